What follows belongs to an exercise in optimizing a design on an open flow for small area, a short achievable clock period and few clock cycles per item; a production flow would make more cautious choices. The RTL was checked by simulation tests, not by an equivalence proof against the original design. Order is by start time. A run may have started before the one above it ended, and the first run may already hold edits. Not every run is shown, and edits may drop behaviour that the tests do not exercise. Power and IR drop assume default switching activity.

==> flow/design.v <==
module bounded_ordered_list_engine_top (
	input  logic               clk,
	input  logic               arst_n,
	input  logic               start,
	output logic               busy,
	input  logic [2:0]         req_type,
	input  logic [4:0]         position,
	input  logic signed [31:0] value,
	output logic               done,
	output logic [2:0]         status,
	output logic signed [31:0] out_value,
	output logic [4:0]         out_position,
	output logic [4:0]         removed_count,
	output logic [4:0]         entry_count
);
	localparam int N = 16;
	localparam logic [2:0] R_INS_AT = 3'd0, R_INS_SORT = 3'd1, R_DEL_AT = 3'd2,
		R_DEL_EQ = 3'd3, R_SEARCH = 3'd4, R_XMIN = 3'd5;
	localparam logic [2:0] ST_OK = 3'd0, ST_EMPTY = 3'd1, ST_BADPOS = 3'd2, ST_FULL = 3'd3,
		ST_NOTFOUND = 3'd4;
	logic [N-1:0][31:0] lst;      
	logic [N-1:0] vld;            
	logic [4:0]   cnt;            
	logic [N*N-1:0] less;         
	logic         rv;             
	logic [2:0]   rtype;
	logic [31:0]  rval;
	logic [N-1:0] rp1h;           
	logic [N-1:0] rpth;           
	logic [4:0]   racc;           
	logic is_ia, is_is, is_da, is_de, is_se, is_xm;
	assign is_ia = (rtype == R_INS_AT);
	assign is_is = (rtype == R_INS_SORT);
	assign is_da = (rtype == R_DEL_AT);
	assign is_de = (rtype == R_DEL_EQ);
	assign is_se = (rtype == R_SEARCH);
	assign is_xm = (rtype == R_XMIN);
	logic full, empty;
	assign full  = vld[N-1];
	assign empty = !vld[0];
	logic [N-1:0] eq, gt, lt, e, g, m;
	for (genvar i = 0; i < N; i++) begin : g_cmp
		assign eq[i] = (lst[i] == rval);
		assign gt[i] = ({~lst[i][31], lst[i][30:0]} > {~rval[31], rval[30:0]});
		assign lt[i] = !eq[i] && !gt[i];
		assign e[i]  = eq[i] && vld[i];
		assign g[i]  = gt[i] || !vld[i];
	end
	for (genvar i = 0; i < N; i++) begin : g_min
		logic [N-1:0] ok;
		for (genvar j = 0; j < N; j++) begin : g_j
			if (j < i) begin : g_lo
				assign ok[j] = less[j*N+i];
			end else if (j > i) begin : g_hi
				assign ok[j] = !vld[j] || !less[i*N+j];
			end else begin : g_self
				assign ok[j] = vld[i];
			end
		end
		assign m[i] = &ok;
	end
	logic [N-1:0] te, tgs, tm;
	always_comb begin
		te[0] = e[0]; tgs[0] = g[0]; tm[0] = m[0];
		for (int i = 1; i < N; i++) begin
			te[i]  = te[i-1]  | e[i];
			tgs[i] = tgs[i-1] | g[i];
			tm[i]  = tm[i-1]  | m[i];
		end
	end
	logic any_eq, multi_eq;
	assign any_eq   = te[N-1];
	assign multi_eq = |(e & {te[N-2:0], 1'b0});
	logic ins_pos_ok, del_pos_ok;
	assign ins_pos_ok = |(rp1h & {vld[N-2:0], 1'b1});
	assign del_pos_ok = |(rp1h & vld);
	logic do_ins, do_del, more;
	logic [N-1:0] tg, td;         
	assign do_ins = rv && !full && ((is_ia && ins_pos_ok) || is_is);
	assign do_del = rv && ((is_da && del_pos_ok) || (is_de && any_eq) || (is_xm && !empty));
	assign tg = is_ia ? rpth : tgs;
	assign td = is_da ? rpth : (is_de ? te : tm);
	assign more = is_de && multi_eq;
	assign busy = rv && more;
	assign done = rv && !more;
	always_comb begin
		status = ST_OK;
		case (rtype)
			R_INS_AT:   status = full ? ST_FULL : (ins_pos_ok ? ST_OK : ST_BADPOS);
			R_INS_SORT: status = full ? ST_FULL : ST_OK;
			R_DEL_AT:   status = empty ? ST_EMPTY : (del_pos_ok ? ST_OK : ST_BADPOS);
			R_DEL_EQ:   status = empty ? ST_EMPTY : ((racc == 5'd0 && !any_eq) ? ST_NOTFOUND : ST_OK);
			R_SEARCH:   status = empty ? ST_EMPTY : (any_eq ? ST_OK : ST_NOTFOUND);
			R_XMIN:     status = empty ? ST_EMPTY : ST_OK;
			default:    status = ST_OK;
		endcase
	end
	logic [N-1:0] vsel, psel;
	assign vsel = is_da ? (rp1h & vld) : (is_xm ? m : '0);
	assign psel = is_se ? (te & ~{te[N-2:0], 1'b0}) : (is_xm ? m : '0);
	always_comb begin
		out_value = '0;
		out_position = '0;
		for (int i = 0; i < N; i++) begin
			out_value = out_value | (lst[i] & {32{vsel[i]}});
			out_position = out_position | (5'(i + 1) & {5{psel[i]}});
		end
	end
	assign removed_count = is_de ? racc + 5'(any_eq) : 5'd0;
	assign entry_count = do_ins ? cnt + 5'd1 : (do_del ? cnt - 5'd1 : cnt);
	logic accept;
	assign accept = start && !busy;
	always_ff @(posedge clk or negedge arst_n) begin
		if (!arst_n) begin
			rv <= 1'b0;
		end else begin
			rv <= accept || more && rv;
		end
	end
	always_ff @(posedge clk) begin
		if (accept) begin
			rtype <= req_type;
			rval  <= value;
			racc  <= '0;
			for (int i = 0; i < N; i++) begin
				rp1h[i] <= (position == 5'(i + 1));
				rpth[i] <= (position != 5'd0) && (position <= 5'(i + 1));
			end
		end else begin
			racc <= racc + 5'd1;
		end
	end
	always_ff @(posedge clk or negedge arst_n) begin
		if (!arst_n) begin
			vld <= '0;
			cnt <= '0;
		end else if (do_ins) begin
			vld <= {vld[N-2:0], 1'b1};
			cnt <= cnt + 5'd1;
		end else if (do_del) begin
			vld <= {1'b0, vld[N-1:1]};
			cnt <= cnt - 5'd1;
		end
	end
	for (genvar i = 0; i < N; i++) begin : g_ent
		logic after, at;              
		if (i == 0) begin : g_h
			assign after = 1'b0;
			assign at = tg[0];
		end else begin : g_t
			assign after = tg[i-1];
			assign at = tg[i] && !tg[i-1];
		end
		logic [31:0] prv, nxt;
		if (i == 0) begin : g_p0
			assign prv = lst[0];
		end else begin : g_p
			assign prv = lst[i-1];
		end
		if (i == N - 1) begin : g_nl
			assign nxt = lst[i];
		end else begin : g_n
			assign nxt = lst[i+1];
		end
		always_ff @(posedge clk) begin
			if (do_ins) begin
				if (after) lst[i] <= prv;
				else if (at) lst[i] <= rval;
			end else if (do_del) begin
				if (td[i]) lst[i] <= nxt;
			end
		end
		for (genvar j = i + 1; j < N; j++) begin : g_less
			logic ins_keep_i, ins_move, del_keep_i, del_move;
			if (j - 1 > i) begin : g_ki
				assign ins_keep_i = less[i*N+j-1];
			end else begin : g_ki0
				assign ins_keep_i = 1'b0;    
			end
			if (i > 0) begin : g_mv
				assign ins_move = less[(i-1)*N+j-1];
			end else begin : g_mv0
				assign ins_move = 1'b0;      
			end
			if (j < N - 1) begin : g_dl
				assign del_keep_i = less[i*N+j+1];
				assign del_move = less[(i+1)*N+j+1];
			end else begin : g_dl0
				assign del_keep_i = less[i*N+j];
				assign del_move = less[i*N+j];
			end
			always_ff @(posedge clk) begin
				if (do_ins) begin
					if (tg[j] && !tg[j-1]) less[i*N+j] <= gt[i];
					else if (tg[j-1]) begin
						if (!tg[i]) less[i*N+j] <= ins_keep_i;
						else if (at) less[i*N+j] <= lt[j-1];
						else less[i*N+j] <= ins_move;
					end
				end else if (do_del) begin
					if (td[j]) begin
						if (!td[i]) less[i*N+j] <= del_keep_i;
						else less[i*N+j] <= del_move;
					end
				end
			end
		end
	end
endmodule
==> flow/run.sh <==
#!/bin/bash
# synth_recipe.tcl (not shown) runs the flow's synth.tcl, then flattens the netlist and writes it again
# the make line also repeats each setting of config.mk as NAME=value (left out here)
make -C /OpenROAD-flow-scripts/flow DESIGN_CONFIG=/design/flow/config.mk WORK_HOME=/design/flow/orfs CLKGATE_MAP_FILE= SYNTH_SCRIPT=/design/flow/synth_recipe.tcl finish
==> flow/config.mk <==
export PLATFORM = sky130hd
export DESIGN_NAME = bounded_ordered_list_engine_top
export DESIGN_NICKNAME = bounded_ordered_list_engine_top
export VERILOG_FILES = /design/flow/design.v
export SDC_FILE = /design/flow/constraint.sdc
export NUM_CORES = 4
export LEC_CHECK = 0
export CAP_MARGIN = 20
export CORE_MARGIN = 2
export CORE_UTILIZATION = 40
export SLEW_MARGIN = 20
==> flow/constraint.sdc <==
create_clock -name core_clock -period 20.0 [get_ports {clk}]
set_input_delay 4.0000 -clock core_clock [delete_from_list [all_inputs] [get_ports {clk}]]
set_output_delay 4.0000 -clock core_clock [all_outputs]
set_load 0.01 [all_outputs]
==> qor.yml, run 1 <==
status:
  run_status: "complete, no violations"
power:
  p_leak_nw: 24.2
  switching_share: 0.408
  p_sw_mw: 2.59
  p_int_mw: 3.76
  power_frac_seq: 0.377
  pwr-share-clk: 0.270
  p_comb_frac: 0.353
  ir_drop_mv: 0.0676
  power_density_nw_per_um2: 103
cts:
  cts_made_buffers: 90
  cts_setup_buffers: 0
  clk_pin_slew_worst_paths_ns: 0.06
  post_cts_resized: 0
  htreeDepth: 3
  cts_max_path_buffers: 3
  clk_latency_ns: 0.76
  root_buffer: "clkbuf_16"
  cts.sinks: 726
  postCtsHoldBufs: 0
  cts_tree: "done"
timing:
  finalSetupViolations: 0
  timing.fmax_ghz: 0.0885
  maxSlewHeadroom: 0.144
  hold_violations: 0
  tightest_slew_ns: 1.27
  min_period_over_period: 0.565
  maxSlewViolCount: 0
  skew_ns: 0.0508
  tns_ns: 0
  rsz0062_at_grt: "false"
  min_period_ns: 11.30
synthesis:
  netlist_area_sq_um: 55100
  netlist_instances: 6005
  synth_top_area_frac: 0.381
  ys_ff_latch: 726
  async_flop_share: 0.0303
  yosys.area.top_type: "edfxtp_1"
  syn_area_per_cell_sq_um: 9.18
  synth_edf_count: 699
  synth.yosys.seq_area_share: 0.392
  synth_warnings: 1
  synth.area.top_cells: "edfxtp_1 (38%), ha_1 (12%), mux2i_1 (7.0%)"
  synth_flop_cell: "edfxtp_1"
  synth_nets: 6566
  yosysMostFrequentCell: "nand2_1"
  netlist_top_cells_count: "nand2_1 (903), edfxtp_1 (699), o21ai_0 (604), ha_1 (518), nor2_1 (458)"
  synth.distinct_cells: 95
layout:
  nets: 6476
  area_growth_syn_to_layout_pct: 11.3
  fillers: 13200
  multiInputGateArea_sq_um: 32100
  drive_above_1_share: 0.0702
  final-instance-count-excl-fill: 7784
  seq_area_sq_um: 21600
die:
  start_util: 0.402
  dieArea_sq_um: 141000
  rows: 136
  core_area_sq_um: 137000
  floorplan.io_pins: 95
  fp.dieW_um: 375
  die_h_um: 375
global_route:
  grt_pass1_wl_um: 379000
  grt-ovfl-total: 0
  grt_pass1_vias: 49500
  grt_max_degree: 240
  antenna_found_initial: 5
  grtUsageTotal: 0.373
critical_path:
  crit_type: "reg2out"
  startpoint: "rval[27]$_DFFE_PP_"
  cp_data_required_time_ns: 16.00
  reg2reg_depth: 15
  critPathCapture: "entry_count[0]"
  critPathLaunchType: "flop"
  timing.rr.end: "g_ent[12].g_less[13].del_move$_DFFE_PP_"
  cp_max_fo: 31
  reg2reg_from: "rval[27]$_DFFE_PP_"
  end_kind: "output pin"
  crit_arrival_ns: 7.30
  ff2ff_setup_slack_ns: 11.90
drt:
  firstDrtPassIters: 11
  viasPerCell: 6.96
  ant_nets: 0
  drc: 0
  num_vias: 54200
  drt_iter0_drc: 9166
  wire_per_inst_um: 34.9
  routed_wl_um: 272000
place:
  place_congestion: 1.05
  post-dp-hpwl_um: 183000
  port_buffers: 94
  dp.cells: 7617
hold_path:
  min_path_type: "reg2reg"
flow_run:
  maxCapViolCount: 0
-- layer usage --
layer	vias up	wire, um	global-route usage
li1	22800	-	-
met2	4220	112000	0.543
met3	1059	33700	0.0931
met1	26100	105000	0.495
met4	2	21000	0.233
met5	-	10	0
-- cell usage in the layout, fill, tap and decap left out, types with 145 or more instances in the layout --
cell      count
nand2_1     902
ha_1        518
edfxtp_1    699
nand4_1     202
a21oi_1     402
o21ai_0     587
nor2_1      456
a22o_1      145
mux2i_1     383
a221oi_1    160
-- registers in the layout, summed over array words and instances, names as in the netlist --
signal and count:
cnt 5, g_ent.g_less.del_keep_i 16, g_ent.g_less.del_move 95, g_ent.g_less.ins_keep_i 4, g_ent.g_less.ins_move 5, lst 512
racc 5, rp1h 16, rpth 16, rtype 3, rv 1, rval 32
vld 16
-- power by group through the flow --
stage	Sequential, mW	Combinational [mW]	Clock [mW]
after floorplan	2.20	1.36	0
after global placement	2.39	2.12	0
after detailed placement	2.39	2.15	0
after CTS	2.36	2.16	1.72
after global routing	2.39	2.38	1.77
final	2.39	2.24	1.71
-- cell families (layout without fill, tap and decap cells) --
logic type / Yosys count / count (layout) / share of synthesized area
compound gates: 1857 / 1857 / 0.215
xor+xnor: 12 / 12 / 0.00191
fa+ha+maj: 519 / 519 / 0.118
buf+inv: 526 / 507 / 0.0372
flops: 726 / 726 / 0.392
mux: 426 / 426 / 0.0784
other cells: 0 / 4 / 0
simple gates: 1939 / 1939 / 0.158
-- how the worst min path moves through the flow --
| stage | startpoint | cells past startpoint | to | slack (ns) |
|---|---|---|---|---|
| 2_1_floorplan | racc[0]$_SDFF_PP0_ | 1 | racc[0]$_SDFF_PP0_ | 0.44 |
| 3_3_place_gp | cnt[4]$_DFF_PN0_ | 1 | cnt[4]$_DFF_PN0_ | 0.46 |
| 3_5_place_dp | cnt[4]$_DFF_PN0_ | 1 | cnt[4]$_DFF_PN0_ | 0.45 |
| 4_1_cts | cnt[4]$_DFF_PN0_ | 1 | cnt[4]$_DFF_PN0_ | 0.47 |
| 5_1_grt | cnt[4]$_DFF_PN0_ | 1 | cnt[4]$_DFF_PN0_ | 0.48 |
| 6_report | cnt[4]$_DFF_PN0_ | 1 | cnt[4]$_DFF_PN0_ | 0.46 |
-- area by class of cell --
cell class | count | share of cell area
diodes | 4 | 0.000163
inverters | 111 | 0.00679
repair buffers | 233 | 0.0325
flip-flops and latches | 726 | 0.353
well taps | 1794 | 0.0366
multi-input cells | 4753 | 0.523
clock inverters | 54 | 0.0102
clock buffers | 109 | 0.0382
-- per-stage QoR --
step	area (sq um)	utilization	setup WS, ns	hold slack (ns)	power (mW)
5_1_grt	61300	0.447	8.54	0.479	6.54
4_1_cts	61300	0.447	8.96	0.469	6.24
6_report	61400	0.447	8.70	0.463	6.35
2_1_floorplan	55100	-	11.76	0.445	3.57
3_5_place_dp	58400	0.426	9.76	0.450	4.55
3_3_place_gp	58300	0.425	9.49	0.457	4.51
-- worst max-delay path, cell delays in order (launching register included) --
cell             delay (ns)
edfxtp_1               0.55
clkinv_1               0.81
ha_1                   0.66
nand4_1                0.29
nor4_1                 1.06
nand3_1                0.44
nand4_1                0.32
nor4_1                 0.07
buf_4                  0.17
nand2_1                0.17
nor2_1                 0.11
a21oi_1                0.30
o21ai_4                0.17
buf_4                  0.39
nand2_1                0.18
xnor2_1                0.17
clkdlybuf4s50_1        0.58
Testbench counts, summed over its fixed seeds: cycles 16,171, items 16,000.
==> run 2, diff against run 1 <==
==> flow/design.v (replaced) <==
module bounded_ordered_list_engine_top (
	input  logic               clk,
	input  logic               arst_n,
	input  logic               start,
	output logic               busy,
	input  logic [2:0]         req_type,
	input  logic [4:0]         position,
	input  logic signed [31:0] value,
	output logic               done,
	output logic [2:0]         status,
	output logic signed [31:0] out_value,
	output logic [4:0]         out_position,
	output logic [4:0]         removed_count,
	output logic [4:0]         entry_count
);
	localparam int N = 16;
	localparam logic [2:0] R_INS_AT = 3'd0, R_INS_SORT = 3'd1, R_DEL_AT = 3'd2,
		R_DEL_EQ = 3'd3, R_SEARCH = 3'd4, R_XMIN = 3'd5;
	localparam logic [2:0] ST_OK = 3'd0, ST_EMPTY = 3'd1, ST_BADPOS = 3'd2, ST_FULL = 3'd3,
		ST_NOTFOUND = 3'd4;
	logic [N-1:0][31:0] lst;      
	logic [N-1:0] vld;            
	logic [4:0]   cnt;            
	logic [N*N-1:0] less;         
	logic         rv;             
	logic         is_ia, is_is, is_de, is_se;
	logic [31:0]  rval;
	logic [N-1:0] rpth;           
	logic [N-1:0] eqv;            
	logic [N-1:0] gv;             
	logic [N-1:0] tmn;            
	logic         ins_q;          
	logic         dfix_q;         
	logic         nf_q;           
	logic [2:0]   st_q;           
	logic [31:0]  oval_q;         
	logic [4:0]   oposx_q;        
	logic [4:0]   eca_q, ecb_q;   
	logic [4:0]   rrem;           
	logic [N-1:0] te, tgs;        
	always_comb begin
		te[0] = eqv[0]; tgs[0] = gv[0];
		for (int i = 1; i < N; i++) begin
			te[i]  = te[i-1]  | eqv[i];
			tgs[i] = tgs[i-1] | gv[i];
		end
	end
	logic any_eq, multi_eq;
	assign any_eq   = te[N-1];
	assign multi_eq = |(eqv & {te[N-2:0], 1'b0});
	logic do_ins, do_del, more;
	logic [N-1:0] tg, td;         
	assign do_ins = rv && ins_q;
	assign do_del = rv && (dfix_q || (is_de && any_eq));
	assign tg = is_ia ? rpth : tgs;
	assign td = is_de ? te : (rpth | tmn);
	assign more = is_de && multi_eq;
	assign busy = rv && more;
	assign done = rv && !more;
	logic [N-1:0] first_eq;
	assign first_eq = eqv & ~{te[N-2:0], 1'b0};
	logic [4:0] spos;
	always_comb begin
		spos = '0;
		for (int i = 0; i < N; i++) spos = spos | (5'(i + 1) & {5{first_eq[i]}});
	end
	assign status = (nf_q && !any_eq) ? ST_NOTFOUND : st_q;
	assign out_value = oval_q;
	assign out_position = oposx_q | (is_se ? spos : 5'd0);
	assign removed_count = (is_de && any_eq) ? rrem : 5'd0;
	assign entry_count = (is_de && !any_eq) ? ecb_q : eca_q;
	logic [N-1:0] s_prv, s_val, s_nxt;    
	logic [N-1:0][31:0] lst_n;
	logic [N*N-1:0] less_n;
	logic [N-1:0] vld_n;
	logic [4:0]   cnt_n;
	assign vld_n = do_ins ? {vld[N-2:0], 1'b1} : (do_del ? {1'b0, vld[N-1:1]} : vld);
	assign cnt_n = do_ins ? cnt + 5'd1 : (do_del ? cnt - 5'd1 : cnt);
	always_ff @(posedge clk or negedge arst_n) begin
		if (!arst_n) begin
			vld <= '0;
			cnt <= '0;
		end else begin
			vld <= vld_n;
			cnt <= cnt_n;
		end
	end
	for (genvar i = 0; i < N; i++) begin : g_ent
		logic after, at;              
		if (i == 0) begin : g_h
			assign after = 1'b0;
			assign at = tg[0];
		end else begin : g_t
			assign after = tg[i-1];
			assign at = tg[i] && !tg[i-1];
		end
		assign s_prv[i] = do_ins && after;
		assign s_val[i] = do_ins && at;
		assign s_nxt[i] = do_del && td[i];
		logic [31:0] prv, nxt;
		if (i == 0) begin : g_p0
			assign prv = lst[0];
		end else begin : g_p
			assign prv = lst[i-1];
		end
		if (i == N - 1) begin : g_nl
			assign nxt = lst[i];
		end else begin : g_n
			assign nxt = lst[i+1];
		end
		logic s_keep;
		assign s_keep = !(s_prv[i] || s_val[i] || s_nxt[i]);
		assign lst_n[i] = (prv & {32{s_prv[i]}}) | (rval & {32{s_val[i]}}) | (nxt & {32{s_nxt[i]}})
		                | (lst[i] & {32{s_keep}});
		always_ff @(posedge clk) lst[i] <= lst_n[i];
		for (genvar j = 0; j < N; j++) begin : g_less
			if (j <= i) begin : g_none
				assign less_n[i*N+j] = 1'b0;
			end else begin : g_pair
				logic ins_keep_i, ins_move, del_keep_i, del_move;
				if (j - 1 > i) begin : g_ki
					assign ins_keep_i = less[i*N+j-1];
				end else begin : g_ki0
					assign ins_keep_i = 1'b0;    
				end
				if (i > 0) begin : g_mv
					assign ins_move = less[(i-1)*N+j-1];
				end else begin : g_mv0
					assign ins_move = 1'b0;      
				end
				if (j < N - 1) begin : g_dl
					assign del_keep_i = less[i*N+j+1];
					assign del_move = less[(i+1)*N+j+1];
				end else begin : g_dl0
					assign del_keep_i = less[i*N+j];
					assign del_move = less[i*N+j];
				end
				logic [5:0] sl;               
				assign sl[0] = do_ins && tg[j] && !tg[j-1];
				assign sl[1] = do_ins && tg[j-1] && !tg[i];
				assign sl[2] = do_ins && tg[j-1] && at;
				assign sl[3] = do_ins && tg[j-1] && tg[i] && !at;
				assign sl[4] = do_del && td[j] && !td[i];
				assign sl[5] = do_del && td[j] && td[i];
				assign less_n[i*N+j] = (sl[0] && gv[i]) || (sl[1] && ins_keep_i)
				                    || (sl[2] && !eqv[j-1] && !gv[j-1])
				                    || (sl[3] && ins_move) || (sl[4] && del_keep_i)
				                    || (sl[5] && del_move) || (!(|sl) && less[i*N+j]);
				always_ff @(posedge clk) less[i*N+j] <= less_n[i*N+j];
			end
		end
	end
	logic [N-1:0] m_n, tm_n;
	for (genvar i = 0; i < N; i++) begin : g_min
		logic [N-1:0] ok;
		for (genvar j = 0; j < N; j++) begin : g_j
			if (j < i) begin : g_lo
				assign ok[j] = less_n[j*N+i];
			end else if (j > i) begin : g_hi
				assign ok[j] = !vld_n[j] || !less_n[i*N+j];
			end else begin : g_self
				assign ok[j] = vld_n[i];
			end
		end
		assign m_n[i] = &ok;
	end
	always_comb begin
		tm_n[0] = m_n[0];
		for (int i = 1; i < N; i++) tm_n[i] = tm_n[i-1] | m_n[i];
	end
	logic accept;
	assign accept = start && !busy;
	always_ff @(posedge clk or negedge arst_n) begin
		if (!arst_n) begin
			rv <= 1'b0;
		end else begin
			rv <= accept || busy;
		end
	end
	logic a_ia, a_is, a_da, a_de, a_se, a_xm;
	assign a_ia = (req_type == R_INS_AT);
	assign a_is = (req_type == R_INS_SORT);
	assign a_da = (req_type == R_DEL_AT);
	assign a_de = (req_type == R_DEL_EQ);
	assign a_se = (req_type == R_SEARCH);
	assign a_xm = (req_type == R_XMIN);
	logic [N-1:0] a_p1h, a_pth;
	for (genvar i = 0; i < N; i++) begin : g_pos
		assign a_p1h[i] = (position == 5'(i + 1));
		assign a_pth[i] = (position != 5'd0) && (position <= 5'(i + 1));
	end
	logic full_n, empty_n, inspos_ok, delpos_ok, a_ins, a_dfix;
	assign full_n    = vld_n[N-1];
	assign empty_n   = !vld_n[0];
	assign inspos_ok = |(a_p1h & {vld_n[N-2:0], 1'b1});
	assign delpos_ok = |(a_p1h & vld_n);
	assign a_ins  = !full_n && ((a_ia && inspos_ok) || a_is);
	assign a_dfix = (a_da && delpos_ok) || (a_xm && !empty_n);
	logic [2:0] a_st;
	always_comb begin
		a_st = ST_OK;
		case (req_type)
			R_INS_AT:   a_st = full_n ? ST_FULL : (inspos_ok ? ST_OK : ST_BADPOS);
			R_INS_SORT: a_st = full_n ? ST_FULL : ST_OK;
			R_DEL_AT:   a_st = empty_n ? ST_EMPTY : (delpos_ok ? ST_OK : ST_BADPOS);
			R_DEL_EQ, R_SEARCH, R_XMIN: a_st = empty_n ? ST_EMPTY : ST_OK;
			default:    a_st = ST_OK;
		endcase
	end
	logic [N-1:0] vsel;
	assign vsel = (a_p1h & vld_n & {N{a_da}}) | (m_n & {N{a_xm}});
	logic [31:0] a_oval;
	logic [4:0]  a_oposx;
	always_comb begin
		a_oval = '0;
		a_oposx = '0;
		for (int i = 0; i < N; i++) begin
			a_oval = a_oval | (lst_n[i] & {32{vsel[i]}});
			a_oposx = a_oposx | (5'(i + 1) & {5{m_n[i] && a_xm}});
		end
	end
	function automatic logic [1:0] cmp32(input logic [31:0] a, input logic [31:0] b);
		logic [31:0] g0, e0;
		logic [15:0] g1, e1;
		logic [7:0]  g2, e2;
		logic [3:0]  g3, e3;
		logic [1:0]  g4, e4;
		g0 = a & ~b;
		g0[31] = !a[31] && b[31];
		e0 = ~(a ^ b);
		for (int k = 0; k < 16; k++) begin
			g1[k] = g0[2*k+1] | (e0[2*k+1] & g0[2*k]);
			e1[k] = e0[2*k+1] & e0[2*k];
		end
		for (int k = 0; k < 8; k++) begin
			g2[k] = g1[2*k+1] | (e1[2*k+1] & g1[2*k]);
			e2[k] = e1[2*k+1] & e1[2*k];
		end
		for (int k = 0; k < 4; k++) begin
			g3[k] = g2[2*k+1] | (e2[2*k+1] & g2[2*k]);
			e3[k] = e2[2*k+1] & e2[2*k];
		end
		for (int k = 0; k < 2; k++) begin
			g4[k] = g3[2*k+1] | (e3[2*k+1] & g3[2*k]);
			e4[k] = e3[2*k+1] & e3[2*k];
		end
		cmp32 = {g4[1] | (e4[1] & g4[0]), e4[1] & e4[0]};
	endfunction
	logic [N-1:0] a_eq, a_gt;
	for (genvar i = 0; i < N; i++) begin : g_cmp
		logic [1:0] c;
		assign c = cmp32(lst_n[i], value);
		assign a_eq[i] = c[0] && vld_n[i];
		if (i < N - 1) begin : g_gt
			assign a_gt[i] = c[1] || !vld_n[i];
		end else begin : g_gt_last
			assign a_gt[i] = 1'b1;    
		end
	end
	logic [N-1:0] c_eq;
	for (genvar i = 0; i < N; i++) begin : g_ceq
		if (i < N - 1) begin : g_c
			assign c_eq[i] = te[i] ? eqv[i+1] : eqv[i];
		end else begin : g_c_last
			assign c_eq[i] = 1'b0;
		end
	end
	always_ff @(posedge clk) begin
		if (accept) begin
			tmn     <= tm_n & {N{a_xm}};
			is_ia   <= a_ia;
			is_is   <= a_is;
			is_de   <= a_de;
			is_se   <= a_se;
			rval    <= value;
			rpth    <= a_pth & {N{a_da || a_ia}};
			eqv     <= a_eq;
			gv      <= a_gt;
			ins_q   <= a_ins;
			dfix_q  <= a_dfix;
			nf_q    <= (a_se || a_de) && !empty_n;
			st_q    <= a_st;
			oval_q  <= a_oval;
			oposx_q <= a_oposx;
			ecb_q   <= cnt_n;
			eca_q   <= a_ins ? cnt_n + 5'd1 : ((a_dfix || a_de) ? cnt_n - 5'd1 : cnt_n);
			rrem    <= 5'd1;
		end else begin
			eqv     <= c_eq;
			tmn     <= '0;
			ins_q   <= 1'b0;
			dfix_q  <= 1'b0;
			nf_q    <= 1'b0;
			st_q    <= ST_OK;
			oval_q  <= '0;
			oposx_q <= '0;
			ecb_q   <= cnt_n;
			eca_q   <= cnt_n - 5'd1;
			rrem    <= rrem + 5'd1;
		end
	end
endmodule
==> flow/flow/run.sh (new file) <==
#!/bin/bash
# The standard layout (standard.sh: standard synthesis, then ORFS
# floorplan to finish), with timing repair asked to leave extra setup slack
# so that the layout is sized for a shorter period than the 20 ns it is
# constrained to. Clock period, I/O delays and loads stay the design's.
set -euo pipefail
export SETUP_SLACK_MARGIN=$(cat flow/margin)
bash standard.sh > standard_flow.log 2>&1
==> flow/flow/margin (new file) <==
14
==> flow/standard.sh (new file) <==
#!/bin/bash
# synth_recipe.tcl (not shown) runs the flow's synth.tcl, then flattens the netlist and writes it again
# the make line also repeats each setting of config.mk as NAME=value (left out here)
make -C /OpenROAD-flow-scripts/flow DESIGN_CONFIG=/design/flow/config.mk WORK_HOME=/design/flow/orfs CLKGATE_MAP_FILE= SYNTH_SCRIPT=/design/flow/synth_recipe.tcl "${@:-finish}"
--- a/flow/config.mk
+++ b/flow/config.mk
@@ -7,5 +7,7 @@
 export LEC_CHECK = 0
+export ABC_AREA = 1
 export CAP_MARGIN = 20
 export CORE_MARGIN = 2
-export CORE_UTILIZATION = 40
+export CORE_UTILIZATION = 25
+export PLACE_DENSITY = 0.45
 export SLEW_MARGIN = 20
removed: flow/run.sh
==> run 2 against run 1 <==
Still clean. Critical path depth shrank 3. Area after synthesis grew 1.1%. Cell area is 11% higher. Non-clock buffer count is 291 higher. Sequential share of layout area decreased by 10 points. Combinational power increased by 120%. Utilization shrank 14 points. Largest power group is now combinational cells.
==> qor.yml, run 2 <==
power:
  power_density_nw_per_um2: 141
  p_int_mw: 4.63
  p_leak_nw: 29.2
  p_comb_frac: 0.505
  pwr-share-clk: 0.205
  ir_drop_mv: 0.0741
  power_frac_seq: 0.291
  p_sw_mw: 4.97
  switching_share: 0.518
cts:
  clk_pin_slew_worst_paths_ns: 0.06
  cts_made_buffers: 104
  cts_tree: "done"
  clk_latency_ns: 0.79
  cts_max_path_buffers: 3
  htreeDepth: 3
  cts.sinks: 809
  root_buffer: "clkbuf_16"
global_route:
  grt_max_degree: 48
  grt_pass1_vias: 63700
  grt-ovfl-total: 0
  grt_pass1_wl_um: 522000
  grtUsageTotal: 0.327
  antenna_found_initial: 18
layout:
  regMostFlops: "lst"
  largest_reg_flops: 512
  nets: 9012
  area_growth_syn_to_layout_pct: 22.5
  drive_above_1_share: 0.126
  fillers: 24500
  layout_common_cells: "nand2_1 (2,940), dfxtp_1 (701), inv_1 (588)"
  final_common_cell: "nand2_1"
drt:
  drc: 0
  viasPerCell: 5.69
  num_vias: 65700
  firstDrtPassIters: 6
  drt_iter0_drc: 7701
  wire_per_inst_um: 33.8
  ant_nets: 0
  routed_wl_um: 391000
place:
  place_congestion: 0.995
  preCtsSetupSlack_ns: 11.93
  port_buffers: 94
  post-dp-hpwl_um: 290000
critical_path:
  end_kind: "output pin"
  crit_type: "reg2out"
  ff2ff_setup_slack_ns: 13.95
  critPathLaunchType: "flop"
  crit_arrival_ns: 3.29
  cp_max_fo: 4
  cp_data_required_time_ns: 16.00
synthesis:
  ys_ff_latch: 809
  synth_flop_cell: "dfxtp_1"
  synth_edf_count: 80
  synth_top_area_frac: 0.254
  syn_area_per_cell_sq_um: 6.77
  netlist_area_sq_um: 55800
  synth_warnings: 1
  netlist_top_cells_count: "nand2_1 (3,050), dfxtp_1 (707), inv_1 (620), nor2_1 (601), ha_1 (485)"
  synth.yosys.seq_area_share: 0.307
  yosysMostFrequentCell: "nand2_1"
  async_flop_share: 0.0272
  synth.area.top_cells: "dfxtp_1 (25%), nand2_1 (21%), ha_1 (11%)"
  synth_nets: 8765
  synth.distinct_cells: 72
  netlist_instances: 8237
  yosys.area.top_type: "dfxtp_1"
die:
  dieArea_sq_um: 227000
  die_h_um: 476
  floorplan.io_pins: 95
  rows: 173
  start_util: 0.251
  fp.dieW_um: 476
  core_area_sq_um: 222000
timing:
  finalSetupViolations: 0
  min_period_ns: 7.29
  timing.fmax_ghz: 0.137
  maxSlewHeadroom: 0.287
  hold_violations: 0
  tightest_slew_ns: 1.06
  min_period_over_period: 0.364
  worst_slack_ns: 12.71
  maxSlewViolCount: 0
  rsz0062_at_grt: "true"
  tns_ns: 0
  skew_ns: 0.0513
flow_run:
  maxCapViolCount: 0
hold_path:
  min_path_type: "reg2reg"
status:
  run_status: "complete, no violations"
run 2: cell count changes in the layout (fill, tap and decap cells not counted), sizes merged, moves of 123 or more:
| cell | before | now |
|---|---|---|
| dfxtp | 5 | 707 |
| a221oi | 160 | 24 |
| o21ai | 616 | 310 |
| o2111ai | 5 | 321 |
| nand2 | 903 | 3079 |
| a22o | 145 | 1 |
| nand3 | 93 | 448 |
| edfxtp | 699 | 80 |
| inv | 85 | 625 |
| buf | 139 | 442 |
| mux2i | 383 | 0 |
| nor2 | 458 | 625 |
| a31oi | 127 | 4 |
run 2: critical path, cell delays in order (launching register included):
cell	delay [ns]
edfxtp_1	0.43
nor2_4	0.17
nand2_4	0.11
nor2_8	0.17
nand3_4	0.14
nor2_4	0.13
inv_2	0.07
o21ai_2	0.12
o211ai_1	0.29
o41ai_2	0.41
inv_2	0.17
buf_6	0.15
nor2_4	0.07
buf_6	0.11
run 2: final cells by class:
type	instances	area (sq um)	share of cell area
multi-input combinational	6383	36300	0.531
clock inverter	38	359	0.00526
timing repair inverter	1	7.51	0.000110
timing repair buffer	524	5240	0.0767
sequential	809	17100	0.251
inverter	661	2560	0.0376
clock buffer	153	3010	0.0441
antenna	7	17.5	0.000256
tap	2975	3720	0.0545
run 2: worst paths after layout:
check / to / start / cells past startpoint
setup / recovery: done / eqv[1]$_DFFE_PP_ / 13
hold / removal: rrem[0]$_SDFF_PP1_ / rrem[0]$_SDFF_PP1_ / 1
setup reg to reg: eqv[5]$_DFFE_PP_ / eqv[11]$_DFFE_PP_ / 24
hold reg to reg: rrem[0]$_SDFF_PP1_ / rrem[0]$_SDFF_PP1_ / 1
max in group asynchronous: vld[1]$_DFF_PN0_ / arst_n / 2
min in group asynchronous: cnt[1]$_DFF_PN0_ / arst_n / 2
run 2: cells by family after synthesis:
group                    count (synthesis)  synth area share
flip-flops                             809             0.307
AO/OA/AOI/OAI                         1388             0.168
XOR/XNOR                                29           0.00456
buffers and inverters                 1049            0.0770
multiplexers                             2          0.000404
adder cells (fa/ha/maj)                485             0.109
AND/OR/NAND/NOR                       4475             0.334
run 2: metrics by stage:
step	hold slack [ns]	std cells	power [mW]	util	cell area (sq um)
floorplan	0.397	8237	5.05	-	55800
global placement	0.416	11100	7.17	0.272	60500
detailed placement	0.415	11200	7.18	0.273	60600
CTS	0.429	11500	9.33	0.299	66400
global route	0.451	11500	9.98	0.307	68300
finish	0.426	11600	9.61	0.308	68300
run 2: power groups by stage:
stage	logic (mW)	clock network (mW)	registers [mW]
global route	5.11	2.03	2.83
CTS	4.57	1.98	2.77
detailed placement	4.37	0	2.80
finish	4.85	1.97	2.79
floorplan	2.48	0	2.57
global placement	4.36	0	2.81
run 2: timing repair:
item,CTS,global route
setup endpoints to repair,112,92
gates resized for setup,413,309
setup buffers,112,70
gates cloned,10,10
pin swaps,69,124
hold buffers,0,0
run 2: routing by layer:
layer	up-vias	track usage	part of all wire
li1	28700	-	-
met1	32100	0.382	0.38
met2	3743	0.528	0.45
met3	1202	0.0529	0.078
met4	8	0.265	0.097
met5	-	0	0.00012
Testbench counts for the RTL of run 2, summed over its fixed seeds: cycles 16,171, items 16,000.
==> run 3, diff against run 2 <==
--- a/flow/design.v
+++ b/flow/design.v
@@ -20,2 +20,11 @@
 		ST_NOTFOUND = 3'd4;
+	function automatic logic [15:0] pre_or(input logic [15:0] x);
+		logic [15:0] y;
+		y = x;
+		y = y | {y[14:0], 1'b0};
+		y = y | {y[13:0], 2'b0};
+		y = y | {y[11:0], 4'b0};
+		y = y | {y[7:0], 8'b0};
+		pre_or = y;
+	endfunction
 	logic [N-1:0][31:0] lst;      
@@ -25,3 +34,4 @@
 	logic         rv;             
-	logic         is_ia, is_is, is_de, is_se;
+	logic         dde_q;          
+	logic         is_ia, is_is, is_de;
 	logic [31:0]  rval;
@@ -33,40 +43,22 @@
 	logic         dfix_q;         
-	logic         nf_q;           
+	logic         done_q, busy_q;
 	logic [2:0]   st_q;           
-	logic [31:0]  oval_q;         
-	logic [4:0]   oposx_q;        
-	logic [4:0]   eca_q, ecb_q;   
-	logic [4:0]   rrem;           
+	logic [31:0]  oval_q;
+	logic [4:0]   opos_q, orem_q, ocnt_q;
 	logic [N-1:0] te, tgs;        
-	always_comb begin
-		te[0] = eqv[0]; tgs[0] = gv[0];
-		for (int i = 1; i < N; i++) begin
-			te[i]  = te[i-1]  | eqv[i];
-			tgs[i] = tgs[i-1] | gv[i];
-		end
-	end
-	logic any_eq, multi_eq;
-	assign any_eq   = te[N-1];
-	assign multi_eq = |(eqv & {te[N-2:0], 1'b0});
-	logic do_ins, do_del, more;
+	assign te  = pre_or(eqv);
+	assign tgs = pre_or(gv);
+	logic do_ins, do_del;
 	logic [N-1:0] tg, td;         
 	assign do_ins = rv && ins_q;
-	assign do_del = rv && (dfix_q || (is_de && any_eq));
+	assign do_del = rv && (dfix_q || dde_q);
 	assign tg = is_ia ? rpth : tgs;
 	assign td = is_de ? te : (rpth | tmn);
-	assign more = is_de && multi_eq;
-	assign busy = rv && more;
-	assign done = rv && !more;
-	logic [N-1:0] first_eq;
-	assign first_eq = eqv & ~{te[N-2:0], 1'b0};
-	logic [4:0] spos;
-	always_comb begin
-		spos = '0;
-		for (int i = 0; i < N; i++) spos = spos | (5'(i + 1) & {5{first_eq[i]}});
-	end
-	assign status = (nf_q && !any_eq) ? ST_NOTFOUND : st_q;
+	assign busy = busy_q;
+	assign done = done_q;
+	assign status = st_q;
 	assign out_value = oval_q;
-	assign out_position = oposx_q | (is_se ? spos : 5'd0);
-	assign removed_count = (is_de && any_eq) ? rrem : 5'd0;
-	assign entry_count = (is_de && !any_eq) ? ecb_q : eca_q;
+	assign out_position = opos_q;
+	assign removed_count = orem_q;
+	assign entry_count = ocnt_q;
 	logic [N-1:0] s_prv, s_val, s_nxt;    
@@ -166,15 +158,5 @@
 	end
-	always_comb begin
-		tm_n[0] = m_n[0];
-		for (int i = 1; i < N; i++) tm_n[i] = tm_n[i-1] | m_n[i];
-	end
+	assign tm_n = pre_or(m_n);
 	logic accept;
-	assign accept = start && !busy;
-	always_ff @(posedge clk or negedge arst_n) begin
-		if (!arst_n) begin
-			rv <= 1'b0;
-		end else begin
-			rv <= accept || busy;
-		end
-	end
+	assign accept = start && !busy_q;
 	logic a_ia, a_is, a_da, a_de, a_se, a_xm;
@@ -198,13 +180,2 @@
 	assign a_dfix = (a_da && delpos_ok) || (a_xm && !empty_n);
-	logic [2:0] a_st;
-	always_comb begin
-		a_st = ST_OK;
-		case (req_type)
-			R_INS_AT:   a_st = full_n ? ST_FULL : (inspos_ok ? ST_OK : ST_BADPOS);
-			R_INS_SORT: a_st = full_n ? ST_FULL : ST_OK;
-			R_DEL_AT:   a_st = empty_n ? ST_EMPTY : (delpos_ok ? ST_OK : ST_BADPOS);
-			R_DEL_EQ, R_SEARCH, R_XMIN: a_st = empty_n ? ST_EMPTY : ST_OK;
-			default:    a_st = ST_OK;
-		endcase
-	end
 	logic [N-1:0] vsel;
@@ -259,6 +230,29 @@
 	end
-	logic [N-1:0] c_eq;
+	logic [N-1:0] ta;
+	assign ta = pre_or(a_eq);
+	logic a_any, a_multi;
+	assign a_any   = ta[N-1];
+	assign a_multi = |(a_eq & {ta[N-2:0], 1'b0});
+	logic [4:0] a_spos;
+	always_comb begin
+		a_spos = 5'(a_eq[0]);
+		for (int i = 1; i < N; i++)
+			a_spos = a_spos | (5'(i + 1) & {5{a_eq[i] && !ta[i-1]}});
+	end
+	logic [2:0] a_st;
+	always_comb begin
+		a_st = ST_OK;
+		case (req_type)
+			R_INS_AT:   a_st = full_n ? ST_FULL : (inspos_ok ? ST_OK : ST_BADPOS);
+			R_INS_SORT: a_st = full_n ? ST_FULL : ST_OK;
+			R_DEL_AT:   a_st = empty_n ? ST_EMPTY : (delpos_ok ? ST_OK : ST_BADPOS);
+			R_DEL_EQ, R_SEARCH: a_st = empty_n ? ST_EMPTY : (a_any ? ST_OK : ST_NOTFOUND);
+			R_XMIN:     a_st = empty_n ? ST_EMPTY : ST_OK;
+			default:    a_st = ST_OK;
+		endcase
+	end
+	logic [N-1:0] c_eq, tc;
 	for (genvar i = 0; i < N; i++) begin : g_ceq
 		if (i < N - 1) begin : g_c
-			assign c_eq[i] = te[i] ? eqv[i+1] : eqv[i];
+			assign c_eq[i] = te[i] && eqv[i+1];
 		end else begin : g_c_last
@@ -267,5 +261,20 @@
 	end
+	assign tc = pre_or(c_eq);
+	logic c_multi;
+	assign c_multi = |(c_eq & {tc[N-2:0], 1'b0});
+	logic more_n;
+	assign more_n = accept ? (a_de && a_multi) : c_multi;
+	always_ff @(posedge clk or negedge arst_n) begin
+		if (!arst_n) begin
+			rv <= 1'b0;
+			done_q <= 1'b0;
+			busy_q <= 1'b0;
+		end else begin
+			rv <= accept || busy_q;
+			done_q <= (accept || busy_q) && !more_n;
+			busy_q <= (accept || busy_q) && more_n;
+		end
+	end
 	always_ff @(posedge clk) begin
 		if (accept) begin
-			tmn     <= tm_n & {N{a_xm}};
 			is_ia   <= a_ia;
@@ -273,3 +282,2 @@
 			is_de   <= a_de;
-			is_se   <= a_se;
 			rval    <= value;
@@ -278,23 +286,15 @@
 			gv      <= a_gt;
+			tmn     <= tm_n & {N{a_xm}};
 			ins_q   <= a_ins;
 			dfix_q  <= a_dfix;
-			nf_q    <= (a_se || a_de) && !empty_n;
+			dde_q   <= a_de && a_any;
 			st_q    <= a_st;
 			oval_q  <= a_oval;
-			oposx_q <= a_oposx;
-			ecb_q   <= cnt_n;
-			eca_q   <= a_ins ? cnt_n + 5'd1 : ((a_dfix || a_de) ? cnt_n - 5'd1 : cnt_n);
-			rrem    <= 5'd1;
+			opos_q  <= a_oposx | (a_se ? a_spos : 5'd0);
+			orem_q  <= 5'(a_de && a_any);
+			ocnt_q  <= a_ins ? cnt_n + 5'd1 : ((a_dfix || (a_de && a_any)) ? cnt_n - 5'd1 : cnt_n);
 		end else begin
 			eqv     <= c_eq;
-			tmn     <= '0;
-			ins_q   <= 1'b0;
-			dfix_q  <= 1'b0;
-			nf_q    <= 1'b0;
-			st_q    <= ST_OK;
-			oval_q  <= '0;
-			oposx_q <= '0;
-			ecb_q   <= cnt_n;
-			eca_q   <= cnt_n - 5'd1;
-			rrem    <= rrem + 5'd1;
+			orem_q  <= orem_q + 5'd1;
+			ocnt_q  <= cnt_n - 5'd1;
 		end
==> run 3 against run 2 <==
Via count rose by 5.2%. First-iteration DRC count rose by 7.5%. Global-route usage rose by 4.4 points. Still clean on timing, DRC and antenna. Routed wire length rose by 14%. Die area rose by 2.6%. Total power fell by 14%. Clock skew rose by 0.039 ns. Flip-flop and latch count fell by 3. Sequential power fell by 7.5%.
==> qor.yml, run 3 <==
synthesis:
  netlist_top_cells_count: "nand2_1 (2,408), inv_1 (796), nor2_1 (705), dfxtp_1 (658), nand3_1 (548)"
  async_flop_share: 0.0298
  yosysMostFrequentCell: "nand2_1"
  netlist_area_sq_um: 57200
  synth_top_area_frac: 0.230
  synth_nets: 8914
  synth.distinct_cells: 70
  ys_ff_latch: 806
  synth_flop_cell: "dfxtp_1"
  netlist_instances: 8386
  yosys.area.top_type: "dfxtp_1"
  syn_area_per_cell_sq_um: 6.82
  synth_warnings: 1
  synth.area.top_cells: "dfxtp_1 (23%), nand2_1 (16%), ha_1 (11%)"
  synth.yosys.seq_area_share: 0.306
  synth_edf_count: 124
critical_path:
  cp_max_fo: 29
  crit_arrival_ns: 7.07
  end_kind: "flop"
  crit_buf_inv: 6
  slowest_stage: "o21ai_0"
  cp_top_family: "simple AND/OR/NAND/NOR gates"
  critPathLaunchType: "flop"
  max_stage_delay_ns: 0.71
  ff2ff_setup_slack_ns: 13.60
  reg2reg_from: "dde_q$_DFFE_PP_"
  timing.rr.end: "busy_q$_DFF_PN0_"
  cp_data_required_time_ns: 20.67
  crit_type: "reg2reg"
  reg2reg_depth: 28
global_route:
  grt_max_degree: 48
  grtUsageTotal: 0.370
  grt_pass1_vias: 66800
  antenna_found_initial: 36
  grt_pass1_wl_um: 586000
  grt-ovfl-total: 0
drt:
  drc: 0
  wire_per_inst_um: 37.9
  viasPerCell: 5.86
  firstDrtPassIters: 6
  num_vias: 69200
  drt_iter0_drc: 8280
  routed_wl_um: 447000
  ant_nets: 0
die:
  core_area_sq_um: 227000
  dieArea_sq_um: 233000
  die_h_um: 482
  rows: 175
  fp.dieW_um: 482
  floorplan.io_pins: 95
  start_util: 0.251
layout:
  area_growth_syn_to_layout_pct: 23.8
  finalInstanceArea_sq_um: 70800
  largest_reg_flops: 512
  final_common_cell: "nand2_1"
  regMostFlops: "lst"
  drive_above_1_share: 0.139
  nets: 9206
  final_util: 0.311
  layout_common_cells: "nand2_1 (2,319), inv_1 (753), dfxtp_1 (658)"
timing:
  hold_violations: 0
  min_period_ns: 6.40
  rsz0062_at_grt: "true"
  tightest_slew_ns: 1.15
  tns_ns: 0
  skew_ns: 0.0899
  timing.fmax_ghz: 0.156
  worst_slack_ns: 13.60
  maxSlewViolCount: 0
  maxSlewHeadroom: 0.234
  min_period_over_period: 0.320
  finalSetupViolations: 0
cts:
  clk_latency_ns: 0.85
  cts_max_path_buffers: 3
  cts_made_buffers: 109
  htreeDepth: 3
  clk_pin_slew_worst_paths_ns: 0.06
  cts_tree: "done"
  cts.sinks: 806
  root_buffer: "clkbuf_16"
place:
  place_congestion: 1.05
  port_buffers: 94
  post-dp-hpwl_um: 342000
  preCtsSetupSlack_ns: 11.29
  dpl-instance-area_sq_um: 62500
power:
  p_leak_nw: 30.6
  ir_drop_mv: 0.0623
  power_density_nw_per_um2: 117
flow_run:
  maxCapViolCount: 0
hold_path:
  hold_depth: 2
  min_path_type: "reg2reg"
  hold_end: "lst[24]$_DFF_P_"
  hp-start: "lst[24]$_DFF_P_"
status:
  run_status: "complete, no violations"
[run 3: cell count changes after synthesis, sizes merged, moves of 49 or more]
| cell | delta |
|---|---|
| a21oi | +142 |
| o21ai | +147 |
| a22oi | +75 |
| o2111ai | -191 |
| nor2 | +114 |
| nand2 | -613 |
| clkbuf | -75 |
| o22ai | +81 |
| dfxtp | -49 |
| nand3 | +137 |
| inv | +209 |
[run 3: cells by family (layout without fill, tap and decap cells)]
| group | Yosys count | count (layout) | synth area share |
|---|---|---|---|
| simple gates | 4174 | 4177 | 0.313 |
| buf+inv | 1213 | 1597 | 0.0865 |
| other cells | 0 | 17 | 0 |
| fa+ha+maj | 485 | 485 | 0.106 |
| compound gates | 1695 | 1695 | 0.187 |
| mux | 1 | 1 | 0.000197 |
| xor+xnor | 12 | 12 | 0.00184 |
| flops | 806 | 806 | 0.306 |
[run 3: where the power goes]
group	internal (mW)	switching, mW	leakage, nW
clock network	1.15	0.913	1.75
logic	1.01	2.64	21.9
registers	2.16	0.422	6.96
[run 3: layer usage]
| layer | part of all wire | track usage | vias up |
|---|---|---|---|
| li1 | - | - | 29500 |
| met1 | 0.37 | 0.418 | 34000 |
| met2 | 0.44 | 0.581 | 4197 |
| met3 | 0.079 | 0.0768 | 1503 |
| met4 | 0.12 | 0.353 | 18 |
| met5 | 0.00030 | 0 | - |
[run 3: area by class of cell]
class	count	area, sq um
Sequential cell	806	17500
Clock inverter	65	586
Tap cell	3009	3760
Antenna cell	17	42.5
Multi-Input combinational cell	6370	37400
Fill cell	24900	157000
Inverter	864	3360
Clock buffer	141	3010
Timing Repair Buffer	527	5230
[run 3: worst min-delay path, cell delays in order (launching register included)]
cell	delay [ns]
dfxtp_1	0.33
nand2_1	0.06
o221ai_2	0.07
[run 3: through the flow]
stage	power [mW]	hold WS, ns	instances
2_1_floorplan	4.30	0.458	8386
3_3_place_gp	5.89	0.494	11400
3_5_place_dp	5.90	0.495	11400
4_1_cts	8.08	0.509	11700
5_1_grt	8.60	0.541	11800
6_report	8.30	0.503	11800
[run 3: what timing repair did]
item / in CTS / in global routing
gates resized for setup: 537 / 200
endpoints found under the hold margin: 0 / 0
setup buffers: 128 / 50
hold buffers: 0 / 0
pin swaps: 105 / 85
endpoints found under the setup margin: 121 / 61
cloned: 8 / 4
[run 3: worst max-delay path by stage]
stage	to	startpoint	slack, ns	cells past startpoint
final	busy_q$_DFF_PN0_	dde_q$_DFFE_PP_	13.60	28
after global routing	opos_q[0]$_DFFE_PP_	value[13]	13.61	22
after CTS	opos_q[0]$_DFFE_PP_	value[10]	13.77	20
after detailed placement	ocnt_q[4]$_DFF_P_	value[15]	11.29	17
after global placement	ocnt_q[0]$_DFF_P_	value[15]	11.23	16
after floorplan	opos_q[0]$_DFFE_PP_	value[15]	13.66	19
Testbench counts for the RTL of run 3, summed over its fixed seeds: cycles 16,171, items 16,000.
==> run 4, diff against run 3 <==
--- a/flow/design.v
+++ b/flow/design.v
@@ -32,6 +32,6 @@
 	logic [4:0]   cnt;            
-	logic [N*N-1:0] less;         
+	logic [N-1:0][3:0] rk;        
 	logic         rv;             
 	logic         dde_q;          
-	logic         is_ia, is_is, is_de;
+	logic         is_ia, is_de;
 	logic [31:0]  rval;
@@ -40,3 +40,2 @@
 	logic [N-1:0] gv;             
-	logic [N-1:0] tmn;            
 	logic         ins_q;          
@@ -55,3 +54,3 @@
 	assign tg = is_ia ? rpth : tgs;
-	assign td = is_de ? te : (rpth | tmn);
+	assign td = is_de ? te : rpth;
 	assign busy = busy_q;
@@ -65,3 +64,3 @@
 	logic [N-1:0][31:0] lst_n;
-	logic [N*N-1:0] less_n;
+	logic [N-1:0][3:0] rk_n;
 	logic [N-1:0] vld_n;
@@ -107,52 +106,55 @@
 		always_ff @(posedge clk) lst[i] <= lst_n[i];
-		for (genvar j = 0; j < N; j++) begin : g_less
-			if (j <= i) begin : g_none
-				assign less_n[i*N+j] = 1'b0;
-			end else begin : g_pair
-				logic ins_keep_i, ins_move, del_keep_i, del_move;
-				if (j - 1 > i) begin : g_ki
-					assign ins_keep_i = less[i*N+j-1];
-				end else begin : g_ki0
-					assign ins_keep_i = 1'b0;    
-				end
-				if (i > 0) begin : g_mv
-					assign ins_move = less[(i-1)*N+j-1];
-				end else begin : g_mv0
-					assign ins_move = 1'b0;      
-				end
-				if (j < N - 1) begin : g_dl
-					assign del_keep_i = less[i*N+j+1];
-					assign del_move = less[(i+1)*N+j+1];
-				end else begin : g_dl0
-					assign del_keep_i = less[i*N+j];
-					assign del_move = less[i*N+j];
-				end
-				logic [5:0] sl;               
-				assign sl[0] = do_ins && tg[j] && !tg[j-1];
-				assign sl[1] = do_ins && tg[j-1] && !tg[i];
-				assign sl[2] = do_ins && tg[j-1] && at;
-				assign sl[3] = do_ins && tg[j-1] && tg[i] && !at;
-				assign sl[4] = do_del && td[j] && !td[i];
-				assign sl[5] = do_del && td[j] && td[i];
-				assign less_n[i*N+j] = (sl[0] && gv[i]) || (sl[1] && ins_keep_i)
-				                    || (sl[2] && !eqv[j-1] && !gv[j-1])
-				                    || (sl[3] && ins_move) || (sl[4] && del_keep_i)
-				                    || (sl[5] && del_move) || (!(|sl) && less[i*N+j]);
-				always_ff @(posedge clk) less[i*N+j] <= less_n[i*N+j];
-			end
-		end
-	end
-	logic [N-1:0] m_n, tm_n;
-	for (genvar i = 0; i < N; i++) begin : g_min
-		logic [N-1:0] ok;
-		for (genvar j = 0; j < N; j++) begin : g_j
-			if (j < i) begin : g_lo
-				assign ok[j] = less_n[j*N+i];
-			end else if (j > i) begin : g_hi
-				assign ok[j] = !vld_n[j] || !less_n[i*N+j];
-			end else begin : g_self
-				assign ok[j] = vld_n[i];
-			end
-		end
-		assign m_n[i] = &ok;
+		logic [3:0] adj, adj_prv, adj_nxt;
+		assign adj = rk[i] + 4'(do_ins && (gv[i] || (eqv[i] && tg[i])))
+		                   - 4'(do_del && (rk[i] > rdel));
+		if (i == 0) begin : g_ap0
+			assign adj_prv = adj;
+		end else begin : g_ap
+			assign adj_prv = g_ent[i-1].adj;
+		end
+		if (i == N - 1) begin : g_anl
+			assign adj_nxt = adj;
+		end else begin : g_an
+			assign adj_nxt = g_ent[i+1].adj;
+		end
+		assign rk_n[i] = (adj_prv & {4{s_prv[i]}}) | (rnew & {4{s_val[i]}}) | (adj_nxt & {4{s_nxt[i]}})
+		               | (adj & {4{s_keep}});
+		always_ff @(posedge clk) rk[i] <= rk_n[i];
+	end
+	logic [N-1:0] before_new;
+	assign before_new = vld & ~gv & ~(eqv & tg);
+	logic [3:0] rnew;
+	always_comb begin
+		rnew = '0;
+		for (int i = 0; i < N; i++) rnew = rnew + 4'(before_new[i]);
+	end
+	logic [N-1:0] dh;
+	assign dh = td & ~{td[N-2:0], 1'b0};
+	logic [3:0] rdel;
+	always_comb begin
+		rdel = '0;
+		for (int i = 0; i < N; i++) rdel = rdel | (rk[i] & {4{dh[i]}});
+	end
+	logic [N-1:0] z0, z1, zs, m_n, tm_n;
+	for (genvar i = 0; i < N; i++) begin : g_z
+		assign z0[i] = vld[i] && (rk[i] == 4'd0);
+		assign z1[i] = vld[i] && (rk[i] == 4'd1);
+	end
+	assign zs = (do_del && (rdel == 4'd0)) ? z1 : z0;
+	for (genvar i = 0; i < N; i++) begin : g_mn
+		logic zp, zn;
+		if (i == 0) begin : g_zp0
+			assign zp = 1'b0;
+		end else begin : g_zp
+			assign zp = zs[i-1];
+		end
+		if (i == N - 1) begin : g_zn0
+			assign zn = 1'b0;
+		end else begin : g_zn
+			assign zn = zs[i+1];
+		end
+		assign m_n[i] = s_val[i] ? (before_new == '0)
+		              : s_prv[i] ? (zp && !(before_new == '0))
+		              : s_nxt[i] ? zn
+		              : (zs[i] && !(do_ins && (before_new == '0)));
 	end
@@ -230,13 +232,33 @@
 	end
-	logic [N-1:0] ta;
-	assign ta = pre_or(a_eq);
+	function automatic logic [6:0] match_tree(input logic [15:0] x);   
+		logic [7:0] a1, m1; logic [1:0] p1 [8];
+		logic [3:0] a2, m2; logic [2:0] p2 [4];
+		logic [1:0] a3, m3; logic [3:0] p3 [2];
+		for (int k = 0; k < 8; k++) begin
+			a1[k] = x[2*k] | x[2*k+1];
+			m1[k] = x[2*k] & x[2*k+1];
+			p1[k] = x[2*k] ? 2'b01 : 2'b10;
+		end
+		for (int k = 0; k < 4; k++) begin
+			a2[k] = a1[2*k] | a1[2*k+1];
+			m2[k] = m1[2*k] | m1[2*k+1] | (a1[2*k] & a1[2*k+1]);
+			p2[k] = a1[2*k] ? {1'b0, p1[2*k]}
+			                : {p1[2*k+1][1], !p1[2*k+1][1], p1[2*k+1][0]};
+		end
+		for (int k = 0; k < 2; k++) begin
+			a3[k] = a2[2*k] | a2[2*k+1];
+			m3[k] = m2[2*k] | m2[2*k+1] | (a2[2*k] & a2[2*k+1]);
+			p3[k] = a2[2*k] ? {1'b0, p2[2*k]}
+			                : {p2[2*k+1][2], !p2[2*k+1][2], p2[2*k+1][1:0]};
+		end
+		match_tree = {a3[0] | a3[1], m3[0] | m3[1] | (a3[0] & a3[1]),
+		              a3[0] ? {1'b0, p3[0]} : {p3[1][3], !p3[1][3], p3[1][2:0]}};
+	endfunction
+	logic [6:0] a_mt;
 	logic a_any, a_multi;
-	assign a_any   = ta[N-1];
-	assign a_multi = |(a_eq & {ta[N-2:0], 1'b0});
+	assign a_mt = match_tree(a_eq);
+	assign a_any = a_mt[6];
+	assign a_multi = a_mt[5];
 	logic [4:0] a_spos;
-	always_comb begin
-		a_spos = 5'(a_eq[0]);
-		for (int i = 1; i < N; i++)
-			a_spos = a_spos | (5'(i + 1) & {5{a_eq[i] && !ta[i-1]}});
-	end
+	assign a_spos = a_mt[4:0] & {5{a_any}};
 	logic [2:0] a_st;
@@ -278,11 +300,11 @@
 	always_ff @(posedge clk) begin
+		rval <= value;
+		rpth <= (a_pth & {N{a_da || a_ia}}) | (tm_n & {N{a_xm}});
+		gv   <= a_gt;
+	end
+	always_ff @(posedge clk) begin
 		if (accept) begin
 			is_ia   <= a_ia;
-			is_is   <= a_is;
 			is_de   <= a_de;
-			rval    <= value;
-			rpth    <= a_pth & {N{a_da || a_ia}};
 			eqv     <= a_eq;
-			gv      <= a_gt;
-			tmn     <= tm_n & {N{a_xm}};
 			ins_q   <= a_ins;
==> flow/flow/margin (replaced) <==
13
==> run 4 against run 3 <==
Cell area decreased by 13%. Utilization decreased by 1.6 points. First-iteration DRC count decreased by 25%. Synthesized cell count decreased by 13%. Still clean. Flip-flop and latch count decreased by 72. Largest cell class unchanged. Critical path type is now in2reg. Critical path depth decreased by 15. Worst setup slack got worse by 0.64 ns. Non-clock buffer count decreased by 186. Total power increased by 9.3%.
==> qor.yml, run 4 <==
layout:
  layout_common_cells: "nand2_1 (1,937), inv_1 (862), dfxtp_1 (665)"
  final_common_cell: "nand2_1"
  fillers: 23000
  nets: 8173
  regMostFlops: "lst"
  area_growth_syn_to_layout_pct: 17.6
  drive_above_1_share: 0.0796
  largest_reg_flops: 512
synthesis:
  synth_edf_count: 45
  syn_area_per_cell_sq_um: 7.14
  synth_nets: 8038
  netlist_top_cells_count: "nand2_1 (1,946), inv_1 (876), dfxtp_1 (665), ha_1 (632), a21oi_1 (459)"
  yosys.area.top_type: "dfxtp_1"
  synth_top_area_frac: 0.254
  ys_ff_latch: 734
  yosysMostFrequentCell: "nand2_1"
  netlist_area_sq_um: 52400
  async_flop_share: 0.0327
  netlist_instances: 7337
  synth_flop_cell: "dfxtp_1"
  synth.area.top_cells: "dfxtp_1 (25%), ha_1 (15%), nand2_1 (14%)"
  synth.distinct_cells: 69
  synth_warnings: 4
  synth.yosys.seq_area_share: 0.291
global_route:
  antenna_found_initial: 17
  grt_max_degree: 45
  grtUsageTotal: 0.289
  grt_pass1_vias: 55600
  grt-ovfl-total: 0
  grt_use_met2: 0.463
  grt_use_met1: 0.355
  grt_busiest_layer: "met2"
  grt_util_met3: 0.0320
  grt_pass1_wl_um: 433000
cts:
  cts.sinks: 734
  htreeDepth: 3
  clk_pin_slew_worst_paths_ns: 0.06
  cts_max_path_buffers: 3
  clk_latency_ns: 0.76
  postCtsHoldBufs: 0
  cts_made_buffers: 96
  cts_tree: "done"
  root_buffer: "clkbuf_16"
critical_path:
  crit_type: "in2reg"
  crit_arrival_ns: 7.57
  end_kind: "flop"
  cp_max_fo: 32
  critPathLaunchType: "input pin"
  cp_data_required_time_ns: 20.53
drt:
  firstDrtPassIters: 6
  drt_iter0_drc: 6244
  ant_nets: 0
  num_vias: 57100
  routed_wl_um: 318000
  viasPerCell: 5.51
  wire_per_inst_um: 30.7
  drc: 0
timing:
  maxSlewViolCount: 0
  finalSetupViolations: 0
  min_period_over_period: 0.352
  worst_slack_ns: 12.96
  hold_violations: 0
  timing.fmax_ghz: 0.142
  tns_ns: 0
  min_period_ns: 7.04
  rsz0062_at_grt: "false"
  skew_ns: 0.0346
  tightest_slew_ns: 1.08
  maxSlewHeadroom: 0.282
die:
  dieArea_sq_um: 213000
  rows: 168
  floorplan.io_pins: 95
  fp.dieW_um: 462
  start_util: 0.251
  core_area_sq_um: 209000
  die_h_um: 462
power:
  power_density_nw_per_um2: 147
  ir_drop_mv: 0.127
  p_leak_nw: 27.6
  p_sw_mw: 4.48
  total_power_mw: 9.07
  pwr-share-clk: 0.213
  p_comb_frac: 0.517
  switching_share: 0.494
  p_int_mw: 4.59
  power_frac_seq: 0.271
place:
  place_congestion: 1.02
  post-dp-hpwl_um: 254000
  preCtsSetupSlack_ns: 10.82
  port_buffers: 94
status:
  run_status: "complete, no violations"
flow_run:
  maxCapViolCount: 0
hold_path:
  min_path_type: "reg2reg"
run 4: changes by cell type after synthesis, moves of 57 or more:
cell / delta
nand2_1: -462
nor2_1: -307
nand3_1: -235
ha_1: +147
o21ai_0: -116
o211ai_1: +98
inv_1: +80
edfxtp_1: -79
nand4_1: -74
o22ai_1: +57
run 4: repair_timing:
item                                    CTS  global route
endpoints found under the setup margin   50            34
pin swaps                                13            18
gates resized for setup                  58            67
setup buffers                            39             8
run 4: stage by stage:
| step | utilization | cells | hold slack, ns | cell area (sq um) |
|---|---|---|---|---|
| after floorplan | - | 7337 | 0.464 | 52400 |
| after global placement | 0.274 | 10100 | 0.487 | 57300 |
| after detailed placement | 0.274 | 10100 | 0.490 | 57300 |
| after CTS | 0.293 | 10300 | 0.503 | 61300 |
| after global routing | 0.295 | 10400 | 0.543 | 61600 |
| final | 0.295 | 10400 | 0.506 | 61600 |
run 4: cells by family after synthesis:
family                   Yosys count  share of synthesized area
AND/OR/NAND/NOR                 2979                      0.238
AO/OA/AOI/OAI                   1685                      0.209
buffers and inverters           1225                     0.0917
flip-flops                       734                      0.291
adder cells (fa/ha/maj)          658                      0.161
XOR/XNOR                          56                    0.00936
run 4: layout make-up:
| cell class | count | area [sq um] | area share |
|---|---|---|---|
| diodes | 9 | 22.5 | 0.000365 |
| clock buffers | 129 | 2770 | 0.0449 |
| clock inverters | 46 | 612 | 0.00993 |
| inverters | 921 | 3480 | 0.0565 |
| multi-input cells | 5378 | 33100 | 0.537 |
| flip-flops and latches | 734 | 15300 | 0.248 |
| well taps | 2805 | 3510 | 0.0569 |
| repair buffers | 341 | 2900 | 0.0471 |
run 4: worst max-delay path, stage by stage:
cell	delay [ns]
clkdlybuf4s50_1	0.75
nor3_4	0.74
inv_1	0.20
a21oi_1	0.17
nand2_1	0.14
nand2_1	0.15
buf_6	0.47
nand2_1	0.30
nand2_1	0.14
inv_1	0.05
nand4_1	0.08
nor2_1	0.05
nand2_1	0.23
run 4: final timing paths:
kind,from,to,slack [ns],cells past startpoint
max in group asynchronous,arst_n,vld[2]$_DFF_PN0_,15.88,2
min in group asynchronous,arst_n,cnt[4]$_DFF_PN0_,3.69,2
worst min register to register,lst[191]$_DFF_P_,lst[191]$_DFF_P_,0.51,2
worst min-delay path,lst[191]$_DFF_P_,lst[191]$_DFF_P_,0.51,2
worst max register to register,is_de$_DFFE_PP_,oval_q[19]$_DFFE_PP_,13.14,27
worst max-delay path,req_type[1],oval_q[15]$_DFFE_PP_,12.96,13
run 4: routing by layer:
metal,vias to the layer above,wire length (um)
li1,25700,-
met1,27900,128000
met2,2716,142000
met3,799,19400
met4,0,29200
met5,-,0
run 4: power by group through the flow:
| stage | Clock [mW] | Sequential [mW] | Combinational (mW) |
|---|---|---|---|
| 5_1_grt | 2.00 | 2.50 | 5.06 |
| 3_5_place_dp | 0 | 2.47 | 4.50 |
| 3_3_place_gp | 0 | 2.47 | 4.45 |
| 6_report | 1.93 | 2.45 | 4.69 |
| 4_1_cts | 1.96 | 2.44 | 4.55 |
| 2_1_floorplan | 0 | 2.32 | 2.69 |
Testbench counts for the RTL of run 4, summed over its fixed seeds: cycles 16,171, items 16,000.
==> run 5, diff against run 4 <==
==> flow/flow/margin (replaced) <==
14
==> run 5 against run 4 <==
Non-clock buffer count increased by 225. Flip-flop and latch count unchanged. Sequential share of layout area decreased by 2.0 points. Worst setup slack improved by 0.81 ns. Fmax increased by 13%. Clock skew increased by 0.0077 ns. Register-to-register slack improved by 0.68 ns. Utilization increased by 2.6 points. Sequential power about the same. Combinational power increased by 15%. Critical path type unchanged.
==> qor.yml, run 5 <==
synthesis:
  synth_flop_cell: "dfxtp_1"
  synth.distinct_cells: 69
  syn_area_per_cell_sq_um: 7.14
  synth_top_area_frac: 0.254
  yosys.area.top_type: "dfxtp_1"
  netlist_instances: 7337
  netlist_top_cells_count: "nand2_1 (1,946), inv_1 (876), dfxtp_1 (665), ha_1 (632), a21oi_1 (459)"
  synth_edf_count: 45
  synth.area.top_cells: "dfxtp_1 (25%), ha_1 (15%), nand2_1 (14%)"
  yosysMostFrequentCell: "nand2_1"
  synth_warnings: 4
  synth.yosys.seq_area_share: 0.291
  netlist_area_sq_um: 52400
  ys_ff_latch: 734
  synth_nets: 8038
  async_flop_share: 0.0327
layout:
  layout_common_cells: "nand2_1 (1,854), inv_1 (799), dfxtp_1 (665)"
  area_growth_syn_to_layout_pct: 28.0
  final_util: 0.321
  final_common_cell: "nand2_1"
  regMostFlops: "lst"
  largest_reg_flops: 512
  nets: 8399
  drive_above_1_share: 0.156
timing:
  maxSlewHeadroom: 0.154
  timing.fmax_ghz: 0.161
  hold_violations: 0
  tns_ns: 0
  tightest_slew_ns: 1.27
  finalSetupViolations: 0
  skew_ns: 0.0424
  min_period_ns: 6.23
  rsz0062_at_grt: "true"
  min_period_over_period: 0.311
  maxSlewViolCount: 0
critical_path:
  max_stage_delay_ns: 0.50
  cp_data_required_time_ns: 20.65
  crit_type: "in2reg"
  cp_common_cell: "nand2_2"
  cp_max_fo: 16
  crit_arrival_ns: 6.88
  end_kind: "flop"
  ff2ff_setup_slack_ns: 13.82
  worstPathCellList: "buf_8, inv_1, buf_12, ha_1, nand2_2, nor4_4, nor4b_4, nand3_4, nand2_2, nor2_2, inv_2, nor2_4, nand3_4, nor2_4, o21ai_4, nand2_4, nand2_4, nand2_2, nand3_2, a21oi_2"
  critPathLaunchType: "input pin"
  slowest_stage: "nor4b_4"
drt:
  routed_wl_um: 380000
  drt_iter0_drc: 9035
  firstDrtPassIters: 8
  viasPerCell: 5.86
  num_vias: 62200
  drc: 0
  ant_nets: 0
  wire_per_inst_um: 35.8
cts:
  clk_pin_slew_worst_paths_ns: 0.06
  clk_latency_ns: 0.79
  cts_max_path_buffers: 3
  postCtsHoldBufs: 0
  htreeDepth: 3
  cts_tree: "done"
  cts.sinks: 734
  root_buffer: "clkbuf_16"
  cts_made_buffers: 93
hold_path:
  min_path_type: "reg2reg"
flow_run:
  maxCapViolCount: 0
die:
  dieArea_sq_um: 213000
  rows: 168
  fp.dieW_um: 462
  floorplan.io_pins: 95
  core_area_sq_um: 209000
  start_util: 0.251
  die_h_um: 462
global_route:
  grt_pass1_vias: 57700
  grt_pass1_wl_um: 494000
  grtUsageTotal: 0.338
  antenna_found_initial: 46
  grt_max_degree: 43
  grt-ovfl-total: 0
power:
  power_density_nw_per_um2: 146
  p_leak_nw: 29.5
  ir_drop_mv: 0.181
status:
  run_status: "complete, no violations"
place:
  place_congestion: 1.03
  post-dp-hpwl_um: 270000
  port_buffers: 94
run 5: cell type report:
cell class	count	area, sq um
sequential	734	15300
tap	2805	3510
antenna	23	57.6
inverter	921	3610
fill	22600	142000
clock buffer	132	2770
timing repair buffer	566	5980
clock inverter	40	523
multi-input combinational	5382	35400
run 5: layer usage:
layer	track usage	vias up	wire, um
met5	0	-	222
li1	-	26200	-
met1	0.415	30300	144000
met3	0.0911	1283	43100
met4	0.264	30	36800
met2	0.500	4301	156000
run 5: repair_timing:
action / CTS / global route
endpoints found under the setup margin: 123 / 80
gates cloned: 14 / 9
pin swaps: 102 / 119
gates resized for setup: 630 / 274
setup buffers: 197 / 55
run 5: worst paths after layout:
check / end / cells after the start / startpoint
worst max register to register: busy_q$_DFF_PN0_ / 33 / gv[2]$_DFF_P_
worst min-delay path: orem_q[4]$_SDFF_PP0_ / 2 / orem_q[4]$_SDFF_PP0_
worst max-delay path: ocnt_q[3]$_DFF_P_ / 20 / value[8]
max in group asynchronous: vld[1]$_DFF_PN0_ / 2 / arst_n
min in group asynchronous: cnt[4]$_DFF_PN0_ / 2 / arst_n
worst min register to register: orem_q[4]$_SDFF_PP0_ / 2 / orem_q[4]$_SDFF_PP0_
run 5: where the power goes:
group | internal [mW] | total [mW] | switching, mW
clock network | 1.09 | 1.91 | 0.811
logic | 1.66 | 5.41 | 3.75
registers | 2.05 | 2.45 | 0.395
run 5: through the flow:
stage / power, mW / instances / worst slack (ns) / hold slack, ns / instance area (sq um)
final: 9.76 / 10600 / 13.77 / 0.515 / 67100
after global routing: 10.2 / 10600 / 13.68 / 0.542 / 67000
after global placement: 7.08 / 10100 / 10.74 / 0.495 / 57500
after detailed placement: 7.13 / 10100 / 10.67 / 0.497 / 57500
after floorplan: 5.02 / 7337 / 13.59 / 0.464 / 52500
after CTS: 9.38 / 10500 / 13.79 / 0.511 / 65100
run 5: cells by family (layout without fill, tap and decap cells):
kind of cell	count (synthesis)	count (layout)	synth area share
and+or+nand+nor	2979	2983	0.238
AOI/OAI and AO/OA	1685	1685	0.209
buffers and inverters	1225	1659	0.0917
DFF	734	734	0.291
adders and majority gates	658	658	0.161
xor gates and xnor gates	56	56	0.00936
other	0	23	0
run 5: critical path, delay by kind of cell:
kind | cells | cell delay, ns
and+or+nand+nor | 13 | 1.98
adders and majority gates | 1 | 0.30
AOI/OAI and AO/OA | 2 | 0.13
buffers and inverters | 4 | 0.44
==> run 6, diff against run 5 <==
==> flow/flow/run.sh (replaced) <==
#!/bin/bash
# The standard layout (standard.sh: standard synthesis, then ORFS
# floorplan to finish), with two changes to how it is made:
# - timing repair is asked to leave extra setup slack (flow/margin, in ns), so
#   that the layout is sized for a shorter period than the 20 ns it is
#   constrained to;
# - the port buffers are plain buffers (buf_4) rather than the delay cells
#   buffer_ports picks by default.
# Clock period, I/O delays, loads and every other setting stay the design's.
set -euo pipefail
export SETUP_SLACK_MARGIN=$(cat flow/margin)
export BUFFER_PORTS_ARGS="-buffer_cell sky130_fd_sc_hd__buf_4"
bash standard.sh > standard_flow.log 2>&1
==> run 6 against run 5 <==
Register-to-register slack worse by 0.27 ns. Utilization down 1.5 points. Count of clock-buffer cells in the layout up 8. Routed wire length down 4.0%. Cell area down 4.7%. Highest routed layer unchanged. Still clean. Die area unchanged. Hold slack worse by 0.0040 ns. Flip-flop and latch count unchanged. Global-route usage down 0.90 points. Sequential power about the same. Worst setup slack worse by 0.29 ns. Critical endpoint is now busy_q$_DFF_PN0_. Non-clock buffer count down 101. Largest power group unchanged.
==> qor.yml, run 6 <==
status:
  run_status: "complete, no violations"
drt:
  wire_per_inst_um: 34.7
  ant_nets: 0
  viasPerCell: 5.80
  drc: 0
  drt_iter0_drc: 8613
  routed_wl_um: 364000
  firstDrtPassIters: 7
  num_vias: 61000
synthesis:
  synth_flop_cell: "dfxtp_1"
  netlist_area_sq_um: 52400
  synth.distinct_cells: 69
  synth_nets: 8038
  synth_warnings: 4
  netlist_instances: 7337
  yosysMostFrequentCell: "nand2_1"
  synth_top_area_frac: 0.254
  syn_area_per_cell_sq_um: 7.14
  ys_ff_latch: 734
  netlist_top_cells_count: "nand2_1 (1,946), inv_1 (876), dfxtp_1 (665), ha_1 (632), a21oi_1 (459)"
  synth.yosys.seq_area_share: 0.291
  synth_edf_count: 45
  synth.area.top_cells: "dfxtp_1 (25%), ha_1 (15%), nand2_1 (14%)"
  yosys.area.top_type: "dfxtp_1"
  async_flop_share: 0.0327
critical_path:
  cp_max_fo: 3
  cp_data_required_time_ns: 20.68
  cp_top_family: "simple AND/OR/NAND/NOR gates"
  reg2reg_depth: 33
  critPathLaunchType: "input pin"
  slowest_stage: "nor4_4"
  crit_cells: 23
  end_kind: "flop"
  crit_buf_inv: 7
  crit_arrival_ns: 7.20
  crit_type: "in2reg"
  worstPathCellList: "buf_12, clkinvlp_4, buf_6, buf_6, ha_1, nand4_1, inv_2, nand2_4, nor4_4, nand3_4, inv_4, nor2_2, inv_2, nor2_4, nand3_4, nand2_2, o211ai_1, nor2_1, o21ai_1, nand2_1, nand2_2, nand2_1, nor2_1"
  max_stage_delay_ns: 0.49
layout:
  regMostFlops: "lst"
  final_util: 0.306
  final-instance-count-excl-fill: 10500
  final_common_cell: "nand2_1"
  largest_reg_flops: 512
  area_growth_syn_to_layout_pct: 22.0
  drive_above_1_share: 0.126
  finalInstanceArea_sq_um: 63900
  nets: 8299
  layout_common_cells: "nand2_1 (1,910), inv_1 (821), dfxtp_1 (665)"
cts:
  cts_made_buffers: 95
  cts.sinks: 734
  cts_max_path_buffers: 3
  clk_latency_ns: 0.77
  htreeDepth: 3
  cts_tree: "done"
  clk_pin_slew_worst_paths_ns: 0.06
  root_buffer: "clkbuf_16"
timing:
  tightest_slew_ns: 1.10
  hold_violations: 0
  finalSetupViolations: 0
  maxSlewViolCount: 0
  skew_ns: 0.0361
  tns_ns: 0
  min_period_ns: 6.52
  min_period_over_period: 0.326
  rsz0062_at_grt: "true"
  timing.fmax_ghz: 0.153
  maxSlewHeadroom: 0.260
die:
  die_h_um: 462
  fp.dieW_um: 462
  dieArea_sq_um: 213000
  start_util: 0.251
  floorplan.io_pins: 95
  rows: 168
  core_area_sq_um: 209000
global_route:
  grt_pass1_vias: 57100
  grtUsageTotal: 0.329
  antenna_found_initial: 32
  grt_max_degree: 43
  grt-ovfl-total: 0
  grt_pass1_wl_um: 483000
power:
  total_power_mw: 9.42
  p_leak_nw: 28.5
  ir_drop_mv: 0.198
  power_density_nw_per_um2: 147
place:
  post-dp-hpwl_um: 264000
  place_congestion: 1.04
  dpl-instance-area_sq_um: 57100
  dp.cells: 10100
  port_buffers: 94
flow_run:
  maxCapViolCount: 0
hold_path:
  hold_depth: 2
  min_path_type: "reg2reg"
==> run 6: cell counts after synthesis <==
Identical to the previous run, type by type.
==> run 6: path summary, 6_finish.rpt <==
path / to / slack [ns] / from
setup / recovery: busy_q$_DFF_PN0_ / 13.48 / value[15]
hold / removal: orem_q[4]$_SDFF_PP0_ / 0.51 / orem_q[4]$_SDFF_PP0_
setup reg to reg: busy_q$_DFF_PN0_ / 13.55 / is_ia$_DFFE_PP_
hold reg to reg: orem_q[4]$_SDFF_PP0_ / 0.51 / orem_q[4]$_SDFF_PP0_
max in group asynchronous: vld[0]$_DFF_PN0_ / 16.40 / arst_n
min in group asynchronous: cnt[4]$_DFF_PN0_ / 3.21 / arst_n
==> run 6: power by group <==
group          switching, mW  total (mW)  internal (mW)
clock network          0.800        1.87           1.07
logic                   3.62        5.12           1.50
registers              0.388        2.44           2.05
==> run 6: area by class of cell <==
cell class                      instances  area (sq um)
Antenna cell                           21          52.6
Clock buffer                          140          2700
Clock inverter                         39           518
Fill cell                           22800        145000
Inverter                              921          3590
Multi-Input combinational cell       5380         34000
Sequential cell                       734         15300
Tap cell                             2805          3510
Timing Repair Buffer                  465          4240
Timing Repair inverter                  1          5.00
==> run 6: tightest hold or removal path, stage by stage, from the launching register on <==
cell and delay [ns]:
dfxtp_1 0.34, xor2_1 0.07, nor2_1 0.07
==> run 6: stage by stage <==
step	worst slack, ns	hold WS [ns]
floorplan	13.59	0.464
detailed placement	11.30	0.499
global placement	11.46	0.493
global route	13.46	0.538
CTS	13.54	0.513
finish	13.48	0.511
==> run 6: per-layer routing <==
layer	vias to the layer above	track usage	wire length, um
met5	-	0	74
met4	12	0.246	32200
met3	1146	0.0939	41800
met2	4324	0.485	151000
met1	29500	0.406	140000
li1	26000	-	-
==> run 6: kinds of logic after synthesis <==
kind of cell,share of synthesized area
adder cells (fa/ha/maj),0.161
XOR/XNOR,0.00936
flip-flops,0.291
buffers and inverters,0.0917
AND/OR/NAND/NOR,0.238
AO/OA/AOI/OAI,0.209
==> run 6: timing repair <==
| item | in CTS | in global routing |
|---|---|---|
| resized for setup | 226 | 156 |
| endpoints found under the setup margin | 89 | 72 |
| setup buffers | 140 | 46 |
| pin swaps | 63 | 75 |
| hold buffers | 0 | 0 |
| gates cloned | 2 | 2 |
==> run 7, diff against run 6 <==
--- a/flow/design.v
+++ b/flow/design.v
@@ -33,11 +33,11 @@
 	logic [N-1:0][3:0] rk;        
-	logic         rv;             
+	logic         ins_q;          
+	logic         dfix_q;         
 	logic         dde_q;          
-	logic         is_ia, is_de;
+	logic         is_q;           
+	logic [N-1:0] ia_at, ia_aft;  
+	logic [N-1:0] dth;            
 	logic [31:0]  rval;
-	logic [N-1:0] rpth;           
 	logic [N-1:0] eqv;            
 	logic [N-1:0] gv;             
-	logic         ins_q;          
-	logic         dfix_q;         
 	logic         done_q, busy_q;
@@ -51,6 +51,6 @@
 	logic [N-1:0] tg, td;         
-	assign do_ins = rv && ins_q;
-	assign do_del = rv && (dfix_q || dde_q);
-	assign tg = is_ia ? rpth : tgs;
-	assign td = is_de ? te : rpth;
+	assign do_ins = ins_q;
+	assign do_del = dfix_q || dde_q;
+	assign tg = ia_at | ia_aft | (tgs & {N{is_q}});
+	assign td = dth | (te & {N{dde_q}});
 	assign busy = busy_q;
@@ -79,13 +79,13 @@
 	for (genvar i = 0; i < N; i++) begin : g_ent
-		logic after, at;              
+		logic is_after, is_at;
 		if (i == 0) begin : g_h
-			assign after = 1'b0;
-			assign at = tg[0];
+			assign is_after = 1'b0;
+			assign is_at = tgs[0];
 		end else begin : g_t
-			assign after = tg[i-1];
-			assign at = tg[i] && !tg[i-1];
+			assign is_after = tgs[i-1];
+			assign is_at = tgs[i] && !tgs[i-1];
 		end
-		assign s_prv[i] = do_ins && after;
-		assign s_val[i] = do_ins && at;
-		assign s_nxt[i] = do_del && td[i];
+		assign s_prv[i] = ia_aft[i] || (is_q && is_after);
+		assign s_val[i] = ia_at[i] || (is_q && is_at);
+		assign s_nxt[i] = td[i];
 		logic [31:0] prv, nxt;
@@ -290,9 +290,13 @@
 		if (!arst_n) begin
-			rv <= 1'b0;
 			done_q <= 1'b0;
 			busy_q <= 1'b0;
+			ins_q  <= 1'b0;
+			dfix_q <= 1'b0;
+			dde_q  <= 1'b0;
 		end else begin
-			rv <= accept || busy_q;
 			done_q <= (accept || busy_q) && !more_n;
 			busy_q <= (accept || busy_q) && more_n;
+			ins_q  <= accept && a_ins;
+			dfix_q <= accept && a_dfix;
+			dde_q  <= accept ? (a_de && a_any) : busy_q;
 		end
@@ -300,5 +304,8 @@
 	always_ff @(posedge clk) begin
-		rval <= value;
-		rpth <= (a_pth & {N{a_da || a_ia}}) | (tm_n & {N{a_xm}});
-		gv   <= a_gt;
+		rval   <= value;
+		gv     <= a_gt;
+		is_q   <= accept && a_ins && a_is;
+		ia_at  <= a_p1h & {N{accept && a_ins && a_ia}};
+		ia_aft <= {a_pth[N-2:0], 1'b0} & {N{accept && a_ins && a_ia}};
+		dth    <= ((a_pth & {N{a_da}}) | (tm_n & {N{a_xm}})) & {N{accept && a_dfix}};
 	end
@@ -306,8 +313,3 @@
 		if (accept) begin
-			is_ia   <= a_ia;
-			is_de   <= a_de;
 			eqv     <= a_eq;
-			ins_q   <= a_ins;
-			dfix_q  <= a_dfix;
-			dde_q   <= a_de && a_any;
 			st_q    <= a_st;
==> run 7 against run 6 <==
Non-clock buffer count grew 33. Still clean on timing, DRC and antenna. Global-route usage grew 1.8 points. Count of clock-buffer cells in the layout grew 8. Routed wire length grew 7.9%. Fmax shrank 1.9%. Sequential power shrank 5%. Utilization grew 0.44 points. Synthesized cell count grew 3.2%. Largest cell class unchanged. Sequential share of layout area grew 0.069 points.
==> qor.yml, run 7 <==
drt:
  wire_per_inst_um: 36.4
  num_vias: 63500
  firstDrtPassIters: 7
  routed_wl_um: 393000
  viasPerCell: 5.88
  ant_nets: 0
  drt_iter0_drc: 9839
  drc: 0
timing:
  maxSlewHeadroom: 0.125
  min_period_ns: 6.64
  finalSetupViolations: 0
  min_period_over_period: 0.332
  timing.fmax_ghz: 0.151
  maxSlewViolCount: 0
  skew_ns: 0.0494
  whs_ns: 0.494
  rsz0062_at_grt: "true"
  tightest_slew_ns: 1.30
  tns_ns: 0
  worst_slack_ns: 13.36
  hold_violations: 0
synthesis:
  netlist_instances: 7570
  async_flop_share: 0.0341
  synth_top_area_frac: 0.260
  yosys.area.top_type: "dfxtp_1"
  synth_edf_count: 40
  yosysMostFrequentCell: "nand2_1"
  synth_flop_cell: "dfxtp_1"
  netlist_top_cells_count: "nand2_1 (2,114), inv_1 (836), dfxtp_1 (697), ha_1 (632), nor2_1 (495)"
  syn_area_per_cell_sq_um: 7.08
  netlist_area_sq_um: 53600
  ys_ff_latch: 763
  synth_warnings: 4
  synth_nets: 8271
  synth.distinct_cells: 66
  synth.yosys.seq_area_share: 0.295
  synth.area.top_cells: "dfxtp_1 (26%), nand2_1 (15%), ha_1 (15%)"
cts:
  clk_latency_ns: 0.81
  postCtsHoldBufs: 0
  cts_max_path_buffers: 3
  cts_tree: "done"
  root_buffer: "clkbuf_16"
  htreeDepth: 3
  cts.sinks: 763
  clk_pin_slew_worst_paths_ns: 0.07
  cts_made_buffers: 101
critical_path:
  crit_arrival_ns: 7.32
  reg2reg_from: "gv[1]$_DFF_P_"
  critPathLaunchType: "input pin"
  cp_data_required_time_ns: 20.68
  crit_type: "in2reg"
  cp_max_fo: 17
  startpoint: "value[26]"
  end_kind: "flop"
layout:
  nets: 8566
  final_common_cell: "nand2_1"
  finalInstanceArea_sq_um: 66000
  regMostFlops: "lst"
  area_growth_syn_to_layout_pct: 23.1
  layout_common_cells: "nand2_1 (2,063), inv_1 (786), dfxtp_1 (695)"
  final-instance-count-excl-fill: 10800
  largest_reg_flops: 512
  final_util: 0.310
  drive_above_1_share: 0.135
die:
  floorplan.io_pins: 95
  die_h_um: 467
  core_area_sq_um: 213000
  fp.dieW_um: 467
  dieArea_sq_um: 218000
  start_util: 0.252
  rows: 169
power:
  total_power_mw: 10.7
  power_density_nw_per_um2: 163
  p_leak_nw: 29.3
  ir_drop_mv: 0.442
place:
  port_buffers: 94
  place_congestion: 1.07
  dp.cells: 10400
  preCtsSetupSlack_ns: 11.58
  post-dp-hpwl_um: 291000
  dpl-instance-area_sq_um: 58700
hold_path:
  min_path_type: "reg2reg"
  hp-start: "orem_q[3]$_SDFF_PP0_"
global_route:
  antenna_found_initial: 57
  grt_pass1_vias: 58200
  grt-ovfl-total: 0
  grt_max_degree: 38
  grt_pass1_wl_um: 516000
  grtUsageTotal: 0.347
flow_run:
  maxCapViolCount: 0
status:
  run_status: "complete, no violations"
-- run 7: cell count changes after synthesis, moves of 45 or more --
cell and delta:
a22oi_1 -45, o211ai_1 -107, nand3_1 +63, o2111ai_1 +80
nor2_1 +97, nand2_1 +168
-- run 7: repair_timing --
action / CTS / global route
pin swaps: 78 / 47
cloned: 1 / 2
setup endpoints to repair: 177 / 92
gates resized for setup: 298 / 102
setup buffers: 157 / 27
-- run 7: cell families (layout without fill, tap and decap cells) --
kind of cell | after synthesis | after routing | synth area share
AOI/OAI and AO/OA | 1575 | 1575 | 0.192
DFF | 763 | 763 | 0.295
and+or+nand+nor | 3342 | 3343 | 0.260
xor gates and xnor gates | 55 | 55 | 0.00899
buffers and inverters | 1177 | 1558 | 0.0861
adders and majority gates | 658 | 658 | 0.157
other | 0 | 26 | 0
-- run 7: final timing paths --
path                                        end  slack (ns)  cells past startpoint
max                            busy_q$_DFF_PN0_       13.36                     21
min                        orem_q[3]$_SDFF_PP0_        0.49                      2
max reg2reg                    done_q$_DFF_PN0_       13.36                     28
min reg2reg                orem_q[3]$_SDFF_PP0_        0.49                      2
max in group asynchronous      vld[8]$_DFF_PN0_       16.50                      1
min in group asynchronous      done_q$_DFF_PN0_        3.15                      1
-- run 7: layout make-up --
cell class | instances | area [sq um]
inverter | 869 | 3380
timing repair inverter | 1 | 5.00
clock buffer | 148 | 2980
antenna | 26 | 65.1
fill | 23100 | 147000
clock inverter | 42 | 731
tap | 2821 | 3530
timing repair buffer | 498 | 4330
multi-input combinational | 5631 | 35200
sequential | 763 | 15800
-- run 7: routing by layer --
metal,vias to the layer above,track usage,wire (um)
li1,26800,-,-
met1,30900,0.462,160000
met2,4672,0.485,155000
met3,1082,0.0973,48100
met4,24,0.224,30400
met5,-,0.00527,312
-- run 7: critical path, cell delays in order --
cell and delay (ns):
buf_4 0.15, inv_1 0.07, buf_6 0.24, ha_1 0.28, nand2_1 0.08, inv_1 0.04
nand4_1 0.20, buf_4 0.18, nor4_4 0.03, buf_4 0.18, nand4_1 0.22, nand2_1 0.14
a22o_1 0.22, a21oi_1 0.13, nand3_1 0.11, a21oi_1 0.13, nand4_1 0.44, nand2_1 0.20
nand2_1 0.09, nand2_1 0.09, nor2_1 0.05
-- run 7: power breakdown --
part	internal (mW)	leakage (nW)	total, mW	switching [mW]
logic	1.90	21.1	6.32	4.42
clock network	1.25	1.81	2.11	0.857
registers	1.99	6.40	2.31	0.321
total	5.14	29.3	10.7	5.60
Testbench counts for the RTL of run 7, summed over its fixed seeds: cycles 16,171, items 16,000.
==> run 8, diff against run 7 <==
--- a/flow/design.v
+++ b/flow/design.v
@@ -33,11 +33,11 @@
 	logic [N-1:0][3:0] rk;        
-	logic         ins_q;          
-	logic         dfix_q;         
+	logic         rv;             
 	logic         dde_q;          
-	logic         is_q;           
-	logic [N-1:0] ia_at, ia_aft;  
-	logic [N-1:0] dth;            
+	logic         is_ia, is_de;
 	logic [31:0]  rval;
+	logic [N-1:0] rpth;           
 	logic [N-1:0] eqv;            
 	logic [N-1:0] gv;             
+	logic         ins_q;          
+	logic         dfix_q;         
 	logic         done_q, busy_q;
@@ -51,6 +51,6 @@
 	logic [N-1:0] tg, td;         
-	assign do_ins = ins_q;
-	assign do_del = dfix_q || dde_q;
-	assign tg = ia_at | ia_aft | (tgs & {N{is_q}});
-	assign td = dth | (te & {N{dde_q}});
+	assign do_ins = rv && ins_q;
+	assign do_del = rv && (dfix_q || dde_q);
+	assign tg = is_ia ? rpth : tgs;
+	assign td = is_de ? te : rpth;
 	assign busy = busy_q;
@@ -79,13 +79,13 @@
 	for (genvar i = 0; i < N; i++) begin : g_ent
-		logic is_after, is_at;
+		logic after, at;              
 		if (i == 0) begin : g_h
-			assign is_after = 1'b0;
-			assign is_at = tgs[0];
+			assign after = 1'b0;
+			assign at = tg[0];
 		end else begin : g_t
-			assign is_after = tgs[i-1];
-			assign is_at = tgs[i] && !tgs[i-1];
+			assign after = tg[i-1];
+			assign at = tg[i] && !tg[i-1];
 		end
-		assign s_prv[i] = ia_aft[i] || (is_q && is_after);
-		assign s_val[i] = ia_at[i] || (is_q && is_at);
-		assign s_nxt[i] = td[i];
+		assign s_prv[i] = do_ins && after;
+		assign s_val[i] = do_ins && at;
+		assign s_nxt[i] = do_del && td[i];
 		logic [31:0] prv, nxt;
@@ -290,13 +290,9 @@
 		if (!arst_n) begin
+			rv <= 1'b0;
 			done_q <= 1'b0;
 			busy_q <= 1'b0;
-			ins_q  <= 1'b0;
-			dfix_q <= 1'b0;
-			dde_q  <= 1'b0;
 		end else begin
+			rv <= accept || busy_q;
 			done_q <= (accept || busy_q) && !more_n;
 			busy_q <= (accept || busy_q) && more_n;
-			ins_q  <= accept && a_ins;
-			dfix_q <= accept && a_dfix;
-			dde_q  <= accept ? (a_de && a_any) : busy_q;
 		end
@@ -304,8 +300,5 @@
 	always_ff @(posedge clk) begin
-		rval   <= value;
-		gv     <= a_gt;
-		is_q   <= accept && a_ins && a_is;
-		ia_at  <= a_p1h & {N{accept && a_ins && a_ia}};
-		ia_aft <= {a_pth[N-2:0], 1'b0} & {N{accept && a_ins && a_ia}};
-		dth    <= ((a_pth & {N{a_da}}) | (tm_n & {N{a_xm}})) & {N{accept && a_dfix}};
+		rval <= value;
+		rpth <= (a_pth & {N{a_da || a_ia}}) | (tm_n & {N{a_xm}});
+		gv   <= a_gt;
 	end
@@ -313,3 +306,8 @@
 		if (accept) begin
+			is_ia   <= a_ia;
+			is_de   <= a_de;
 			eqv     <= a_eq;
+			ins_q   <= a_ins;
+			dfix_q  <= a_dfix;
+			dde_q   <= a_de && a_any;
 			st_q    <= a_st;
@@ -321,2 +319,5 @@
 			eqv     <= c_eq;
+			st_q    <= ST_OK;
+			oval_q  <= '0;
+			opos_q  <= '0;
 			orem_q  <= orem_q + 5'd1;
--- a/flow/config.mk
+++ b/flow/config.mk
@@ -10,4 +10,4 @@
 export CORE_MARGIN = 2
-export CORE_UTILIZATION = 25
-export PLACE_DENSITY = 0.45
+export CORE_UTILIZATION = 30
+export PLACE_DENSITY = 0.55
 export SLEW_MARGIN = 20
==> run 8 against run 7 <==
Cell area shrank 4.7%. Sequential share of layout area down 0.31 points. Die area is 19% lower. Largest cell class unchanged. Via count fell by 2.1%. Fmax is 0.11% lower. Register-to-register slack about the same.
==> qor.yml, run 8 <==
cts:
  root_buffer: "clkbuf_16"
  cts_made_buffers: 92
  clk_latency_ns: 0.79
  cts_max_path_buffers: 3
  cts.sinks: 734
  clk_pin_slew_worst_paths_ns: 0.06
  postCtsHoldBufs: 0
  cts_tree: "done"
  htreeDepth: 3
timing:
  skew_ns: 0.0966
  min_period_ns: 6.65
  hold_violations: 0
  rsz0062_at_grt: "true"
  maxSlewHeadroom: 0.135
  tightest_slew_ns: 1.28
  timing.fmax_ghz: 0.150
  worst_slack_ns: 13.35
  whs_ns: 0.510
  min_period_over_period: 0.333
  finalSetupViolations: 0
  maxSlewViolCount: 0
  tns_ns: 0
critical_path:
  max_stage_delay_ns: 0.86
  cp_data_required_time_ns: 20.64
  crit_buf_inv: 12
  end_kind: "flop"
  crit_type: "reg2reg"
  crit_arrival_ns: 7.29
  cp_max_fo: 32
  cp_top_family: "buffers and inverters"
  slowest_stage: "o2111ai_1"
  critPathLaunchType: "flop"
place:
  place_congestion: 1.09
  dp.cells: 9783
  port_buffers: 94
  preCtsSetupSlack_ns: 11.47
  post-dp-hpwl_um: 255000
synthesis:
  synth.yosys.seq_area_share: 0.284
  synth.area.top_cells: "dfxtp_1 (27%), nand2_1 (15%), ha_1 (15%)"
  async_flop_share: 0.0327
  syn_area_per_cell_sq_um: 6.98
  ys_ff_latch: 734
  synth_nets: 8194
  yosys.area.top_type: "dfxtp_1"
  synth_flop_cell: "dfxtp_1"
  synth_warnings: 4
  synth_top_area_frac: 0.270
  netlist_area_sq_um: 52300
  synth.distinct_cells: 65
  synth_edf_count: 5
  netlist_instances: 7493
  yosysMostFrequentCell: "nand2_1"
  netlist_top_cells_count: "nand2_1 (2,144), inv_1 (801), dfxtp_1 (705), ha_1 (632), nor2_1 (521)"
layout:
  layout_common_cells: "nand2_1 (2,123), inv_1 (755), dfxtp_1 (704)"
  final_common_cell: "nand2_1"
  regMostFlops: "lst"
  largest_reg_flops: 512
  drive_above_1_share: 0.120
  area_growth_syn_to_layout_pct: 20.2
  nets: 8440
  final-instance-count-excl-fill: 10200
global_route:
  grt_util_met3: 0.142
  grt_use_met1: 0.465
  grtUsageTotal: 0.378
  antenna_found_initial: 43
  grt-ovfl-total: 0
  grt_max_degree: 59
  grt_pass1_wl_um: 470000
  grt_use_met2: 0.528
  grt_pass1_vias: 57700
  grt_busiest_layer: "met2"
power:
  p_leak_nw: 28.9
  power_density_nw_per_um2: 148
  ir_drop_mv: 0.116
  total_power_mw: 9.31
die:
  rows: 153
  dieArea_sq_um: 178000
  fp.dieW_um: 422
  floorplan.io_pins: 95
  start_util: 0.301
  die_h_um: 422
  core_area_sq_um: 174000
drt:
  num_vias: 62200
  firstDrtPassIters: 8
  wire_per_inst_um: 34.6
  routed_wl_um: 352000
  ant_nets: 0
  drc: 0
  viasPerCell: 6.12
  drt_iter0_drc: 8993
flow_run:
  maxCapViolCount: 0
hold_path:
  min_path_type: "reg2reg"
status:
  run_status: "complete, no violations"
run 8: worst paths after layout:
| kind | slack [ns] | start | cells past startpoint | endpoint |
|---|---|---|---|---|
| min in group asynchronous | 3.16 | arst_n | 1 | vld[12]$_DFF_PN0_ |
| max in group asynchronous | 16.49 | arst_n | 1 | rv$_DFF_PN0_ |
| min reg2reg | 0.51 | orem_q[0]$_DFF_P_ | 1 | orem_q[0]$_DFF_P_ |
| max reg2reg | 13.35 | gv[2]$_DFF_P_ | 28 | opos_q[1]$_SDFF_PN0_ |
| min | 0.51 | orem_q[0]$_DFF_P_ | 1 | orem_q[0]$_DFF_P_ |
| max | 13.35 | gv[2]$_DFF_P_ | 28 | opos_q[1]$_SDFF_PN0_ |
run 8: layout make-up:
| class | count | area (sq um) |
|---|---|---|
| fillers | 18500 | 111000 |
| multi-input cells | 5605 | 34500 |
| flip-flops and latches | 734 | 14900 |
| repair buffers | 456 | 3960 |
| inverters | 848 | 3300 |
| well taps | 2325 | 2910 |
| clock buffers | 126 | 2640 |
| clock inverters | 42 | 603 |
| diodes | 32 | 80.1 |
| repair inverters | 2 | 15.0 |
run 8: metrics by stage:
stage,area (sq um),util
2_1_floorplan,52500,-
3_3_place_gp,56400,0.325
3_5_place_dp,56500,0.325
4_1_cts,61900,0.356
5_1_grt,62800,0.362
6_report,62900,0.362
run 8: power by group:
part / switching [mW] / internal, mW / leakage (nW) / total (mW)
Sequential: 0.432 / 2.03 / 6.19 / 2.47
Clock: 0.781 / 1.07 / 1.59 / 1.85
Combinational: 3.48 / 1.51 / 21.2 / 5.00
run 8: cells by family after synthesis:
logic type,count (synthesis),synth area share
compound gates,1686,0.209
xor+xnor,56,0.00937
fa+ha+maj,659,0.161
buf+inv,1155,0.0855
flops,734,0.284
simple gates,3203,0.251
run 8: layer usage:
layer	vias up	share of wire
met2	5121	0.39
li1	26300	-
met1	29300	0.37
met4	30	0.094
met5	-	0.0016
met3	1387	0.14
run 8: repair_timing:
action	CTS	global route
pin swaps	67	49
resized for setup	229	88
cloned	3	1
endpoints found under the setup margin	90	80
setup buffers	122	61
Testbench counts for the RTL of run 8, summed over its fixed seeds: cycles 16,171, items 16,000.
==> run 9, diff against run 8 <==
==> flow/flow/margin (replaced) <==
13.5
--- a/flow/config.mk
+++ b/flow/config.mk
@@ -10,4 +10,4 @@
 export CORE_MARGIN = 2
-export CORE_UTILIZATION = 30
-export PLACE_DENSITY = 0.55
+export CORE_UTILIZATION = 25
+export PLACE_DENSITY = 0.45
 export SLEW_MARGIN = 20
==> run 9 against run 8 <==
Still clean. Routed wire length rose by 9.8%. Global-route usage shrank 2.9 points. Fmax down 0.37%. Total power is 2.6% higher. Combinational power up 1%. Sequential share of layout area fell by 0.18 points. Cell area up 0.74%. Sequential power barely moved. Non-clock buffer count shrank 29. Count of clock-buffer cells in the layout rose by 8. Worst setup slack got worse by 0.025 ns. Critical path depth decreased by 6. Critical endpoint is now ocnt_q[2]$_DFF_P_. Largest cell class unchanged.
==> qor.yml, run 9 <==
synthesis:
  async_flop_share: 0.0327
  synth.yosys.seq_area_share: 0.284
  netlist_instances: 7493
  synth_nets: 8194
  synth_flop_cell: "dfxtp_1"
  netlist_area_sq_um: 52300
  synth_top_area_frac: 0.270
  syn_area_per_cell_sq_um: 6.98
  yosysMostFrequentCell: "nand2_1"
  netlist_top_cells_count: "nand2_1 (2,144), inv_1 (801), dfxtp_1 (705), ha_1 (632), nor2_1 (521)"
  synth_edf_count: 5
  ys_ff_latch: 734
  synth_warnings: 4
  synth.distinct_cells: 65
  yosys.area.top_type: "dfxtp_1"
  synth.area.top_cells: "dfxtp_1 (27%), nand2_1 (15%), ha_1 (15%)"
timing:
  min_period_ns: 6.68
  maxSlewHeadroom: 0.0980
  min_period_over_period: 0.334
  finalSetupViolations: 0
  maxSlewViolCount: 0
  hold_violations: 0
  timing.fmax_ghz: 0.150
  skew_ns: 0.0507
  tns_ns: 0
  rsz0062_at_grt: "true"
  tightest_slew_ns: 1.34
power:
  p_comb_frac: 0.529
  p_sw_mw: 4.87
  ir_drop_mv: 0.114
  p_int_mw: 4.69
  power_density_nw_per_um2: 151
  pwr-share-clk: 0.212
  switching_share: 0.509
  p_leak_nw: 28.9
  power_frac_seq: 0.259
die:
  fp.dieW_um: 461
  floorplan.io_pins: 95
  core_area_sq_um: 207000
  die_h_um: 461
  rows: 167
  start_util: 0.252
  dieArea_sq_um: 213000
global_route:
  grt-ovfl-total: 0
  grt_pass1_vias: 56700
  grt_pass1_wl_um: 506000
  grtUsageTotal: 0.349
  antenna_found_initial: 58
  grt_max_degree: 59
drt:
  dr.max_layer_used: "met5"
  wire_per_inst_um: 36.3
  wl_met3_um: 48000
  ant_nets: 0
  viasPerCell: 5.82
  routed_wl_um: 386000
  firstDrtPassIters: 8
  wl_met1_um: 153000
  num_vias: 61800
  wl_met2_um: 155000
  drt_iter0_drc: 9451
  drc: 0
layout:
  finalInstanceArea_sq_um: 63400
  nets: 8415
  fillers: 22500
  drive_above_1_share: 0.116
  seq_area_sq_um: 14900
  final_common_cell: "nand2_1"
  regMostFlops: "lst"
  layout_common_cells: "nand2_1 (2,118), inv_1 (759), dfxtp_1 (705)"
  largest_reg_flops: 512
  area_growth_syn_to_layout_pct: 21.1
  multiInputGateArea_sq_um: 34400
cts:
  cts_max_path_buffers: 3
  cts_tree: "done"
  root_buffer: "clkbuf_16"
  cts_made_buffers: 97
  clk_pin_slew_worst_paths_ns: 0.05
  htreeDepth: 3
  clk_latency_ns: 0.81
  cts.sinks: 734
critical_path:
  cp_data_required_time_ns: 20.67
  crit_type: "in2reg"
  ff2ff_setup_slack_ns: 13.37
  cp_max_fo: 7
  end_kind: "flop"
  crit_arrival_ns: 7.35
  critPathLaunchType: "input pin"
hold_path:
  min_path_type: "reg2reg"
status:
  run_status: "complete, no violations"
place:
  post-dp-hpwl_um: 276000
  dpl-instance-area_sq_um: 57100
  place_congestion: 1.01
  port_buffers: 94
flow_run:
  maxCapViolCount: 0
run 9: cell count changes in the layout (fill, tap and decap cells not counted), moves of 6 or more:
cell       previous run  this run
nand2_2              28        34
diode_2              32        40
buf_6                40        31
nor4_1               13         7
nor2_2               34        28
buf_4               383       367
clkbuf_16            93       101
buf_12               26        19
run 9: cell families (layout without fill, tap and decap cells):
group | Yosys count | in the layout | synth area share
AO/OA/AOI/OAI | 1686 | 1686 | 0.209
XOR/XNOR | 56 | 56 | 0.00937
adder cells (fa/ha/maj) | 659 | 659 | 0.161
buffers and inverters | 1155 | 1454 | 0.0855
flip-flops | 734 | 734 | 0.284
other | 0 | 40 | 0
AND/OR/NAND/NOR | 3203 | 3205 | 0.251
run 9: cell type report:
cell class | instances | share of cell area
multi-input combinational | 5606 | 0.543
clock buffer | 134 | 0.0447
tap | 2788 | 0.0551
sequential | 734 | 0.235
clock inverter | 45 | 0.0115
antenna | 40 | 0.00158
timing repair buffer | 427 | 0.0576
inverter | 848 | 0.0520
run 9: layer usage:
metal / GRT usage / up-vias
li1: - / 26300
met1: 0.449 / 29700
met2: 0.498 / 4722
met3: 0.111 / 1179
met4: 0.228 / 24
met5: 0.00115 / -
run 9: what timing repair did:
action / in CTS / in global routing
hold buffers: 0 / 0
pin swaps: 33 / 37
gates resized for setup: 170 / 108
setup endpoints to repair: 65 / 47
setup buffers: 94 / 58
cloned: 2 / 2
run 9: stage by stage:
| stage | instances | hold WS (ns) | util | power (mW) | setup WS, ns |
|---|---|---|---|---|---|
| after floorplan | 7493 | 0.464 | - | 5.03 | 13.42 |
| after global placement | 10200 | 0.501 | 0.275 | 7.12 | 11.31 |
| after detailed placement | 10200 | 0.504 | 0.275 | 7.15 | 11.28 |
| after CTS | 10500 | 0.518 | 0.300 | 9.26 | 13.47 |
| after global routing | 10600 | 0.537 | 0.305 | 9.99 | 13.36 |
| final | 10600 | 0.521 | 0.305 | 9.56 | 13.32 |
run 9: worst max-delay path, stage by stage:
cell	delay [ns]
buf_8	0.10
clkinvlp_4	0.16
buf_6	0.16
ha_4	0.26
nand3_4	0.14
nor3_4	0.32
nand4_1	0.65
inv_2	0.29
nand3_4	0.12
inv_4	0.12
nor2_4	0.04
nand3_2	0.06
nor2_2	0.05
inv_2	0.09
nor2_4	0.04
inv_2	0.05
o21bai_4	0.15
nand2_4	0.15
nand2_4	0.15
nand2_1	0.08
nand3_2	0.07
a21oi_2	0.06
run 9: power by group through the flow:
stage | Combinational, mW | Sequential, mW | Clock [mW]
after floorplan | 2.72 | 2.31 | 0
after global placement | 4.64 | 2.48 | 0
after detailed placement | 4.68 | 2.47 | 0
after CTS | 4.78 | 2.45 | 2.03
after global routing | 5.39 | 2.52 | 2.08
final | 5.06 | 2.47 | 2.02
run 9: path summary, 6_finish.rpt:
check,to,depth (start not counted),start
worst max register to register,ocnt_q[2]$_DFF_P_,34,is_ia$_DFFE_PP_
max in group asynchronous,vld[0]$_DFF_PN0_,1,arst_n
worst min register to register,orem_q[4]$_SDFF_PP0_,2,orem_q[4]$_SDFF_PP0_
min in group asynchronous,cnt[2]$_DFF_PN0_,1,arst_n
worst max-delay path,ocnt_q[2]$_DFF_P_,22,value[28]
worst min-delay path,orem_q[4]$_SDFF_PP0_,2,orem_q[4]$_SDFF_PP0_
==> run 10, diff against run 9 <==
==> flow/flow/margin (replaced) <==
14
--- a/flow/config.mk
+++ b/flow/config.mk
@@ -10,4 +10,5 @@
 export CORE_MARGIN = 2
-export CORE_UTILIZATION = 25
-export PLACE_DENSITY = 0.45
+export CORE_UTILIZATION = 30
+export CTS_BUF_LIST = sky130_fd_sc_hd__clkbuf_8
+export PLACE_DENSITY = 0.55
 export SLEW_MARGIN = 20
==> run 10 against run 9 <==
Fmax rose by 5.2%. Still clean. Final cell count down 3.3%. Largest cell class unchanged. Flip-flop and latch count stayed put.
==> qor.yml, run 10 <==
cts:
  htreeDepth: 4
  postCtsHoldBufs: 0
  clk_pin_slew_worst_paths_ns: 0.07
  cts_max_path_buffers: 3
  cts_made_buffers: 146
  cts.sinks: 734
  root_buffer: "clkbuf_8"
  cts_tree: "done"
  clk_latency_ns: 0.98
critical_path:
  reg2reg_from: "eqv[0]$_DFF_P_"
  crit_type: "reg2reg"
  critPathLaunchType: "flop"
  cp_common_cell: "nand2_1"
  cp_data_required_time_ns: 20.84
  reg2reg_depth: 26
  timing.rr.end: "busy_q$_DFF_PN0_"
  slowest_stage: "inv_1"
  crit_arrival_ns: 7.19
  cp_top_family: "simple AND/OR/NAND/NOR gates"
  cp_max_fo: 33
  startpoint: "eqv[0]$_DFF_P_"
  end_kind: "flop"
  crit_cells: 26
  max_stage_delay_ns: 0.81
  crit_buf_inv: 2
  ff2ff_setup_slack_ns: 13.65
global_route:
  grt-ovfl-total: 0
  grt_pass1_wl_um: 471000
  grt_max_degree: 59
  antenna_found_initial: 40
  grtUsageTotal: 0.380
  grt_pass1_vias: 58300
timing:
  min_period_over_period: 0.317
  skew_ns: 0.0970
  tns_ns: 0
  whs_ns: 0.510
  worst_slack_ns: 13.65
  timing.fmax_ghz: 0.158
  tightest_slew_ns: 1.24
  maxSlewHeadroom: 0.166
  min_period_ns: 6.35
  finalSetupViolations: 0
  hold_violations: 0
  rsz0062_at_grt: "true"
  maxSlewViolCount: 0
drt:
  firstDrtPassIters: 8
  viasPerCell: 6.13
  drt_iter0_drc: 9305
  num_vias: 62900
  ant_nets: 0
  wire_per_inst_um: 34.5
  routed_wl_um: 354000
  drc: 0
power:
  switching_share: 0.518
  p_comb_frac: 0.550
  power_density_nw_per_um2: 145
  p_sw_mw: 4.74
  ir_drop_mv: 0.119
  pwr-share-clk: 0.180
  p_int_mw: 4.41
  power_frac_seq: 0.270
  p_leak_nw: 29.1
synthesis:
  synth.area.top_cells: "dfxtp_1 (27%), nand2_1 (15%), ha_1 (15%)"
  synth.distinct_cells: 65
  synth_top_area_frac: 0.270
  synth.yosys.seq_area_share: 0.284
  synth_edf_count: 5
  syn_area_per_cell_sq_um: 6.98
  async_flop_share: 0.0327
  synth_warnings: 4
  yosys.area.top_type: "dfxtp_1"
  ys_ff_latch: 734
  netlist_top_cells_count: "nand2_1 (2,144), inv_1 (801), dfxtp_1 (705), ha_1 (632), nor2_1 (521)"
  netlist_area_sq_um: 52300
  synth_flop_cell: "dfxtp_1"
  synth_nets: 8194
  netlist_instances: 7493
  yosysMostFrequentCell: "nand2_1"
hold_path:
  hp-start: "orem_q[4]$_SDFF_PP0_"
  min_path_type: "reg2reg"
  hold_end: "orem_q[4]$_SDFF_PP0_"
  hold_depth: 2
place:
  port_buffers: 94
  place_congestion: 1.09
  post-dp-hpwl_um: 255000
  preCtsSetupSlack_ns: 11.47
status:
  run_status: "complete, no violations"
layout:
  nets: 8515
  layout_common_cells: "nand2_1 (2,113), inv_1 (784), dfxtp_1 (704)"
  drive_above_1_share: 0.132
  area_growth_syn_to_layout_pct: 20.4
  largest_reg_flops: 512
  final_common_cell: "nand2_1"
  regMostFlops: "lst"
flow_run:
  maxCapViolCount: 0
die:
  start_util: 0.301
  core_area_sq_um: 174000
  die_h_um: 422
  rows: 153
  floorplan.io_pins: 95
  fp.dieW_um: 422
  dieArea_sq_um: 178000
-- run 10: area by class of cell --
type                       instances  area [sq um]
antenna                           31          77.6
clock buffer                     177          2440
clock inverter                    72           489
fill                           18600        111000
inverter                         848          3330
multi-input combinational       5605         34700
sequential                       734         14900
tap                             2325          2910
timing repair buffer             479          4200
-- run 10: per-stage QoR --
stage / instance area, sq um / utilization / cells / power, mW
after floorplan: 52500 / - / 7493 / 5.03
after global placement: 56400 / 0.325 / 9780 / 6.88
after detailed placement: 56500 / 0.325 / 9783 / 6.96
after CTS: 61500 / 0.354 / 10200 / 8.72
after global routing: 62900 / 0.362 / 10200 / 9.54
final: 63000 / 0.363 / 10300 / 9.15
-- run 10: how the worst max path moves through the flow --
| stage | endpoint | slack [ns] |
|---|---|---|
| floorplan | ocnt_q[1]$_DFF_P_ | 13.42 |
| global placement | opos_q[0]$_SDFF_PN0_ | 11.58 |
| detailed placement | opos_q[0]$_SDFF_PN0_ | 11.47 |
| CTS | ocnt_q[2]$_DFF_P_ | 13.84 |
| global route | busy_q$_DFF_PN0_ | 13.67 |
| finish | busy_q$_DFF_PN0_ | 13.65 |
-- run 10: logic make-up (layout without fill, tap and decap cells) --
family | after synthesis | count (layout) | synth area share
compound gates | 1686 | 1686 | 0.209
xor+xnor | 56 | 56 | 0.00937
fa+ha+maj | 659 | 659 | 0.161
buf+inv | 1155 | 1576 | 0.0855
flops | 734 | 734 | 0.284
other cells | 0 | 31 | 0
simple gates | 3203 | 3204 | 0.251
-- run 10: power by group through the flow --
stage	logic (mW)	registers [mW]	clock network (mW)
2_1_floorplan	2.72	2.31	0
3_3_place_gp	4.41	2.47	0
3_5_place_dp	4.49	2.47	0
4_1_cts	4.63	2.44	1.64
5_1_grt	5.32	2.51	1.71
6_report	5.03	2.47	1.65
-- run 10: layer usage --
| layer | GRT usage | vias to the layer above | part of all wire | routed length (um) |
|---|---|---|---|---|
| met5 | 0.0140 | - | 0.0014 | 499 |
| met2 | 0.527 | 5174 | 0.39 | 139000 |
| met1 | 0.468 | 29900 | 0.37 | 132000 |
| met3 | 0.142 | 1360 | 0.14 | 50600 |
| met4 | 0.298 | 24 | 0.092 | 32700 |
| li1 | - | 26500 | - | - |
-- run 10: what timing repair did --
action                     CTS  global route
setup buffers              133            70
pin swaps                   59            86
gates cloned                 0             4
gates resized for setup    210           157
setup endpoints to repair   89            81
-- run 10: worst register-to-register path: cells and delay by family (launching register included) --
kind,cells,cell delay [ns]
simple gates,19,3.20
buf+inv,2,1.13
fa+ha+maj,2,0.78
compound gates,3,0.69
flops,1,0.46

==> re-timing with driven ports <==
No port has a modelled driver above. Below, the same layouts with a new extraction and two added sets of constraints.
Step 1: set_driving_cell puts a clkbuf_16 on clk and a buf_2 on each other input, an assumption about the parent block.
Step 2 moves the port delays by t, midway between the first and last clock arrival at a register: inputs arrive t later, outputs are due t later. That takes back most of the time a late clock gives input paths.
a / b / c = no drivers / after step 1 / after step 2; a / b = the first two.
| run | shift t [ns] | setup WS [ns] | worst hold slack (ns) | worst data-port slew with drivers (ns) |
|---|---|---|---|---|
| run 1 | 0.820 | 8.699 / 8.617 / 9.437 | 0.463 / 0.463 / 0.463 | 0.12 |
| run 2 | 0.855 | 12.710 / 12.617 / 13.032 | 0.426 / 0.426 / 0.426 | 0.08 |
| run 3 | 0.899 | 13.604 / 13.604 / 12.765 | 0.503 / 0.503 / 0.503 | 0.12 |
| run 4 | 0.822 | 12.962 / 13.019 / 12.198 | 0.506 / 0.506 / 0.506 | 0.14 |
| run 5 | 0.847 | 13.772 / 13.791 / 12.944 | 0.515 / 0.515 / 0.515 | 0.11 |
| run 6 | 0.839 | 13.482 / 13.507 / 12.669 | 0.511 / 0.511 / 0.511 | 0.12 |
| run 7 | 0.873 | 13.356 / 13.350 / 12.477 | 0.494 / 0.494 / 0.494 | 0.25 |
| run 8 | 0.825 | 13.349 / 13.349 / 12.593 | 0.510 / 0.510 / 0.510 | 0.22 |
| run 9 | 0.868 | 13.324 / 13.251 / 12.383 | 0.521 / 0.521 / 0.521 | 0.18 |
| run 10 | 1.008 | 13.652 / 13.652 / 12.689 | 0.510 / 0.510 / 0.510 | 0.22 |
After both steps every run listed still meets setup and hold. For run 10, which loses most, drivers alone change the setup slack by 0.000 ns; drivers and shift together by -0.963 ns.
